Background: an optimization exercise with open tools, aiming at small area, a short achievable clock period and few clock cycles per item. Do not read the settings as production practice.
The RTL was checked by simulation tests, not by an equivalence proof against the original design.
The runs stand in the order in which they began. Some may have run side by side, so a run need not build on the results above it, and the first need not be the original design.
Some runs may be left out. An edit can pass the tests and still lose a function that they never use.

==> flow/design.v <==
package koc_pkg;
   localparam int KEY_W               = 20;
   localparam int CODE_W              = 30;
   localparam int COUNT_W             = 16;
   localparam int TABLE_DEPTH_DEFAULT = 64;
   localparam int ITEM_W              = 1 + KEY_W + KEY_W;
   localparam logic [COUNT_W-1:0] COUNT_MAX = '1;
endpackage
module koc_queue (
   input  logic                        clock,
   input  logic                        reset,
   input  logic                        req_valid,
   output logic                        req_stall,
   input  logic [koc_pkg::ITEM_W-1:0]  req_item,
   input  logic                        pop,
   output logic                        head_load,
   output logic [koc_pkg::ITEM_W-1:0]  load_item,
   output logic                        head_valid,
   output logic [koc_pkg::ITEM_W-1:0]  head_item
);
   logic                       head_v_ff, skid_v_ff;
   logic [koc_pkg::ITEM_W-1:0] head_ff, skid_ff;
   logic                       accept;
   assign accept     = req_valid && !skid_v_ff;
   assign head_load  = !head_v_ff || pop;
   assign load_item  = skid_v_ff ? skid_ff : req_item;
   assign req_stall  = skid_v_ff;
   assign head_valid = head_v_ff;
   assign head_item  = head_ff;
   always_ff @(posedge clock) begin
      if (reset) begin
         head_v_ff <= 1'b0;
         skid_v_ff <= 1'b0;
      end else if (head_load) begin
         head_v_ff <= skid_v_ff || accept;
         skid_v_ff <= 1'b0;
      end else begin
         skid_v_ff <= skid_v_ff || accept;
      end
   end
   always_ff @(posedge clock) begin
      if (head_load) begin
         head_ff <= load_item;
      end
      if (!skid_v_ff) begin
         skid_ff <= req_item;
      end
   end
endmodule
module koc_front (
   input  logic [koc_pkg::KEY_W-1:0]  key,
   input  logic [koc_pkg::KEY_W-1:0]  group_code,
   output logic [koc_pkg::CODE_W-1:0] code
);
   logic [koc_pkg::CODE_W-1:0] g;
   assign g    = koc_pkg::CODE_W'(group_code);
   assign code = (g << 10) - (g << 4) - (g << 3) + koc_pkg::CODE_W'(key);
endmodule
module koc_back #(
   parameter int TABLE_DEPTH = koc_pkg::TABLE_DEPTH_DEFAULT
) (
   input  logic                        clock,
   input  logic                        reset,
   input  logic                        head_load,
   input  logic                        load_mode,
   input  logic [koc_pkg::KEY_W-1:0]   load_key,
   input  logic                        head_valid,
   input  logic                        head_mode,
   input  logic [koc_pkg::KEY_W-1:0]   head_key,
   input  logic [koc_pkg::CODE_W-1:0]  head_code,
   output logic                        pop,
   output logic                        rsp_valid,
   input  logic                        rsp_stall,
   output logic [koc_pkg::COUNT_W-1:0] rsp_occurrence,
   output logic                        rsp_first_seen,
   output logic                        rsp_overflow,
   output logic [koc_pkg::CODE_W-1:0]  rsp_combined_code,
   output logic [koc_pkg::KEY_W-1:0]   rsp_entry_key,
   output logic                        rsp_entry_valid,
   output logic                        rsp_last
);
   localparam int IDX_W = (TABLE_DEPTH > 1) ? $clog2(TABLE_DEPTH) : 1;
   localparam int CNT_W = $clog2(TABLE_DEPTH + 1);
   logic [koc_pkg::KEY_W-1:0]   key_ff   [TABLE_DEPTH];
   logic [koc_pkg::COUNT_W-1:0] count_ff [TABLE_DEPTH];
   logic [CNT_W-1:0]            used_ff;
   logic [IDX_W-1:0]            idx_ff, idx_in;
   logic                        hit_ff, hit_in;
   logic                        out_free;
   logic                        go_count;
   logic                        go_dump;
   logic                        is_count;
   logic                        is_dump;
   logic                        fwd;
   logic [TABLE_DEPTH-1:0]      match_in;
   logic [IDX_W-1:0]            wr_idx;
   logic                        wr_en;
   logic                        append;
   logic                        room;
   logic                        empty;
   logic                        dump_last;
   logic [koc_pkg::COUNT_W-1:0] count_rd;
   logic [koc_pkg::KEY_W-1:0]   key_rd;
   logic [koc_pkg::COUNT_W-1:0] count_inc;
   logic [koc_pkg::COUNT_W-1:0] count_wr;
   assign out_free  = !rsp_valid || !rsp_stall;
   assign is_count  = head_valid && !head_mode;
   assign is_dump   = head_valid && head_mode;
   assign go_count  = is_count && out_free;
   assign go_dump   = is_dump && out_free;
   assign room      = !used_ff[CNT_W-1];
   assign empty     = (used_ff == '0);
   assign dump_last = empty || ((CNT_W'(idx_ff) + 1'b1) == used_ff);
   assign pop       = go_count || (go_dump && dump_last);
   assign append    = go_count && !hit_ff && room;
   assign fwd = is_count && !hit_ff && room && (load_key == head_key);
   always_comb begin
      for (int i = 0; i < TABLE_DEPTH; i++) begin
         match_in[i] = (CNT_W'(i) < used_ff) && (key_ff[i] == load_key);
      end
   end
   always_comb begin
      idx_in = '0;
      for (int i = 0; i < TABLE_DEPTH; i++) begin
         idx_in = idx_in | ({IDX_W{match_in[i]}} & IDX_W'(i));
      end
      hit_in = |match_in;
      if (fwd) begin
         idx_in = used_ff[IDX_W-1:0];
         hit_in = 1'b1;
      end
      if (load_mode) begin
         idx_in = '0;
         hit_in = 1'b0;
      end
   end
   always_ff @(posedge clock) begin
      if (head_load) begin
         idx_ff <= idx_in;
         hit_ff <= hit_in;
      end else if (go_dump) begin
         idx_ff <= idx_ff + 1'b1;
      end
   end
   assign count_rd  = count_ff[idx_ff];
   assign key_rd    = key_ff[idx_ff];
   assign count_inc = (count_rd == koc_pkg::COUNT_MAX) ? count_rd : count_rd + 1'b1;
   assign count_wr  = hit_ff ? count_inc : koc_pkg::COUNT_W'(1);
   assign wr_idx    = hit_ff ? idx_ff : used_ff[IDX_W-1:0];
   assign wr_en     = go_count && (hit_ff || room);
   always_ff @(posedge clock) begin
      if (wr_en) begin
         count_ff[wr_idx] <= count_wr;
      end
      if (append) begin
         key_ff[used_ff[IDX_W-1:0]] <= head_key;
      end
   end
   always_ff @(posedge clock) begin
      if (reset) begin
         used_ff   <= '0;
         rsp_valid <= 1'b0;
      end else begin
         if (append) begin
            used_ff <= used_ff + 1'b1;
         end
         rsp_valid <= go_count || go_dump || (rsp_valid && rsp_stall);
      end
   end
   always_ff @(posedge clock) begin
      if (go_count) begin
         rsp_occurrence    <= hit_ff ? count_inc : koc_pkg::COUNT_W'(room);
         rsp_first_seen    <= !hit_ff && room;
         rsp_overflow      <= !hit_ff && !room;
         rsp_combined_code <= head_code;
         rsp_entry_key     <= head_key;
         rsp_entry_valid   <= 1'b1;
         rsp_last          <= 1'b1;
      end else if (go_dump) begin
         rsp_occurrence    <= empty ? '0 : count_rd;
         rsp_first_seen    <= 1'b0;
         rsp_overflow      <= 1'b0;
         rsp_combined_code <= '0;
         rsp_entry_key     <= empty ? '0 : key_rd;
         rsp_entry_valid   <= !empty;
         rsp_last          <= dump_last;
      end
   end
endmodule
module key_occurrence_counter_top #(
   parameter int TABLE_DEPTH = koc_pkg::TABLE_DEPTH_DEFAULT
) (
   input  logic                          clock,
   input  logic                          reset,
   input  logic                          req_valid,
   output logic                          req_stall,
   input  logic                          req_mode,
   input  logic [koc_pkg::KEY_W-1:0]     req_key,
   input  logic [koc_pkg::KEY_W-1:0]     req_group_code,
   output logic                          rsp_valid,
   input  logic                          rsp_stall,
   output logic [koc_pkg::COUNT_W-1:0]   rsp_occurrence,
   output logic                          rsp_first_seen,
   output logic                          rsp_overflow,
   output logic [koc_pkg::CODE_W-1:0]    rsp_combined_code,
   output logic [koc_pkg::KEY_W-1:0]     rsp_entry_key,
   output logic                          rsp_entry_valid,
   output logic                          rsp_last
);
   logic                        pop;
   logic                        head_load;
   logic [koc_pkg::ITEM_W-1:0]  load_item;
   logic                        load_mode;
   logic [koc_pkg::KEY_W-1:0]   load_key;
   logic [koc_pkg::KEY_W-1:0]   load_group;
   logic                        head_valid;
   logic [koc_pkg::ITEM_W-1:0]  head_item;
   logic                        head_mode;
   logic [koc_pkg::KEY_W-1:0]   head_key;
   logic [koc_pkg::KEY_W-1:0]   head_group;
   logic [koc_pkg::CODE_W-1:0]  head_code;
   koc_queue u_queue (
      .clock      (clock),
      .reset      (reset),
      .req_valid  (req_valid),
      .req_stall  (req_stall),
      .req_item   ({req_mode, req_key, req_group_code}),
      .pop        (pop),
      .head_load  (head_load),
      .load_item  (load_item),
      .head_valid (head_valid),
      .head_item  (head_item)
   );
   assign {load_mode, load_key, load_group} = load_item;
   assign {head_mode, head_key, head_group} = head_item;
   koc_front u_front (
      .key        (head_key),
      .group_code (head_group),
      .code       (head_code)
   );
   koc_back #(
      .TABLE_DEPTH (TABLE_DEPTH)
   ) u_back (
      .clock             (clock),
      .reset             (reset),
      .head_load         (head_load),
      .load_mode         (load_mode),
      .load_key          (load_key),
      .head_valid        (head_valid),
      .head_mode         (head_mode),
      .head_key          (head_key),
      .head_code         (head_code),
      .pop               (pop),
      .rsp_valid         (rsp_valid),
      .rsp_stall         (rsp_stall),
      .rsp_occurrence    (rsp_occurrence),
      .rsp_first_seen    (rsp_first_seen),
      .rsp_overflow      (rsp_overflow),
      .rsp_combined_code (rsp_combined_code),
      .rsp_entry_key     (rsp_entry_key),
      .rsp_entry_valid   (rsp_entry_valid),
      .rsp_last          (rsp_last)
   );
endmodule
==> flow/run.sh <==
#!/bin/bash
# synth_recipe.tcl (not shown) runs the flow's synth.tcl, then flattens the netlist and writes it again
# the make line also repeats each setting of config.mk as NAME=value (left out here)
make -C /OpenROAD-flow-scripts/flow DESIGN_CONFIG=/design/flow/config.mk WORK_HOME=/design/flow/orfs CLKGATE_MAP_FILE= SYNTH_SCRIPT=/design/flow/synth_recipe.tcl finish
==> flow/config.mk <==
export PLATFORM = sky130hd
export DESIGN_NAME = key_occurrence_counter_top
export DESIGN_NICKNAME = key_occurrence_counter_top
export VERILOG_FILES = /design/flow/design.v
export SDC_FILE = /design/flow/constraint.sdc
export NUM_CORES = 4
export LEC_CHECK = 0
export CAP_MARGIN = 20
export CORE_MARGIN = 2
export CORE_UTILIZATION = 40
export SETUP_SLACK_MARGIN = 5
export SLEW_MARGIN = 20
==> flow/constraint.sdc <==
create_clock -name core_clock -period 10.0 [get_ports {clock}]
set_input_delay 2.0000 -clock core_clock [delete_from_list [all_inputs] [get_ports {clock}]]
set_output_delay 2.0000 -clock core_clock [all_outputs]
set_load 0.01 [all_outputs]
==> results of run 1 <==
## flip-flops by register name (all words and copies together), names as in the netlist, 6 cells and up, named ones only
name                      flops
u_queue.head_ff              41
u_back.key_ff              1280
u_back.rsp_combined_code     30
u_back.idx_ff                 6
u_back.rsp_entry_key         20
u_back.rsp_occurrence        16
u_back.count_ff            1024
u_back.used_ff                7
u_queue.skid_ff              41
## cell usage after synthesis (12+ instances only)
cell type,number
nor4_1,381
xnor2_1,1071
buf_2,161
and2_1,12
nor2_1,286
nand2_1,158
mux2i_1,104
or4_1,39
mux4_2,653
o21ai_0,47
xor2_1,271
a31oi_1,18
clkbuf_1,87
a21oi_1,85
a22o_1,14
edfxtp_1,2420
buf_1,25
mux2_2,38
nor3_1,113
buf_6,17
fa_1,29
mux4_1,29
inv_1,73
ha_1,48
o22ai_1,25
a21o_1,23
nand3_1,68
dfxtp_1,59
nand2b_1,15
buf_4,75
nand4_1,145
## critical path, stage by stage
cell and delay (ns):
clkdlybuf4s50_1 0.44, mux2i_4 0.18, buf_12 0.50, xnor2_1 0.31
nor4_1 0.35, nand4_1 0.14, nor4_1 0.86, nor4_1 0.20
o2111ai_2 0.24, o311ai_0 0.21, o21ai_0 0.13, mux2_2 0.18
## metal layers
metal	share of wire (%)	wire, µm	global-route usage (%)
met3	9.8	41700	6.08
met1	38	162000	37.3
met5	0.037	157	0
met2	46	195000	43.9
met4	6.3	26900	15.3
## kinds of logic (layout without fill, tap and decap cells)
logic type	count (synthesis)	count (layout)	share of synthesized area, %
AOI/OAI and AO/OA	321	322	1.86
xor gates and xnor gates	1343	1343	10.2
adders and majority gates	77	77	1.02
buffers and inverters	451	981	2.14
DFF	2479	2479	64.1
muxes	828	828	14.7
other	0	10	0
and+or+nand+nor	1288	1295	5.95
## area by class of cell
type                    instances  area share [%]
inverters                      74           0.242
multi-input cells            3865            30.5
flip-flops and latches       2479            55.9
clock buffers                 351            5.62
diodes                         10          0.0189
clock inverters               136           0.893
repair buffers                420            3.28
well taps                    3781            3.58
## worst paths after layout
path	from	endpoint	slack, ns	depth (start not counted)
worst max-delay path	req_key[6]	register	4.99	12
worst min-delay path	u_queue.skid_ff[16]	u_queue.skid_ff[16]	0.47	1
worst max register to register	register	u_back.count_ff[61][3]	5.03	13
worst min register to register	u_queue.skid_ff[16]	u_queue.skid_ff[16]	0.47	1
## per-stage QoR
step	cells	setup WS, ns	instance area (µm²)	util (%)	hold WS (ns)
after floorplan	6787	4.85	116000	-	0.446
after global placement	10600	2.54	122000	42.5	0.456
after detailed placement	10600	3.09	122000	42.5	0.458
after CTS	11100	4.82	132000	45.8	0.471
after global routing	11100	4.91	132000	46.0	0.490
final	11100	4.99	132000	46.0	0.473
## repair_timing
action / CTS / global route
setup buffers: 16 / 21
gates cloned: 9 / 9
pin swaps: 9 / 3
resized for setup: 92 / 49
endpoints found under the setup margin: 1847 / 1174
==> flow_metrics.env, run 1 <==
export IMPL_status="timing/DRC/antenna clean"
export IMPL_ys_top_cells_by_area="edfxtp_1, mux4_2, xnor2_1"
export IMPL_regArea_um2=73900
export IMPL_cts_hold_buf=0
export IMPL_cts_htree_levels=5
export IMPL_pin_count=117
export IMPL_fin_setup_tns_ns=0
export IMPL_final_net_count=7242
export IMPL_hold_path_class="reg -> reg"
export IMPL_hpwl_um=279000
export IMPL_synthFlopType="edfxtp_1"
export IMPL_initial_core_util_pct=40.1
export IMPL_clock_sinks=2479
export IMPL_avgSynthCellArea_um2=17.0
export IMPL_layout_common_cells="edfxtp_1, xnor2_1, mux4_2, nor4_1, clkbuf_16"
export IMPL_clk_latency_ns=0.89
export IMPL_num_vias=70200
export IMPL_required_ns=10.82
export IMPL_routedWlPerCell_um=38.3
export IMPL_cp_end_kind="register"
export IMPL_grt_pass1_wl_um=575000
export IMPL_final_common_cell="edfxtp_1"
export IMPL_grt_remaining_overflow=0
export IMPL_finalCritPeriodShare_pct=50.1
export IMPL_dr_pass1_iters=6
export IMPL_core_area_um2=287000
export IMPL_synth_seq_cells=2479
export IMPL_hold_viol=0
export IMPL_crit_fanout=69
export IMPL_die_w_um=541
export IMPL_clock_path_buffers=4
export IMPL_portBuffers=116
export IMPL_area_delta_synth_final_pct=14.7
export IMPL_drive_gt1_share_pct=22.1
export IMPL_antenna_found_initial=35
export IMPL_yosysUniqueCellTypes=83
export IMPL_first_global_vias=68300
export IMPL_yosys_area_top_type="edfxtp_1"
export IMPL_tightest_slew_ns=1.26
export IMPL_die_area_um2=292000
export IMPL_routed_wl_um=426000
export IMPL_finClkSkew_ns=0.0513
export IMPL_path_class="in -> reg"
export IMPL_netlist_area_leader_share_pct=63.0
export IMPL_synth_edf_count=2420
export IMPL_clk_pin_slew_ns=0.06
export IMPL_setup_viol=0
export IMPL_grtUsageTotal_pct=28.3
export IMPL_period_minus_slack_ns=5.01
export IMPL_multi_input_area_um2=40300
export IMPL_cts_buffers=280
export IMPL_async_reset_ff_share_pct=0
export IMPL_drt_iter0_drc=10400
export IMPL_critPathLaunchType="primary input"
export IMPL_drv_cap=0
export IMPL_cts_tree="built"
export IMPL_fmax_mhz=200
export IMPL_synthesis_area_um2=115000
export IMPL_synth_cells=6787
export IMPL_dieHeight_um=541
export IMPL_num_fill_cells=24500
export IMPL_yosysWarnings=2
export IMPL_grt_max_degree=114
export IMPL_gp_congestion=0.980
export IMPL_slew_violations=0
export IMPL_ant_nets=0
export IMPL_cts_root_buf="clkbuf_16"
export IMPL_yosysSeqAreaShare_pct=64.1
export IMPL_num_rows=197
export IMPL_arrival_ns=5.83
export IMPL_slew_headroom_pct=16.1
export IMPL_rsz0062_at_grt="true"
export IMPL_drc=0
export IMPL_syn_num_nets=6909
export IMPL_vias_per_cell=6.32
Testbench counts, summed over its fixed seeds: cycles 11,034, items 8,000.
Power of run 1 is not shown: the default activity estimate is doubtful for this run.
==> run 2: changes to the inputs <==
--- a/flow/config.mk
+++ b/flow/config.mk
@@ -10,3 +10,2 @@
 export CORE_UTILIZATION = 40
-export SETUP_SLACK_MARGIN = 5
 export SLEW_MARGIN = 20
==> run 2 against run 1 <==
  * Global-route usage is 0.54 points lower
  * Maximum frequency is 28% lower
  * Hold slack worse by 0.0025 ns
  * Critical path type unchanged
==> flow_metrics.env, run 2 <==
export IMPL_drc=0
export IMPL_async_reset_ff_share_pct=0
export IMPL_synth_cells=6787
export IMPL_die_area_um2=292000
export IMPL_yosysWarnings=2
export IMPL_synth_common_cells="edfxtp_1, xnor2_1, mux4_2, nor4_1, nor2_1"
export IMPL_ff2ff_setup_slack_ns=3.14
export IMPL_drive_gt1_share_pct=21.1
export IMPL_netlist_area_leader_share_pct=63.0
export IMPL_grt_remaining_overflow=0
export IMPL_path_class="in -> reg"
export IMPL_pin_count=117
export IMPL_regArea_um2=73900
export IMPL_cts_htree_levels=5
export IMPL_drt_iter0_drc=10300
export IMPL_arrival_ns=7.64
export IMPL_cts_hold_buf=0
export IMPL_die_w_um=541
export IMPL_finalCritPeriodShare_pct=69.3
export IMPL_yosys_area_top_type="edfxtp_1"
export IMPL_synthesis_area_um2=115000
export IMPL_synth_seq_cells=2479
export IMPL_portBuffers=116
export IMPL_num_rows=197
export IMPL_multi_input_area_um2=39900
export IMPL_clk_latency_ns=0.88
export IMPL_setup_viol=0
export IMPL_first_global_vias=68100
export IMPL_largest_reg_flops=1280
export IMPL_post_cts_buffers=0
export IMPL_routedWlPerCell_um=37.4
export IMPL_gp_congestion=1.01
export IMPL_antenna_found_initial=38
export IMPL_ant_nets=0
export IMPL_worstHoldEndpoint="u_queue.skid_ff[19]"
export IMPL_fin_setup_tns_ns=0
export IMPL_r2r_start="u_queue.skid_v_ff"
export IMPL_ctsResizeCount=0
export IMPL_tightest_slew_ns=1.31
export IMPL_fmax_mhz=144
export IMPL_ys_top_cells_by_area="edfxtp_1, mux4_2, xnor2_1"
export IMPL_dieHeight_um=541
export IMPL_slew_headroom_pct=11.8
export IMPL_initial_core_util_pct=40.1
export IMPL_num_fill_cells=24700
export IMPL_yosysUniqueCellTypes=83
export IMPL_min_from="u_queue.skid_ff[19]"
export IMPL_area_delta_synth_final_pct=13.5
export IMPL_critPathLaunchType="primary input"
export IMPL_cts_root_buf="clkbuf_16"
export IMPL_period_minus_slack_ns=6.93
export IMPL_slew_violations=0
export IMPL_synth_edf_count=2420
export IMPL_status="timing/DRC/antenna clean"
export IMPL_core_area_um2=287000
export IMPL_hold_viol=0
export IMPL_crit_fanout=24
export IMPL_avgSynthCellArea_um2=17.0
export IMPL_final_common_cell="edfxtp_1"
export IMPL_finClkSkew_ns=0.0581
export IMPL_rsz0062_at_grt="false"
export IMPL_grt_pass1_wl_um=566000
export IMPL_cts_tree="built"
export IMPL_clock_sinks=2479
export IMPL_cp_end_kind="register"
export IMPL_required_ns=10.71
export IMPL_hpwl_um=274000
export IMPL_synthFlopType="edfxtp_1"
export IMPL_final_net_count=7177
export IMPL_worstHoldPathCells=1
export IMPL_drv_cap=0
export IMPL_cts_buffers=278
export IMPL_routed_wl_um=413000
export IMPL_grt_max_degree=117
export IMPL_yosysSeqAreaShare_pct=64.1
export IMPL_grtUsageTotal_pct=27.8
export IMPL_layout_common_cells="edfxtp_1, xnor2_1, mux4_2, nor4_1, clkbuf_16"
export IMPL_vias_per_cell=6.33
export IMPL_yosys_cell_count_top_type="edfxtp_1"
export IMPL_num_vias=70000
export IMPL_syn_num_nets=6909
export IMPL_dr_pass1_iters=6
export IMPL_rr_worst_depth=12
export IMPL_clock_path_buffers=4
export IMPL_clk_pin_slew_ns=0.06
export IMPL_hold_path_class="reg -> reg"
[run 2: changes by cell type in the layout (fill, tap and decap cells not counted), moves of 9 or more]
cell      before  now
buf_6         23    1
buf_4        229  220
clkbuf_1      62   53
buf_16        12    1
[run 2: cell families after synthesis]
| logic type | after synthesis | synth area share (%) |
|---|---|---|
| AOI/OAI and AO/OA | 321 | 1.86 |
| xor gates and xnor gates | 1343 | 10.2 |
| adders and majority gates | 77 | 1.02 |
| buffers and inverters | 451 | 2.14 |
| DFF | 2479 | 64.1 |
| muxes | 828 | 14.7 |
| and+or+nand+nor | 1288 | 5.95 |
[run 2: worst max-delay path by stage]
stage	from	endpoint	slack, ns	cells after the start
2_1_floorplan	register	u_back.count_ff[0][13]	3.45	19
3_3_place_gp	req_key[16]	register	2.66	12
3_5_place_dp	req_key[12]	register	2.73	12
4_1_cts	u_queue.skid_v_ff	register	3.59	12
5_1_grt	req_key[7]	register	3.36	12
6_report	req_key[7]	register	3.07	12
[run 2: stage by stage]
stage | std cells | util [%] | hold slack (ns) | setup WS [ns] | cell area, µm²
6_report | 11100 | 45.5 | 0.470 | 3.07 | 131000
5_1_grt | 11000 | 45.5 | 0.488 | 3.36 | 131000
4_1_cts | 11000 | 45.5 | 0.473 | 3.59 | 131000
3_5_place_dp | 10600 | 42.5 | 0.459 | 2.73 | 122000
3_3_place_gp | 10600 | 42.4 | 0.457 | 2.66 | 122000
2_1_floorplan | 6787 | - | 0.446 | 3.45 | 115000
[run 2: cell type report]
| type | instances | share of cell area, % |
|---|---|---|
| timing repair buffer | 365 | 2.58 |
| antenna | 18 | 0.0344 |
| multi-input combinational | 3857 | 30.5 |
| clock buffer | 347 | 5.71 |
| clock inverter | 138 | 0.902 |
| tap | 3781 | 3.62 |
| inverter | 74 | 0.220 |
| sequential | 2479 | 56.4 |
[run 2: routing by layer]
| metal | vias up | GRT usage [%] | routed length [µm] |
|---|---|---|---|
| met2 | 4636 | 42.2 | 186000 |
| met3 | 940 | 5.99 | 42200 |
| met1 | 36900 | 37.2 | 159000 |
| li1 | 27500 | - | - |
| met4 | 26 | 15.0 | 26100 |
| met5 | - | 0 | 186 |
[run 2: critical path: stages]
cell and delay [ns]:
clkdlybuf4s50_1 0.46, mux2i_4 0.86, buf_4 0.63, xnor2_1 0.19, nor4_1 0.08, nand4_1 0.16, nor4_1 0.12, nor4_1 0.85
nand3_1 0.51, nor4_1 1.21, o21ai_1 0.15, mux2_2 0.31
Power of run 2 is not shown: the default activity estimate is doubtful for this run.
==> run 3: changes to the inputs <==
--- a/flow/design.v
+++ b/flow/design.v
@@ -20,23 +20,50 @@
 );
-   logic                       head_v_ff, skid_v_ff;
-   logic [koc_pkg::ITEM_W-1:0] head_ff, skid_ff;
-   logic                       accept;
-   assign accept     = req_valid && !skid_v_ff;
+   logic [koc_pkg::ITEM_W-1:0] slot_ff [2];
+   logic                       wr_ptr_ff, rd_ptr_ff;
+   logic [1:0]                 count_ff, count_in;
+   logic                       full_ff;
+   logic                       head_v_ff;
+   logic [koc_pkg::ITEM_W-1:0] head_ff;
+   logic                       push;
+   logic                       take;
+   assign push       = req_valid && !full_ff;
    assign head_load  = !head_v_ff || pop;
-   assign load_item  = skid_v_ff ? skid_ff : req_item;
-   assign req_stall  = skid_v_ff;
+   assign take       = head_load && (count_ff != 2'd0);
+   assign load_item  = slot_ff[rd_ptr_ff];
+   assign req_stall  = full_ff;
    assign head_valid = head_v_ff;
    assign head_item  = head_ff;
+   always_comb begin
+      count_in = count_ff;
+      if (push && !take) begin
+         count_in = count_ff + 1'b1;
+      end else if (take && !push) begin
+         count_in = count_ff - 1'b1;
+      end
+   end
    always_ff @(posedge clock) begin
       if (reset) begin
+         wr_ptr_ff <= 1'b0;
+         rd_ptr_ff <= 1'b0;
+         count_ff  <= 2'd0;
+         full_ff   <= 1'b0;
          head_v_ff <= 1'b0;
-         skid_v_ff <= 1'b0;
-      end else if (head_load) begin
-         head_v_ff <= skid_v_ff || accept;
-         skid_v_ff <= 1'b0;
       end else begin
-         skid_v_ff <= skid_v_ff || accept;
-      end
-   end
-   always_ff @(posedge clock) begin
+         if (push) begin
+            wr_ptr_ff <= !wr_ptr_ff;
+         end
+         if (take) begin
+            rd_ptr_ff <= !rd_ptr_ff;
+         end
+         count_ff <= count_in;
+         full_ff  <= (count_in == 2'd2);
+         if (head_load) begin
+            head_v_ff <= take;
+         end
+      end
+   end
+   always_ff @(posedge clock) begin
+      if (push) begin
+         slot_ff[wr_ptr_ff] <= req_item;
+      end
       if (head_load) begin
@@ -44,5 +71,2 @@
       end
-      if (!skid_v_ff) begin
-         skid_ff <= req_item;
-      end
    end
@@ -50,9 +74,8 @@
 module koc_front (
-   input  logic [koc_pkg::KEY_W-1:0]  key,
    input  logic [koc_pkg::KEY_W-1:0]  group_code,
-   output logic [koc_pkg::CODE_W-1:0] code
+   output logic [koc_pkg::CODE_W-1:0] scaled
 );
    logic [koc_pkg::CODE_W-1:0] g;
-   assign g    = koc_pkg::CODE_W'(group_code);
-   assign code = (g << 10) - (g << 4) - (g << 3) + koc_pkg::CODE_W'(key);
+   assign g      = koc_pkg::CODE_W'(group_code);
+   assign scaled = (g << 10) - (g << 4) - (g << 3);
 endmodule
@@ -69,3 +92,3 @@
    input  logic [koc_pkg::KEY_W-1:0]   head_key,
-   input  logic [koc_pkg::CODE_W-1:0]  head_code,
+   input  logic [koc_pkg::KEY_W-1:0]   head_group,
    output logic                        pop,
@@ -88,5 +111,18 @@
    logic                        hit_ff, hit_in;
+   logic                        ex_valid_ff;
+   logic                        ex_mode_ff;
+   logic                        ex_hit_ff;
+   logic                        ex_room_ff;
+   logic                        ex_last_ff;
+   logic                        ex_empty_ff;
+   logic [IDX_W-1:0]            ex_idx_ff;
+   logic [koc_pkg::COUNT_W-1:0] ex_count_ff;
+   logic                        ex_fwd_ff;
+   logic [koc_pkg::KEY_W-1:0]   ex_key_ff;
+   logic [koc_pkg::CODE_W-1:0]  ex_scaled_ff;
    logic                        out_free;
+   logic                        ex_free;
    logic                        go_count;
    logic                        go_dump;
+   logic                        go;
    logic                        is_count;
@@ -95,4 +131,2 @@
    logic [TABLE_DEPTH-1:0]      match_in;
-   logic [IDX_W-1:0]            wr_idx;
-   logic                        wr_en;
    logic                        append;
@@ -101,11 +135,19 @@
    logic                        dump_last;
+   logic [IDX_W-1:0]            rd_idx;
    logic [koc_pkg::COUNT_W-1:0] count_rd;
    logic [koc_pkg::KEY_W-1:0]   key_rd;
+   logic                        ex_go;
+   logic                        ex_write;
+   logic [koc_pkg::COUNT_W-1:0] ex_count;
    logic [koc_pkg::COUNT_W-1:0] count_inc;
    logic [koc_pkg::COUNT_W-1:0] count_wr;
+   logic [koc_pkg::CODE_W-1:0]  head_scaled;
+   logic [koc_pkg::CODE_W-1:0]  ex_code;
    assign out_free  = !rsp_valid || !rsp_stall;
+   assign ex_free   = !ex_valid_ff || out_free;
    assign is_count  = head_valid && !head_mode;
    assign is_dump   = head_valid && head_mode;
-   assign go_count  = is_count && out_free;
-   assign go_dump   = is_dump && out_free;
+   assign go_count  = is_count && ex_free;
+   assign go_dump   = is_dump && ex_free;
+   assign go        = go_count || go_dump;
    assign room      = !used_ff[CNT_W-1];
@@ -144,12 +186,10 @@
    end
-   assign count_rd  = count_ff[idx_ff];
-   assign key_rd    = key_ff[idx_ff];
-   assign count_inc = (count_rd == koc_pkg::COUNT_MAX) ? count_rd : count_rd + 1'b1;
-   assign count_wr  = hit_ff ? count_inc : koc_pkg::COUNT_W'(1);
-   assign wr_idx    = hit_ff ? idx_ff : used_ff[IDX_W-1:0];
-   assign wr_en     = go_count && (hit_ff || room);
-   always_ff @(posedge clock) begin
-      if (wr_en) begin
-         count_ff[wr_idx] <= count_wr;
-      end
+   koc_front u_front (
+      .group_code (head_group),
+      .scaled     (head_scaled)
+   );
+   assign rd_idx   = (is_count && !hit_ff) ? used_ff[IDX_W-1:0] : idx_ff;
+   assign count_rd = count_ff[idx_ff];
+   assign key_rd   = key_ff[idx_ff];
+   always_ff @(posedge clock) begin
       if (append) begin
@@ -160,4 +200,4 @@
       if (reset) begin
-         used_ff   <= '0;
-         rsp_valid <= 1'b0;
+         used_ff     <= '0;
+         ex_valid_ff <= 1'b0;
       end else begin
@@ -166,22 +206,58 @@
          end
-         rsp_valid <= go_count || go_dump || (rsp_valid && rsp_stall);
-      end
-   end
-   always_ff @(posedge clock) begin
-      if (go_count) begin
-         rsp_occurrence    <= hit_ff ? count_inc : koc_pkg::COUNT_W'(room);
-         rsp_first_seen    <= !hit_ff && room;
-         rsp_overflow      <= !hit_ff && !room;
-         rsp_combined_code <= head_code;
-         rsp_entry_key     <= head_key;
-         rsp_entry_valid   <= 1'b1;
-         rsp_last          <= 1'b1;
-      end else if (go_dump) begin
-         rsp_occurrence    <= empty ? '0 : count_rd;
-         rsp_first_seen    <= 1'b0;
-         rsp_overflow      <= 1'b0;
-         rsp_combined_code <= '0;
-         rsp_entry_key     <= empty ? '0 : key_rd;
-         rsp_entry_valid   <= !empty;
-         rsp_last          <= dump_last;
+         if (ex_free) begin
+            ex_valid_ff <= go;
+         end
+      end
+   end
+   always_ff @(posedge clock) begin
+      if (go) begin
+         ex_mode_ff  <= head_mode;
+         ex_hit_ff   <= hit_ff;
+         ex_room_ff  <= room;
+         ex_last_ff  <= dump_last;
+         ex_empty_ff <= empty;
+         ex_idx_ff   <= rd_idx;
+         ex_count_ff <= count_rd;
+         ex_fwd_ff   <= ex_write && (rd_idx == ex_idx_ff);
+         ex_key_ff   <= is_dump ? key_rd : head_key;
+         ex_scaled_ff <= head_scaled;
+      end
+   end
+   assign ex_go     = ex_valid_ff && out_free;
+   assign ex_write  = ex_go && !ex_mode_ff && (ex_hit_ff || ex_room_ff);
+   assign ex_count  = ex_fwd_ff ? rsp_occurrence : ex_count_ff;
+   assign count_inc = (ex_count == koc_pkg::COUNT_MAX) ? ex_count : ex_count + 1'b1;
+   assign count_wr  = ex_hit_ff ? count_inc : koc_pkg::COUNT_W'(1);
+   always_ff @(posedge clock) begin
+      if (ex_write) begin
+         count_ff[ex_idx_ff] <= count_wr;
+      end
+   end
+   assign ex_code = ex_scaled_ff + koc_pkg::CODE_W'(ex_key_ff);
+   always_ff @(posedge clock) begin
+      if (reset) begin
+         rsp_valid <= 1'b0;
+      end else begin
+         rsp_valid <= ex_go || (rsp_valid && rsp_stall);
+      end
+   end
+   always_ff @(posedge clock) begin
+      if (ex_go) begin
+         if (!ex_mode_ff) begin
+            rsp_occurrence    <= (ex_hit_ff || ex_room_ff) ? count_wr : '0;
+            rsp_first_seen    <= !ex_hit_ff && ex_room_ff;
+            rsp_overflow      <= !ex_hit_ff && !ex_room_ff;
+            rsp_combined_code <= ex_code;
+            rsp_entry_key     <= ex_key_ff;
+            rsp_entry_valid   <= 1'b1;
+            rsp_last          <= 1'b1;
+         end else begin
+            rsp_occurrence    <= ex_empty_ff ? '0 : ex_count;
+            rsp_first_seen    <= 1'b0;
+            rsp_overflow      <= 1'b0;
+            rsp_combined_code <= '0;
+            rsp_entry_key     <= ex_empty_ff ? '0 : ex_key_ff;
+            rsp_entry_valid   <= !ex_empty_ff;
+            rsp_last          <= ex_last_ff;
+         end
       end
@@ -220,3 +296,2 @@
    logic [koc_pkg::KEY_W-1:0]   head_group;
-   logic [koc_pkg::CODE_W-1:0]  head_code;
    koc_queue u_queue (
@@ -235,7 +310,2 @@
    assign {head_mode, head_key, head_group} = head_item;
-   koc_front u_front (
-      .key        (head_key),
-      .group_code (head_group),
-      .code       (head_code)
-   );
    koc_back #(
@@ -251,3 +321,3 @@
       .head_key          (head_key),
-      .head_code         (head_code),
+      .head_group        (head_group),
       .pop               (pop),
==> flow/flow/run.sh (new file) <==
#!/bin/bash
set -euo pipefail
bash standard.sh SETUP_SLACK_MARGIN=6.3 TNS_END_PERCENT=5 \
   "BUFFER_PORTS_ARGS=-buffer_cell sky130_fd_sc_hd__buf_4" finish > standard.log 2>&1
==> flow/standard.sh (new file) <==
#!/bin/bash
# synth_recipe.tcl (not shown) runs the flow's synth.tcl, then flattens the netlist and writes it again
# the make line also repeats each setting of config.mk as NAME=value (left out here)
make -C /OpenROAD-flow-scripts/flow DESIGN_CONFIG=/design/flow/config.mk WORK_HOME=/design/flow/orfs CLKGATE_MAP_FILE= SYNTH_SCRIPT=/design/flow/synth_recipe.tcl "${@:-finish}"
--- a/flow/config.mk
+++ b/flow/config.mk
@@ -9,3 +9,6 @@
 export CORE_MARGIN = 2
-export CORE_UTILIZATION = 40
+export CORE_UTILIZATION = 50
+export CTS_CLUSTER_DIAMETER = 100
+export CTS_CLUSTER_SIZE = 20
+export SETUP_SLACK_MARGIN = 5
 export SLEW_MARGIN = 20
removed: flow/run.sh
==> run 3 against run 2 <==
  * Clock skew shrank 0.021 ns
  * Count of clock-buffer cells in the layout shrank 171
  * Maximum frequency grew 75%
  * Still clean
  * Via count shrank 1.9%
==> flow_metrics.env, run 3 <==
export IMPL_required_ns=10.54
export IMPL_worstSetupEndpoint="u_back.count_ff[32][2]"
export IMPL_ant_nets=0
export IMPL_drive_gt1_share_pct=26.7
export IMPL_drv_cap=0
export IMPL_fmax_mhz=252
export IMPL_grt_pass1_wl_um=573000
export IMPL_arrival_ns=4.50
export IMPL_antenna_found_initial=28
export IMPL_synthFlopType="edfxtp_1"
export IMPL_critPathLaunchType="primary input"
export IMPL_routedWlPerCell_um=41.3
export IMPL_crit_family="simple AND/OR/NAND/NOR gates"
export IMPL_ff2ff_setup_slack_ns=6.10
export IMPL_portBuffers=116
export IMPL_avgSynthCellArea_um2=18.0
export IMPL_rr_worst_depth=9
export IMPL_slowest_delay_ns=0.70
export IMPL_num_vias=68600
export IMPL_yosysWarnings=2
export IMPL_clk_pin_slew_ns=0.08
export IMPL_yosysSeqAreaShare_pct=65.8
export IMPL_setup_viol=0
export IMPL_clk_latency_ns=0.85
export IMPL_synthesis_area_um2=118000
export IMPL_timing_critical_path_buf_inv=2
export IMPL_r2r_end="u_back.idx_ff[0]"
export IMPL_ys_top_cells_by_area="edfxtp_1, mux4_2, xnor2_1"
export IMPL_cts_tree="built"
export IMPL_first_global_vias=66600
export IMPL_crit_top_cell="nand2_1"
export IMPL_netlist_area_leader_share_pct=65.4
export IMPL_hold_viol=0
export IMPL_die_area_um2=241000
export IMPL_grt_remaining_overflow=0
export IMPL_synth_edf_count=2579
export IMPL_gp_congestion=0.958
export IMPL_synth_common_cells="edfxtp_1, xnor2_1, mux4_2, xor2_1, nor4_1"
export IMPL_status="timing/DRC/antenna clean"
export IMPL_fin_setup_tns_ns=0
export IMPL_slew_headroom_pct=21.2
export IMPL_routed_wl_um=422000
export IMPL_drt_iter0_drc=10600
export IMPL_regArea_um2=77900
export IMPL_rsz0062_at_grt="true"
export IMPL_hold_path_class="reg -> reg"
export IMPL_die_w_um=491
export IMPL_cp_startpoint="rsp_stall"
export IMPL_path_class="in -> reg"
export IMPL_core_area_um2=235000
export IMPL_final_common_cell="edfxtp_1"
export IMPL_setup_ws_ns=6.04
export IMPL_cp_num_cells=7
export IMPL_layout_common_cells="edfxtp_1, xnor2_1, mux4_2, buf_4, xor2_1"
export IMPL_dieHeight_um=491
export IMPL_worstHoldPathCells=1
export IMPL_largest_reg_flops=1280
export IMPL_dr_pass1_iters=6
export IMPL_preCtsSetupSlack_ns=4.11
export IMPL_synth_seq_cells=2601
export IMPL_yosysUniqueCellTypes=90
export IMPL_clock_path_buffers=3
export IMPL_num_rows=178
export IMPL_cp_end_kind="register"
export IMPL_finalCritPeriodShare_pct=39.6
export IMPL_finClkSkew_ns=0.0371
export IMPL_num_fill_cells=18000
export IMPL_period_minus_slack_ns=3.96
export IMPL_r2r_start="u_back.used_ff[3]"
export IMPL_cp_cell_sequence="buf_4, nand2_1, nand2_1, nor4_1, nand2_1, nor2_2, buf_4"
export IMPL_final_cell_area_um2=134000
export IMPL_yosys_area_top_type="edfxtp_1"
export IMPL_yosys_cell_count_top_type="edfxtp_1"
export IMPL_drc=0
export IMPL_cp_slowest_cell="nor2_2"
export IMPL_clock_sinks=2601
export IMPL_async_reset_ff_share_pct=0
export IMPL_cts_htree_levels=4
export IMPL_syn_num_nets=6695
export IMPL_dpl_cell_area_um2=124000
export IMPL_initial_core_util_pct=50.3
export IMPL_synth_cells=6581
export IMPL_slew_violations=0
export IMPL_cts_buffers=150
export IMPL_cts_root_buf="clkbuf_16"
export IMPL_grtUsageTotal_pct=34.8
export IMPL_vias_per_cell=6.73
export IMPL_pin_count=117
export IMPL_final_net_count=7100
export IMPL_area_delta_synth_final_pct=12.8
export IMPL_hpwl_um=251000
export IMPL_multi_input_area_um2=39400
export IMPL_crit_fanout=9
export IMPL_grt_max_degree=74
export IMPL_tightest_slew_ns=1.18
run 3: cell count changes after synthesis, sizes merged, moves of 33 or more:
cell	previous run	this run
nor3	115	69
mux2i	108	54
edfxtp	2420	2579
or4	39	6
xor2	271	360
nor4	381	251
dfxtp	59	22
clkbuf	87	151
xnor2	1071	1003
mux4	682	744
nand2	158	101
nor2	286	227
buf	290	221
run 3: worst min path at each step:
stage / startpoint / slack (ns) / end
3_3_place_gp: u_back.ex_valid_ff / 0.48 / u_back.rsp_valid
5_1_grt: u_back.ex_last_ff / 0.54 / u_back.rsp_last
4_1_cts: u_queue.rd_ptr_ff / 0.52 / u_queue.rd_ptr_ff
3_5_place_dp: u_queue.head_ff[40] / 0.50 / u_back.ex_mode_ff
6_report: u_back.ex_last_ff / 0.52 / u_back.rsp_last
2_1_floorplan: u_back.hit_ff / 0.43 / u_back.ex_hit_ff
run 3: kinds of logic (layout without fill, tap and decap cells):
family	Yosys count	after routing	share of synthesized area, %
xor gates and xnor gates	1363	1363	10.1
adders and majority gates	69	69	0.818
and+or+nand+nor	962	962	4.35
muxes	844	844	15.2
other	0	12	0
DFF	2601	2601	65.8
buffers and inverters	450	907	2.09
AOI/OAI and AO/OA	292	292	1.66
run 3: layout make-up:
cell class              instances  area share, %
diodes                         12         0.0225
flip-flops and latches       2601           58.3
clock buffers                 176           2.88
inverters                      78          0.224
clock inverters                28          0.320
well taps                    3150           2.95
repair buffers                625           5.75
multi-input cells            3530           29.5
run 3: repair_timing:
item	in CTS	in global routing
pin swaps	45	0
endpoints found under the setup margin	1126	1052
cloned	50	0
hold buffers	0	0
endpoints found under the hold margin	0	0
setup buffers	191	2
resized for setup	314	22
run 3: metal layers:
metal	vias up	share of wire, %	track usage, %
met3	1004	10	7.31
li1	26800	-	-
met4	22	7.7	21.5
met2	4544	45	52.7
met1	36300	37	46.3
met5	-	0.033	0
run 3: stage by stage:
stage          instances  util (%)  hold WS, ns
2_1_floorplan       6581         -        0.428
3_3_place_gp        9739      52.5        0.478
3_5_place_dp        9739      52.5        0.499
4_1_cts            10200      56.6        0.518
5_1_grt            10200      56.7        0.544
6_report           10200      56.7        0.518
Testbench counts for the RTL of run 3, summed over its fixed seeds: cycles 11,050, items 8,000.
Power of run 3 is not shown: the default activity estimate is doubtful for this run.
==> run 4: changes to the inputs <==
--- a/flow/design.v
+++ b/flow/design.v
@@ -20,4 +20,3 @@
 );
-   logic [koc_pkg::ITEM_W-1:0] slot_ff [2];
-   logic                       wr_ptr_ff, rd_ptr_ff;
+   logic [koc_pkg::ITEM_W-1:0] slot0_ff, slot1_ff;
    logic [1:0]                 count_ff, count_in;
@@ -31,3 +30,3 @@
    assign take       = head_load && (count_ff != 2'd0);
-   assign load_item  = slot_ff[rd_ptr_ff];
+   assign load_item  = slot0_ff;
    assign req_stall  = full_ff;
@@ -45,4 +44,2 @@
       if (reset) begin
-         wr_ptr_ff <= 1'b0;
-         rd_ptr_ff <= 1'b0;
          count_ff  <= 2'd0;
@@ -51,8 +48,2 @@
       end else begin
-         if (push) begin
-            wr_ptr_ff <= !wr_ptr_ff;
-         end
-         if (take) begin
-            rd_ptr_ff <= !rd_ptr_ff;
-         end
          count_ff <= count_in;
@@ -65,4 +56,7 @@
    always_ff @(posedge clock) begin
-      if (push) begin
-         slot_ff[wr_ptr_ff] <= req_item;
+      if (take || (count_ff == 2'd0)) begin
+         slot0_ff <= full_ff ? slot1_ff : req_item;
+      end
+      if (!full_ff) begin
+         slot1_ff <= req_item;
       end
@@ -111,2 +105,3 @@
    logic                        hit_ff, hit_in;
+   logic                        app_ff;
    logic                        ex_valid_ff;
@@ -156,4 +151,4 @@
    assign pop       = go_count || (go_dump && dump_last);
-   assign append    = go_count && !hit_ff && room;
-   assign fwd = is_count && !hit_ff && room && (load_key == head_key);
+   assign append    = is_count && !hit_ff && !app_ff && room;
+   assign fwd = append && (load_key == head_key);
    always_comb begin
@@ -182,4 +177,8 @@
          hit_ff <= hit_in;
+         app_ff <= 1'b0;
       end else if (go_dump) begin
          idx_ff <= idx_ff + 1'b1;
+      end else if (append) begin
+         idx_ff <= used_ff[IDX_W-1:0];
+         app_ff <= 1'b1;
       end
@@ -190,3 +189,3 @@
    );
-   assign rd_idx   = (is_count && !hit_ff) ? used_ff[IDX_W-1:0] : idx_ff;
+   assign rd_idx   = (is_count && !hit_ff && !app_ff) ? used_ff[IDX_W-1:0] : idx_ff;
    assign count_rd = count_ff[idx_ff];
@@ -215,3 +214,3 @@
          ex_hit_ff   <= hit_ff;
-         ex_room_ff  <= room;
+         ex_room_ff  <= room || app_ff;
          ex_last_ff  <= dump_last;
@@ -226,3 +225,3 @@
    assign ex_go     = ex_valid_ff && out_free;
-   assign ex_write  = ex_go && !ex_mode_ff && (ex_hit_ff || ex_room_ff);
+   assign ex_write  = ex_valid_ff && !ex_mode_ff && (ex_hit_ff || ex_room_ff);
    assign ex_count  = ex_fwd_ff ? rsp_occurrence : ex_count_ff;
==> flow/flow/run.sh (replaced) <==
#!/bin/bash
# Standard ORFS layout (standard.sh, with its standard synthesis), with
# these changes to how the layout is made:
# - every port is still given a buffer, but a plain buf_4 rather than the
#   delay cell buffer_ports picks by default;
# - the resizer may swap a gate for a larger size of a different width
#   (sky130hd's config only lets it swap cells of the same footprint).
set -euo pipefail
bash standard.sh SETUP_SLACK_MARGIN=6.4 TNS_END_PERCENT=5 MATCH_CELL_FOOTPRINT=0 \
   "BUFFER_PORTS_ARGS=-buffer_cell sky130_fd_sc_hd__buf_4" finish > standard.log 2>&1
==> run 4 against run 3 <==
  * Still clean on timing, DRC and antenna
  * Non-clock buffer count down 167
  * Die area up 2.5%
  * Count of clock-buffer cells in the layout up 6
  * Via count up 12%
  * Sequential cell count down 2
  * Critical path depth up 3
  * Core utilization down 1.0 points
  * Sequential share of layout area down 0.62 points
  * Setup slack better by 0.029 ns
  * Largest cell class unchanged
  * Highest routed layer unchanged
==> flow_metrics.env, run 4 <==
export IMPL_tightest_slew_ns=1.40
export IMPL_routedWlPerCell_um=45.2
export IMPL_synthesis_area_um2=121000
export IMPL_hold_path_class="reg -> reg"
export IMPL_final_net_count=7622
export IMPL_avgSynthCellArea_um2=16.7
export IMPL_yosysUniqueCellTypes=91
export IMPL_finClkSkew_ns=0.0448
export IMPL_drv_cap=0
export IMPL_final_common_cell="edfxtp_1"
export IMPL_initial_core_util_pct=50.4
export IMPL_yosysWarnings=2
export IMPL_die_w_um=497
export IMPL_clk_latency_ns=0.89
export IMPL_num_fill_cells=18900
export IMPL_hold_viol=0
export IMPL_path_class="reg -> reg"
export IMPL_cts_buffers=153
export IMPL_cts_root_buf="clkbuf_16"
export IMPL_status="timing/DRC/antenna clean"
export IMPL_clock_sinks=2599
export IMPL_dr_pass1_iters=8
export IMPL_synth_cells=7262
export IMPL_largest_reg_flops=1280
export IMPL_synth_common_cells="edfxtp_1, xor2_1, mux4_2, nor4_1, nor2_1"
export IMPL_async_reset_ff_share_pct=0
export IMPL_num_vias=76900
export IMPL_yosys_cell_count_top_type="edfxtp_1"
export IMPL_clk_pin_slew_ns=0.08
export IMPL_critPathLaunchType="register"
export IMPL_netlist_area_leader_share_pct=62.8
export IMPL_synthFlopType="edfxtp_1"
export IMPL_portBuffers=116
export IMPL_ys_top_cells_by_area="edfxtp_1, mux4_2, xor2_1"
export IMPL_synth_seq_cells=2599
export IMPL_first_global_vias=72400
export IMPL_yosysSeqAreaShare_pct=63.8
export IMPL_ant_nets=0
export IMPL_rsz0062_at_grt="true"
export IMPL_drive_gt1_share_pct=22.8
export IMPL_num_rows=180
export IMPL_slew_violations=0
export IMPL_arrival_ns=4.56
export IMPL_cts_htree_levels=4
export IMPL_die_area_um2=247000
export IMPL_min_from="u_queue.slot0_ff[11]"
export IMPL_period_minus_slack_ns=3.93
export IMPL_dieHeight_um=497
export IMPL_drt_iter0_drc=12300
export IMPL_hpwl_um=317000
export IMPL_vias_per_cell=7.13
export IMPL_cp_startpoint="u_back.used_ff[1]"
export IMPL_slew_headroom_pct=5.87
export IMPL_finalCritPeriodShare_pct=39.3
export IMPL_grt_remaining_overflow=0
export IMPL_grt_max_degree=100
export IMPL_layout_common_cells="edfxtp_1, xor2_1, mux4_2, nor4_1, buf_4"
export IMPL_routed_wl_um=488000
export IMPL_r2r_start="u_back.used_ff[1]"
export IMPL_required_ns=10.63
export IMPL_cts_tree="built"
export IMPL_syn_num_nets=7376
export IMPL_area_delta_synth_final_pct=10.5
export IMPL_grtUsageTotal_pct=38.3
export IMPL_gp_congestion=1.04
export IMPL_setup_viol=0
export IMPL_pin_count=117
export IMPL_cp_end_kind="register"
export IMPL_clock_path_buffers=3
export IMPL_grt_pass1_wl_um=643000
export IMPL_crit_fanout=18
export IMPL_antenna_found_initial=63
export IMPL_core_area_um2=241000
export IMPL_synth_edf_count=2538
export IMPL_yosys_area_top_type="edfxtp_1"
export IMPL_drc=0
export IMPL_fin_setup_tns_ns=0
export IMPL_fmax_mhz=254
## run 4: changes by cell type in the layout (fill, tap and decap cells not counted), moves of 63 or more
| cell | before | now |
|---|---|---|
| nor2_1 | 107 | 219 |
| nor4_1 | 193 | 449 |
| buf_4 | 426 | 353 |
| xor2_1 | 360 | 1143 |
| xnor2_1 | 995 | 206 |
| nor3_1 | 63 | 140 |
| nand2_1 | 100 | 163 |
## run 4: through the flow
step	area (µm²)	hold slack (ns)	utilization [%]	std cells	worst slack, ns
after floorplan	121000	0.400	-	7262	5.79
after global placement	127000	0.401	52.8	10500	4.84
after detailed placement	127000	0.407	52.8	10500	4.96
after CTS	133000	0.425	55.2	10700	6.14
after global routing	134000	0.434	55.6	10800	6.13
final	134000	0.419	55.7	10800	6.07
## run 4: critical path: stages, from the launching register on
cell,delay (ns)
dfxtp_1,0.44
buf_4,0.31
a21oi_2,0.42
buf_4,0.27
nand2_1,0.21
o2111ai_1,0.18
o22ai_1,0.29
a311o_1,0.46
or4_1,0.58
o211ai_1,0.42
nand2_1,0.10
## run 4: cell families (layout without fill, tap and decap cells)
group                    after synthesis  count (layout)  synth area share, %
AO/OA/AOI/OAI                        295             297                 1.65
XOR/XNOR                            1371            1371                 9.91
adder cells (fa/ha/maj)               70              70                0.806
buffers and inverters                440             728                 1.72
flip-flops                          2599            2599                 63.8
multiplexers                         843             843                 14.7
other                                  0              37                    0
AND/OR/NAND/NOR                     1644            1656                 7.46
## run 4: path summary, 6_finish.rpt
check,endpoint,slack [ns],depth (start not counted)
worst max register to register,u_back.idx_ff[5],6.07,10
worst max-delay path,u_back.idx_ff[5],6.07,10
worst min register to register,u_queue.head_ff[11],0.42,0
worst min-delay path,u_queue.head_ff[11],0.42,0
## run 4: final cells by class
class	count	area [µm²]	share of cell area, %
multi-input cells	4237	43200	32.2
repair buffers	458	4740	3.53
clock buffers	182	3990	2.97
flip-flops and latches	2599	77500	57.7
diodes	37	92.6	0.0690
inverters	59	225	0.168
well taps	3185	3990	2.97
clock inverters	29	485	0.362
## run 4: repair_timing
action,4_1_cts,5_1_grt
setup buffers,25,14
endpoints found under the hold margin,0,0
pin swaps,4,8
hold buffers,0,0
gates cloned,18,17
setup endpoints to repair,1423,1205
resized for setup,173,104
## run 4: routing by layer
layer | up-vias | routed length [µm] | global-route usage, %
li1 | 29400 | - | -
met1 | 40400 | 179000 | 50.4
met2 | 5757 | 214000 | 57.1
met3 | 1319 | 55000 | 10.2
met4 | 34 | 38900 | 23.7
met5 | - | 309 | 0
Testbench counts for the RTL of run 4, summed over its fixed seeds: cycles 11,050, items 8,000.
Power of run 4 is not shown: the default activity estimate is doubtful for this run.
==> run 5: changes to the inputs <==
--- a/flow/design.v
+++ b/flow/design.v
@@ -115,2 +115,3 @@
    logic                        ex_fwd_ff;
+   logic [TABLE_DEPTH-1:0]      ex_wsel_ff;
    logic [koc_pkg::KEY_W-1:0]   ex_key_ff;
@@ -201,2 +202,3 @@
          ex_valid_ff <= 1'b0;
+         ex_wsel_ff  <= '0;
       end else begin
@@ -207,2 +209,6 @@
             ex_valid_ff <= go;
+            for (int i = 0; i < TABLE_DEPTH; i++) begin
+               ex_wsel_ff[i] <= go_count && (hit_ff || app_ff || room)
+                                && (rd_idx == IDX_W'(i));
+            end
          end
@@ -230,4 +236,6 @@
    always_ff @(posedge clock) begin
-      if (ex_write) begin
-         count_ff[ex_idx_ff] <= count_wr;
+      for (int i = 0; i < TABLE_DEPTH; i++) begin
+         if (ex_wsel_ff[i]) begin
+            count_ff[i] <= count_wr;
+         end
       end
==> run 5 against run 4 <==
  * Count of clock-buffer cells in the layout up 22
  * Routed wire length grew 9.5%
  * Critical path depth grew 1
  * Maximum frequency is 0.90% higher
  * Final area up 1.2%
  * Area after synthesis grew 0.20%
  * Global-route usage up 3.1 points
  * Sequential cell count increased by 64
  * Register-to-register slack better by 0.03 ns
==> flow_metrics.env, run 5 <==
export IMPL_num_rows=181
export IMPL_path_class="reg -> reg"
export IMPL_slew_headroom_pct=17.3
export IMPL_final_cell_area_um2=136000
export IMPL_met2_length_um=223000
export IMPL_num_vias=83600
export IMPL_arrival_ns=4.50
export IMPL_top_layer="met5"
export IMPL_syn_num_nets=7924
export IMPL_synthFlopType="edfxtp_1"
export IMPL_largest_reg_flops=1280
export IMPL_initial_core_util_pct=50.2
export IMPL_pin_count=117
export IMPL_die_w_um=497
export IMPL_yosysUniqueCellTypes=92
export IMPL_cts_root_buf="clkbuf_16"
export IMPL_antenna_found_initial=70
export IMPL_met3_length_um=80100
export IMPL_ys_top_cells_by_area="edfxtp_1, mux4_2, xor2_1"
export IMPL_synth_cells=7807
export IMPL_synth_seq_cells=2663
export IMPL_synthesis_area_um2=122000
export IMPL_first_global_vias=76400
export IMPL_portBuffers=116
export IMPL_drv_cap=0
export IMPL_avgSynthCellArea_um2=15.6
export IMPL_period_minus_slack_ns=3.90
export IMPL_finClkSkew_ns=0.105
export IMPL_async_reset_ff_share_pct=0
export IMPL_yosys_cell_count_top_type="edfxtp_1"
export IMPL_grt_pass1_wl_um=691000
export IMPL_status="timing/DRC/antenna clean"
export IMPL_rsz0062_at_grt="true"
export IMPL_cp_end_kind="register"
export IMPL_met1_length_um=192000
export IMPL_dr_pass1_iters=6
export IMPL_yosysSeqAreaShare_pct=64.7
export IMPL_tightest_slew_ns=1.24
export IMPL_grt_max_degree=80
export IMPL_cts_buffers=154
export IMPL_yosys_area_top_type="edfxtp_1"
export IMPL_dpl_cell_area_um2=127000
export IMPL_synth_edf_count=2538
export IMPL_synth_common_cells="edfxtp_1, xor2_1, xnor2_1, mux4_2, nor2_1"
export IMPL_slew_violations=0
export IMPL_hold_viol=0
export IMPL_crit_fanout=11
export IMPL_clk_pin_slew_ns=0.10
export IMPL_final_net_count=8236
export IMPL_grt_remaining_overflow=0
export IMPL_cts_htree_levels=4
export IMPL_die_area_um2=247000
export IMPL_gp_congestion=1.00
export IMPL_fmax_mhz=257
export IMPL_routed_wl_um=534000
export IMPL_hold_path_class="reg -> reg"
export IMPL_worstHoldPathCells=0
export IMPL_rr_worst_depth=11
export IMPL_area_delta_synth_final_pct=11.6
export IMPL_final_common_cell="edfxtp_1"
export IMPL_critPathLaunchType="register"
export IMPL_drive_gt1_share_pct=20.2
export IMPL_clk_latency_ns=0.91
export IMPL_drt_iter0_drc=15700
export IMPL_clock_path_buffers=3
export IMPL_dieHeight_um=497
export IMPL_fin_setup_tns_ns=0
export IMPL_clock_sinks=2663
export IMPL_drc=0
export IMPL_cts_tree="built"
export IMPL_netlist_area_leader_share_pct=62.6
export IMPL_hpwl_um=339000
export IMPL_setup_viol=0
export IMPL_vias_per_cell=7.31
export IMPL_finalCritPeriodShare_pct=39.0
export IMPL_yosysWarnings=3
export IMPL_ant_nets=0
export IMPL_routedWlPerCell_um=46.7
export IMPL_required_ns=10.60
export IMPL_layout_common_cells="edfxtp_1, xor2_1, xnor2_1, buf_4, mux4_2"
export IMPL_core_area_um2=243000
export IMPL_grtUsageTotal_pct=41.4
export IMPL_cts_hold_buf=0
run 5: cell types whose count changed in the layout (fill, tap and decap cells not counted), moves of 121 or more:
cell      change
xnor2_1     +278
nor4_1      -128
xor2_1      -264
a221oi_1    +139
nand4_1     +121
a22oi_1     +225
a22o_1      +156
mux4_2      -324
run 5: layer usage:
metal  global-route usage [%]  vias to the layer above
met3                     14.2                     1483
met2                     58.7                     7362
met1                     56.2                    43000
met4                     22.0                       30
li1                         -                    31700
met5                        0                        -
run 5: timing repair:
item                                     CTS  global route
gates cloned                              11            12
pin swaps                                 12            50
gates resized for setup                  148           286
setup buffers                             52            88
endpoints found under the setup margin  1417           860
run 5: cell type report:
class	instances	area [µm²]
fillers	19200	107000
inverters	65	278
repair buffers	569	5730
clock inverters	27	553
diodes	38	95.1
flip-flops and latches	2663	78800
multi-input cells	4666	42200
clock buffers	204	4120
well taps	3202	4010
run 5: path summary, 6_finish.rpt:
check	startpoint	endpoint	slack [ns]
setup reg to reg	u_back.idx_ff[3]	u_back.ex_count_ff[1]	6.10
hold / removal	u_queue.slot0_ff[15]	u_queue.head_ff[15]	0.42
setup / recovery	u_back.idx_ff[3]	u_back.ex_count_ff[1]	6.10
hold reg to reg	u_queue.slot0_ff[15]	u_queue.head_ff[15]	0.42
run 5: logic make-up after synthesis:
logic type	Yosys count	share of synthesized area (%)
AOI/OAI and AO/OA	873	5.51
and+or+nand+nor	1824	8.44
DFF	2663	64.7
muxes	521	8.69
adders and majority gates	72	0.827
buffers and inverters	480	1.94
xor gates and xnor gates	1374	9.90
run 5: per-stage QoR:
stage	util, %	hold WS, ns	instances	setup slack [ns]
floorplan	-	0.400	7807	5.60
global placement	52.5	0.402	11000	4.91
detailed placement	52.6	0.406	11000	4.95
CTS	55.0	0.420	11300	6.16
global route	56.0	0.426	11400	6.12
finish	56.0	0.422	11400	6.10
run 5: worst max-delay path, cell delays in order (launching register included):
cell and delay, ns:
edfxtp_1 0.52, buf_4 0.20, nor2_1 0.13, nand2_4 0.16, nor2_4 0.13, buf_4 0.26
a22o_1 0.27, a221oi_1 0.21, buf_4 0.25, nand4_1 0.54, or4_4 0.66, mux2_2 0.28
Testbench counts for the RTL of run 5, summed over its fixed seeds: cycles 11,050, items 8,000.
Power of run 5 is not shown: the default activity estimate is doubtful for this run.
==> run 6: changes to the inputs <==
--- a/flow/config.mk
+++ b/flow/config.mk
@@ -7,3 +7,3 @@
 export LEC_CHECK = 0
-export CAP_MARGIN = 20
+export CAP_MARGIN = 50
 export CORE_MARGIN = 2
@@ -13,2 +13,2 @@
 export SETUP_SLACK_MARGIN = 5
-export SLEW_MARGIN = 20
+export SLEW_MARGIN = 70
==> run 6 against run 5 <==
  * Still clean on timing, DRC and antenna
  * Core utilization up 2.6 points
  * Maximum frequency up 1.7%
  * Area after synthesis unchanged
  * Final area up 4.6%
  * Register-to-register slack better by 0.07 ns
  * Routed wire length down 1.7%
  * Critical path type unchanged
==> flow_metrics.env, run 6 <==
export IMPL_cts_tree="built"
export IMPL_pin_count=117
export IMPL_antenna_found_initial=65
export IMPL_rr_worst_depth=11
export IMPL_cts_buffers=156
export IMPL_die_area_um2=247000
export IMPL_slowest_delay_ns=0.46
export IMPL_gp_congestion=1.00
export IMPL_layout_common_cells="edfxtp_1, xor2_1, xnor2_1, mux4_2, buf_4"
export IMPL_preCtsSetupSlack_ns=5.12
export IMPL_clk_latency_ns=0.92
export IMPL_final_net_count=8501
export IMPL_use_met3_pct=13.7
export IMPL_r2r_end="u_back.idx_ff[0]"
export IMPL_grt_busiest_layer="met2"
export IMPL_yosys_area_top_type="edfxtp_1"
export IMPL_synthesis_area_um2=122000
export IMPL_avgSynthCellArea_um2=15.6
export IMPL_routedWlPerCell_um=44.8
export IMPL_portBuffers=116
export IMPL_cp_slowest_cell="or3_1"
export IMPL_initial_core_util_pct=50.2
export IMPL_die_w_um=497
export IMPL_num_rows=181
export IMPL_slew_headroom_pct=66.2
export IMPL_arrival_ns=4.45
export IMPL_setup_ws_ns=6.17
export IMPL_fmax_mhz=261
export IMPL_yosysSeqAreaShare_pct=64.7
export IMPL_synth_seq_cells=2663
export IMPL_timing_critical_path_buf_inv=3
export IMPL_path_class="reg -> reg"
export IMPL_cts_htree_levels=4
export IMPL_num_vias=84200
export IMPL_cp_num_cells=11
export IMPL_tightest_slew_ns=0.493
export IMPL_ff2ff_setup_slack_ns=6.17
export IMPL_slew_violations=0
export IMPL_synth_edf_count=2538
export IMPL_rsz0062_at_grt="true"
export IMPL_first_global_vias=78000
export IMPL_grtUsageTotal_pct=41.4
export IMPL_critPathLaunchType="register"
export IMPL_yosys_cell_count_top_type="edfxtp_1"
export IMPL_cts_root_buf="clkbuf_16"
export IMPL_grt_met1_usage_pct=56.1
export IMPL_hpwl_um=372000
export IMPL_final_common_cell="edfxtp_1"
export IMPL_hold_path_class="reg -> reg"
export IMPL_async_reset_ff_share_pct=0
export IMPL_clock_sinks=2663
export IMPL_period_minus_slack_ns=3.83
export IMPL_place_inst=11300
export IMPL_finClkSkew_ns=0.0702
export IMPL_met2_usage_pct=59.0
export IMPL_syn_num_nets=7924
export IMPL_drc=0
export IMPL_clk_pin_slew_ns=0.09
export IMPL_largest_reg_flops=1280
export IMPL_dr_pass1_iters=9
export IMPL_routed_wl_um=524000
export IMPL_ys_top_cells_by_area="edfxtp_1, mux4_2, xor2_1"
export IMPL_vias_per_cell=7.19
export IMPL_yosysUniqueCellTypes=92
export IMPL_area_delta_synth_final_pct=16.7
export IMPL_fin_setup_tns_ns=0
export IMPL_required_ns=10.62
export IMPL_fin_cells=11700
export IMPL_drv_cap=0
export IMPL_setup_viol=0
export IMPL_grt_pass1_wl_um=695000
export IMPL_finalCritPeriodShare_pct=38.3
export IMPL_crit_fanout=22
export IMPL_drt_iter0_drc=15500
export IMPL_status="timing/DRC/antenna clean"
export IMPL_grt_remaining_overflow=0
export IMPL_synth_cells=7807
export IMPL_core_area_um2=243000
export IMPL_netlist_area_leader_share_pct=62.6
export IMPL_dieHeight_um=497
export IMPL_synth_common_cells="edfxtp_1, xor2_1, xnor2_1, mux4_2, nor2_1"
export IMPL_yosysWarnings=3
export IMPL_cp_end_kind="register"
export IMPL_clock_path_buffers=3
export IMPL_ant_nets=0
export IMPL_worstSetupEndpoint="u_back.idx_ff[0]"
export IMPL_cp_startpoint="u_queue.slot0_ff[24]"
export IMPL_grt_max_degree=66
export IMPL_cp_cell_sequence="clkbuf_8, buf_4, xor2_1, nor4_1, and4_1, a32oi_1, o311ai_4, buf_2, or3_1, o31ai_1, o21bai_1"
export IMPL_hold_viol=0
export IMPL_crit_family="buffers and inverters"
export IMPL_synthFlopType="edfxtp_1"
export IMPL_r2r_start="u_queue.slot0_ff[24]"
export IMPL_drive_gt1_share_pct=24.7
==> run 6: worst min path at each step <==
stage / cells after the start / end / startpoint
detailed placement: 0 / u_queue.head_ff[15] / u_queue.slot0_ff[15]
finish: 0 / u_queue.head_ff[15] / u_queue.slot0_ff[15]
global placement: 0 / u_queue.head_ff[0] / u_queue.slot0_ff[0]
CTS: 0 / u_queue.head_ff[15] / u_queue.slot0_ff[15]
floorplan: 0 / u_queue.head_ff[0] / u_queue.slot0_ff[0]
global route: 0 / u_queue.head_ff[15] / u_queue.slot0_ff[15]
==> run 6: logic make-up after synthesis <==
group	after synthesis	share of synthesized area, %
multiplexers	521	8.69
flip-flops	2663	64.7
adder cells (fa/ha/maj)	72	0.827
AND/OR/NAND/NOR	1824	8.44
buffers and inverters	480	1.94
XOR/XNOR	1374	9.90
AO/OA/AOI/OAI	873	5.51
==> run 6: metal layers <==
metal,routed length (µm),up-vias
met5,198,-
met3,76300,1310
li1,-,32200
met1,191000,43500
met4,35700,30
met2,221000,7171
==> run 6: through the flow <==
stage | util, % | hold slack [ns] | cell area, µm²
global placement | 52.5 | 0.402 | 127000
global route | 58.5 | 0.427 | 142000
floorplan | - | 0.400 | 122000
detailed placement | 55.7 | 0.405 | 135000
finish | 58.6 | 0.422 | 142000
CTS | 58.0 | 0.423 | 141000
==> run 6: area by class of cell <==
class | count | area, µm²
Sequential cell | 2663 | 79000
Clock buffer | 200 | 4070
Timing Repair Buffer | 834 | 10600
Fill cell | 18500 | 101000
Multi-Input combinational cell | 4664 | 43500
Clock inverter | 34 | 573
Inverter | 65 | 270
Antenna cell | 39 | 97.6
Tap cell | 3202 | 4010
==> run 6: what timing repair did <==
item | in CTS | in global routing
resized for setup | 161 | 26
setup endpoints to repair | 182 | 499
pin swaps | 25 | 7
setup buffers | 42 | 18
gates cloned | 8 | 6
hold buffers | 0 | 0
Power of run 6 is not shown: the default activity estimate is doubtful for this run.
==> run 7: changes to the inputs <==
--- a/flow/flow/run.sh
+++ b/flow/flow/run.sh
@@ -8,3 +8,3 @@
 set -euo pipefail
-bash standard.sh SETUP_SLACK_MARGIN=6.4 TNS_END_PERCENT=5 MATCH_CELL_FOOTPRINT=0 \
+bash standard.sh SETUP_SLACK_MARGIN=6.4 TNS_END_PERCENT=100 MATCH_CELL_FOOTPRINT=0 \
    "BUFFER_PORTS_ARGS=-buffer_cell sky130_fd_sc_hd__buf_4" finish > standard.log 2>&1
--- a/flow/config.mk
+++ b/flow/config.mk
@@ -7,3 +7,3 @@
 export LEC_CHECK = 0
-export CAP_MARGIN = 50
+export CAP_MARGIN = 20
 export CORE_MARGIN = 2
@@ -13,2 +13,2 @@
 export SETUP_SLACK_MARGIN = 5
-export SLEW_MARGIN = 70
+export SLEW_MARGIN = 20
==> run 7 against run 6 <==
  * Still clean on timing, DRC and antenna
  * Synthesized cell count did not move
  * Count of clock-buffer cells in the layout rose by 7
  * Sequential share of layout area up 1.7 points
  * Via count down 0.60%
  * Sequential cell count is the same
  * Setup slack got worse by 0.079 ns
  * Global-route usage grew 1.3 points
  * Non-clock buffer count fell by 220
  * Routed wire length increased by 5.1%
  * Die area did not move
  * Critical endpoint is now u_back.idx_ff[5]
==> flow_metrics.env, run 7 <==
export IMPL_routedWlPerCell_um=48.0
export IMPL_slew_violations=0
export IMPL_vias_per_cell=7.28
export IMPL_period_minus_slack_ns=3.91
export IMPL_clock_sinks=2663
export IMPL_pin_count=117
export IMPL_largest_reg_flops=1280
export IMPL_fmax_mhz=256
export IMPL_fin_setup_tns_ns=0
export IMPL_drc=0
export IMPL_slew_headroom_pct=19.7
export IMPL_arrival_ns=4.56
export IMPL_cts_buffers=157
export IMPL_finalCritPeriodShare_pct=39.1
export IMPL_gp_congestion=0.996
export IMPL_die_w_um=497
export IMPL_worstHoldPathCells=0
export IMPL_avgSynthCellArea_um2=15.6
export IMPL_finClkSkew_ns=0.0888
export IMPL_path_class="reg -> reg"
export IMPL_hold_path_class="reg -> reg"
export IMPL_dieHeight_um=497
export IMPL_hold_viol=0
export IMPL_routed_wl_um=551000
export IMPL_post_route_util_pct=56.7
export IMPL_yosysUniqueCellTypes=92
export IMPL_cp_slowest_cell="or4b_2"
export IMPL_grt_pass1_wl_um=710000
export IMPL_grtUsageTotal_pct=42.7
export IMPL_ys_top_cells_by_area="edfxtp_1, mux4_2, xor2_1"
export IMPL_dr_pass1_iters=8
export IMPL_yosys_area_top_type="edfxtp_1"
export IMPL_cts_root_buf="clkbuf_16"
export IMPL_async_reset_ff_share_pct=0
export IMPL_rsz0062_at_grt="true"
export IMPL_synthFlopType="edfxtp_1"
export IMPL_timing_critical_path_buf_inv=2
export IMPL_grt_max_degree=100
export IMPL_drt_iter0_drc=14800
export IMPL_layout_common_cells="edfxtp_1, xor2_1, xnor2_1, buf_4, mux4_2"
export IMPL_cp_end_kind="register"
export IMPL_portBuffers=116
export IMPL_clk_latency_ns=0.93
export IMPL_num_vias=83700
export IMPL_yosysSeqAreaShare_pct=64.7
export IMPL_synth_edf_count=2538
export IMPL_crit_top_cell="nor4_4"
export IMPL_critPathLaunchType="register"
export IMPL_hpwl_um=353000
export IMPL_yosys_cell_count_top_type="edfxtp_1"
export IMPL_area_delta_synth_final_pct=13.0
export IMPL_cts_hold_buf=0
export IMPL_initial_core_util_pct=50.2
export IMPL_synthesis_area_um2=122000
export IMPL_synth_seq_cells=2663
export IMPL_final_common_cell="edfxtp_1"
export IMPL_clk_pin_slew_ns=0.09
export IMPL_num_rows=181
export IMPL_crit_fanout=67
export IMPL_synth_common_cells="edfxtp_1, xor2_1, xnor2_1, mux4_2, nor2_1"
export IMPL_die_area_um2=247000
export IMPL_yosysWarnings=3
export IMPL_grt_remaining_overflow=0
export IMPL_first_global_vias=77600
export IMPL_drv_cap=0
export IMPL_slowest_delay_ns=0.73
export IMPL_syn_num_nets=7924
export IMPL_required_ns=10.65
export IMPL_antenna_found_initial=52
export IMPL_synth_cells=7807
export IMPL_setup_viol=0
export IMPL_crit_family="simple AND/OR/NAND/NOR gates"
export IMPL_tightest_slew_ns=1.20
export IMPL_final_net_count=8293
export IMPL_core_area_um2=243000
export IMPL_drive_gt1_share_pct=21.9
export IMPL_cts_tree="built"
export IMPL_cp_cell_sequence="buf_16, xnor2_1, nand2_1, or4b_2, nor4_4, a21oi_1, nand4_1, nor4_4, buf_4, o41ai_4"
export IMPL_clock_path_buffers=3
export IMPL_cts_htree_levels=4
export IMPL_ant_nets=0
export IMPL_cp_num_cells=10
export IMPL_rr_worst_depth=10
export IMPL_status="timing/DRC/antenna clean"
export IMPL_netlist_area_leader_share_pct=62.6
run 7: changes by cell type in the layout (fill, tap and decap cells not counted), moves of 34 or more:
cell,before,now
buf_16,104,20
buf_4,373,442
dfxtp_2,6,62
dfxtp_4,61,6
buf_8,67,16
buf_12,92,48
nor4_2,60,19
xnor2_2,43,4
a22oi_1,236,198
a22oi_2,4,42
xnor2_1,450,486
clkbuf_2,35,0
nor4_1,271,305
run 7: layer usage:
layer	vias to the layer above	GRT usage, %	routed length [µm]
li1	31800	-	-
met1	43100	55.7	193000
met2	7016	62.8	237000
met3	1645	11.3	71200
met4	40	28.6	49000
met5	-	0	351
run 7: cells by family after synthesis:
kind of cell	Yosys count	share of synthesized area [%]
flops	2663	64.7
simple gates	1824	8.44
xor+xnor	1374	9.90
compound gates	873	5.51
mux	521	8.69
buf+inv	480	1.94
fa+ha+maj	72	0.827
run 7: area by class of cell:
| class | count | area, µm² |
|---|---|---|
| fill | 19000 | 105000 |
| sequential | 2663 | 78800 |
| multi-input combinational | 4675 | 43000 |
| clock inverter | 36 | 643 |
| clock buffer | 207 | 4150 |
| timing repair buffer | 614 | 6460 |
| tap | 3202 | 4010 |
| antenna | 32 | 80.1 |
| inverter | 65 | 280 |
run 7: repair_timing:
action,CTS,global route
setup buffers,105,88
setup endpoints to repair,1386,783
pin swaps,41,54
cloned,21,20
gates resized for setup,370,165
run 7: final timing paths:
kind	start	to	slack [ns]
setup / recovery	u_queue.slot0_ff[21]	u_back.idx_ff[5]	6.09
hold / removal	u_queue.slot0_ff[15]	u_queue.head_ff[15]	0.42
setup reg to reg	u_queue.slot0_ff[21]	u_back.idx_ff[5]	6.09
hold reg to reg	u_queue.slot0_ff[15]	u_queue.head_ff[15]	0.42
run 7: metrics by stage:
stage / setup slack, ns / instance area, µm² / hold slack, ns / std cells
2_1_floorplan: 5.61 / 122000 / 0.400 / 7807
3_3_place_gp: 4.05 / 128000 / 0.405 / 11000
3_5_place_dp: 4.79 / 128000 / 0.405 / 11000
4_1_cts: 6.18 / 135000 / 0.420 / 11400
5_1_grt: 6.18 / 137000 / 0.419 / 11500
6_report: 6.09 / 137000 / 0.417 / 11500
Power of run 7 is not shown: the default activity estimate is doubtful for this run.
==> run 8: changes to the inputs <==
--- a/flow/config.mk
+++ b/flow/config.mk
@@ -9,3 +9,3 @@
 export CORE_MARGIN = 2
-export CORE_UTILIZATION = 50
+export CORE_UTILIZATION = 45
 export CTS_CLUSTER_DIAMETER = 100
@@ -13,2 +13,2 @@
 export SETUP_SLACK_MARGIN = 5
-export SLEW_MARGIN = 20
+export SLEW_MARGIN = 40
==> run 8 against run 7 <==
  * Critical endpoint is now u_back.hit_ff
  * Sequential share of layout area barely moved
  * Core utilization fell by 5.4 points
  * Critical path depth fell by 2
  * Via count rose by 1.4%
  * Routed wire length fell by 2.2%
==> flow_metrics.env, run 8 <==
export IMPL_status="timing/DRC/antenna clean"
export IMPL_slew_violations=0
export IMPL_final_common_cell="edfxtp_1"
export IMPL_synth_area_mux_share_pct=8.69
export IMPL_clk_latency_ns=0.96
export IMPL_yosysUniqueCellTypes=92
export IMPL_gp_congestion=1.05
export IMPL_finClkSkew_ns=0.0804
export IMPL_cts_buffers=159
export IMPL_slowest_delay_ns=0.83
export IMPL_grt_max_degree=125
export IMPL_num_rows=190
export IMPL_grt_remaining_overflow=0
export IMPL_antenna_found_initial=65
export IMPL_rsz0062_at_grt="true"
export IMPL_preCtsSetupSlack_ns=5.08
export IMPL_ff2ff_setup_slack_ns=6.26
export IMPL_cp_end_kind="register"
export IMPL_num_vias=84800
export IMPL_portBuffers=116
export IMPL_dr_pass1_iters=8
export IMPL_ys_top_cells_by_area="edfxtp_1, mux4_2, xor2_1"
export IMPL_synthFlopType="edfxtp_1"
export IMPL_cts_root_buf="clkbuf_16"
export IMPL_crit_family="simple AND/OR/NAND/NOR gates"
export IMPL_first_global_vias=77900
export IMPL_fmax_mhz=267
export IMPL_cts_hold_buf=0
export IMPL_worstSetupEndpoint="u_back.hit_ff"
export IMPL_dpl_cell_area_um2=129000
export IMPL_hold_viol=0
export IMPL_ant_nets=0
export IMPL_clock_path_buffers=4
export IMPL_cp_startpoint="u_queue.slot0_ff[24]"
export IMPL_synth_comb_area_leader="XOR/XNOR gates"
export IMPL_slew_headroom_pct=32.0
export IMPL_grt_pass1_wl_um=695000
export IMPL_timing_critical_path_buf_inv=2
export IMPL_num_fill_cells=22000
export IMPL_synthXorXnorAreaFrac_pct=9.90
export IMPL_finalCritPeriodShare_pct=37.4
export IMPL_cts_tree="built"
export IMPL_die_area_um2=275000
export IMPL_drive_gt1_share_pct=21.7
export IMPL_core_area_um2=268000
export IMPL_final_cell_area_um2=138000
export IMPL_drv_cap=0
export IMPL_netlist_area_leader_share_pct=62.6
export IMPL_avgSynthCellArea_um2=15.6
export IMPL_largest_reg_flops=1280
export IMPL_fin_setup_tns_ns=0
export IMPL_rr_worst_depth=8
export IMPL_path_class="reg -> reg"
export IMPL_die_w_um=524
export IMPL_crit_fanout=34
export IMPL_dieHeight_um=524
export IMPL_period_minus_slack_ns=3.74
export IMPL_synth_cells=7807
export IMPL_grtUsageTotal_pct=37.5
export IMPL_synthesis_area_um2=122000
export IMPL_synth_seq_cells=2663
export IMPL_drt_iter0_drc=15900
export IMPL_synth_common_cells="edfxtp_1, xor2_1, xnor2_1, mux4_2, nor2_1"
export IMPL_post_route_util_pct=51.3
export IMPL_area_delta_synth_final_pct=13.2
export IMPL_yosys_area_top_type="edfxtp_1"
export IMPL_initial_core_util_pct=45.3
export IMPL_synthAdderAreaFrac_pct=0.827
export IMPL_r2r_end="u_back.hit_ff"
export IMPL_tightest_slew_ns=1.02
export IMPL_r2r_start="u_queue.slot0_ff[24]"
export IMPL_vias_per_cell=7.15
export IMPL_cts_htree_levels=4
export IMPL_yosysWarnings=3
export IMPL_routed_wl_um=539000
export IMPL_final_net_count=8315
export IMPL_setup_ws_ns=6.26
export IMPL_cp_num_cells=8
export IMPL_hpwl_um=330000
export IMPL_critPathLaunchType="register"
export IMPL_required_ns=10.74
export IMPL_clock_sinks=2663
export IMPL_cp_cell_sequence="buf_4, clkbuf_8, xor2_1, nor4_1, nand4_1, o21ai_0, nor4_2, a31oi_1"
export IMPL_drc=0
export IMPL_clk_pin_slew_ns=0.09
export IMPL_hold_path_class="reg -> reg"
export IMPL_arrival_ns=4.48
export IMPL_synth_compound_gate_area_share_pct=5.51
export IMPL_syn_num_nets=7924
export IMPL_async_reset_ff_share_pct=0
export IMPL_synth_edf_count=2538
export IMPL_setup_viol=0
export IMPL_yosysSeqAreaShare_pct=64.7
export IMPL_synth_simple_area_share_pct=8.44
export IMPL_routedWlPerCell_um=45.5
export IMPL_yosys_cell_count_top_type="edfxtp_1"
export IMPL_pin_count=117
export IMPL_layout_common_cells="edfxtp_1, xor2_1, xnor2_1, buf_4, mux4_2"
export IMPL_cp_slowest_cell="o21ai_0"
## run 8: worst min-delay path by stage
| stage | startpoint | endpoint | slack [ns] | depth (start not counted) |
|---|---|---|---|---|
| 3_3_place_gp | u_queue.slot0_ff[2] | u_queue.head_ff[2] | 0.40 | 0 |
| 5_1_grt | u_queue.slot0_ff[11] | u_queue.head_ff[11] | 0.44 | 0 |
| 3_5_place_dp | u_queue.slot0_ff[18] | u_queue.head_ff[18] | 0.40 | 0 |
| 4_1_cts | u_queue.slot0_ff[18] | u_queue.head_ff[18] | 0.42 | 0 |
| 2_1_floorplan | u_queue.slot0_ff[0] | u_queue.head_ff[0] | 0.40 | 0 |
| 6_report | u_queue.slot0_ff[4] | u_queue.head_ff[4] | 0.42 | 0 |
## run 8: cells by family (layout without fill, tap and decap cells)
family / after synthesis / after routing
muxes: 521 / 521
and+or+nand+nor: 1824 / 1831
xor gates and xnor gates: 1374 / 1374
other: 0 / 31
buffers and inverters: 480 / 939
DFF: 2663 / 2663
adders and majority gates: 72 / 72
AOI/OAI and AO/OA: 873 / 873
## run 8: area by class of cell
class	count	area, µm²	share of cell area (%)
Timing Repair Buffer	637	6850	4.97
Clock inverter	21	180	0.131
Inverter	65	282	0.204
Sequential cell	2663	78900	57.3
Timing Repair inverter	1	16.3	0.0118
Tap cell	3552	4440	3.23
Multi-Input combinational cell	4671	42700	31.0
Antenna cell	31	77.6	0.0563
Clock buffer	215	4290	3.11
## run 8: what timing repair did
action,in CTS,in global routing
endpoints found under the setup margin,1223,1142
resized for setup,282,183
setup buffers,83,93
pin swaps,24,51
cloned,28,20
## run 8: metrics by stage
| step | instances | hold slack [ns] |
|---|---|---|
| after detailed placement | 11400 | 0.405 |
| after floorplan | 7807 | 0.400 |
| final | 11900 | 0.423 |
| after global routing | 11800 | 0.438 |
| after global placement | 11300 | 0.403 |
| after CTS | 11700 | 0.424 |
## run 8: layer usage
layer  GRT usage [%]  wire [µm]
met1            49.6     191000
met2            54.1     225000
met3            11.7      79900
met4            22.6      43600
met5               0        239
Power of run 8 is not shown: the default activity estimate is doubtful for this run.

==> static timing again, ports no longer ideal <==
In the flow no input, the clock included, has a driving cell. The finished layouts below were timed again as built, in two steps.
Step 1 sets driving cells, clkbuf_16 on the clock port and buf_2 on the other inputs (assumed; they add their load-dependent delay and slew).
Step 2, shift: input delay + t, output delay - t, t = (earliest + latest rising clock arrival at the registers) / 2. This alone moves slack from input paths to output paths.
Slacks: ideal ports / drivers / drivers and shift; pairs: ideal ports / drivers.
run | shift t [ns] | setup WS [ns] | worst hold slack (ns)
run 1 | 0.971 | 4.990 / 5.035 / 4.099 | 0.473 / 0.473 / 0.473
run 2 | 0.956 | 3.073 / 3.144 / 2.198 | 0.470 / 0.470 / 0.470
run 3 | 0.944 | 6.039 / 6.005 / 5.061 | 0.518 / 0.518 / 0.518
run 4 | 0.964 | 6.068 / 6.068 / 5.312 | 0.419 / 0.419 / 0.419
run 5 | 0.961 | 6.103 / 6.103 / 5.458 | 0.422 / 0.422 / 0.422
run 6 | 0.976 | 6.170 / 6.170 / 5.573 | 0.422 / 0.422 / 0.422
run 7 | 0.991 | 6.091 / 6.091 / 5.462 | 0.417 / 0.417 / 0.417
run 8 | 1.010 | 6.257 / 6.257 / 5.660 | 0.423 / 0.423 / 0.423
After both steps every run listed still meets setup and hold. The setup slack of run 3, which loses most, moves by -0.034 ns with the drivers and by -0.978 ns with both steps.
